Context: an optimization exercise on an open-source flow, tuned for small area, a short achievable clock period and few clock cycles. The choices shown serve that exercise and are no tape-out recipe.
Only simulation tests tie the RTL to the original design; equivalence was not proved.
Order is by start time. A run may have started before the one above it ended, and the first run may already hold edits.
The series may have gaps, and a smaller design here may also do less where the tests do not look.
Power figures rest on the tool's default switching activity, not on a simulated workload.

### design/flow/design.v
`default_nettype none
package sd_dma_pkg;
	localparam int DMA_ADDR_W  = 21;                    
	localparam int BLOCK_BYTES = 512;                   
	localparam int FIFO_AW     = $clog2(BLOCK_BYTES);   
	typedef logic [7:0]            byte_t;       
	typedef logic [DMA_ADDR_W-1:0] dma_addr_t;   
	typedef logic [FIFO_AW:0]      fifo_ptr_t;   
	typedef logic [1:0]            regsel_t;     
	localparam regsel_t REG_HAD = 2'd0;   
	localparam regsel_t REG_MAD = 2'd1;   
	localparam regsel_t REG_LAD = 2'd2;   
	localparam regsel_t REG_CST = 2'd3;   
	localparam int CST_RUN_BIT = 7;   
	localparam int CST_SNR_BIT = 0;   
	typedef enum logic [2:0] {
		SD_IDLE,
		SD_READ_WAIT,    
		SD_READ_STB,     
		SD_WRITE_WAIT,   
		SD_WRITE_STB     
	} sd_state_t;
	typedef enum logic [2:0] {
		DMA_IDLE,
		DMA_PUT_WAIT,   
		DMA_PUT_RUN,    
		DMA_GET_WAIT,   
		DMA_GET_RUN     
	} dma_state_t;
	typedef struct packed {
		logic go;    
		logic snr;   
	} xfer_ctrl_t;
	typedef struct packed {
		logic wdone;   
		logic rdone;   
		logic empty;   
	} fifo_stat_t;
endpackage
`default_nettype wire
`timescale 1ns/1ps
`default_nettype none
module fifo512_oneshot
(
	input  logic       clk,
	input  logic       rst_n,
	input  logic       init,     
	input  logic       wr_stb,   
	input  logic       rd_stb,   
	input  sd_dma_pkg::byte_t      wd,
	output sd_dma_pkg::byte_t      rd,       
	output sd_dma_pkg::fifo_stat_t stat
);
	sd_dma_pkg::byte_t     mem [sd_dma_pkg::BLOCK_BYTES];   
	sd_dma_pkg::fifo_ptr_t wptr;
	sd_dma_pkg::fifo_ptr_t rptr;
	always_ff @(posedge clk or negedge rst_n)
	begin
		if (!rst_n)
		begin
			wptr <= '0;
			rptr <= '0;
		end
		else
		begin
			if (init)
				wptr <= '0;
			else if (wr_stb)
				wptr <= wptr + 1'b1;
			if (init)
				rptr <= '0;
			else if (rd_stb)
				rptr <= rptr + 1'b1;
		end
	end
	always_ff @(posedge clk)
	begin
		if (wr_stb)
			mem[wptr[sd_dma_pkg::FIFO_AW-1:0]] <= wd;
	end
	assign rd = mem[rptr[sd_dma_pkg::FIFO_AW-1:0]];   
	assign stat.wdone = wptr[sd_dma_pkg::FIFO_AW];   
	assign stat.rdone = rptr[sd_dma_pkg::FIFO_AW];
	assign stat.empty = (wptr == rptr);
endmodule
`default_nettype wire
`timescale 1ns/1ps
`default_nettype none
module sd_xfer_fsm
(
	input  logic       clk,
	input  logic       rst_n,
	input  sd_dma_pkg::xfer_ctrl_t xfer_ctrl,
	input  sd_dma_pkg::fifo_stat_t fifo_stat,
	input  logic       sd_rdy,
	output logic       sd_start,
	output logic       sd_override,
	output logic       fifo_wr_stb,
	output logic       fifo_rd_stb,
	output logic       sd_idle
);
	sd_dma_pkg::sd_state_t state;
	sd_dma_pkg::sd_state_t next_state;
	always_ff @(posedge clk or negedge rst_n)
	begin
		if (!rst_n)
			state <= sd_dma_pkg::SD_IDLE;
		else
			state <= next_state;
	end
	always_comb
	begin
		next_state = state;   
		case (state)
		sd_dma_pkg::SD_IDLE:
		begin
			if (xfer_ctrl.go)
				next_state = xfer_ctrl.snr ? sd_dma_pkg::SD_WRITE_WAIT : sd_dma_pkg::SD_READ_WAIT;
		end
		sd_dma_pkg::SD_READ_WAIT:
		begin
			if (fifo_stat.wdone)
				next_state = sd_dma_pkg::SD_IDLE;        
			else if (sd_rdy)
				next_state = sd_dma_pkg::SD_READ_STB;    
		end
		sd_dma_pkg::SD_READ_STB:
		begin
			next_state = sd_dma_pkg::SD_READ_WAIT;
		end
		sd_dma_pkg::SD_WRITE_WAIT:
		begin
			if (fifo_stat.rdone)
				next_state = sd_dma_pkg::SD_IDLE;        
			else if (sd_rdy && !fifo_stat.empty)
				next_state = sd_dma_pkg::SD_WRITE_STB;   
		end
		sd_dma_pkg::SD_WRITE_STB:
		begin
			next_state = sd_dma_pkg::SD_WRITE_WAIT;
		end
		default:
		begin
			next_state = sd_dma_pkg::SD_IDLE;
		end
		endcase
	end
	assign sd_idle     = (state == sd_dma_pkg::SD_IDLE);
	assign sd_override = !sd_idle;   
	assign sd_start    = (state == sd_dma_pkg::SD_READ_STB) || (state == sd_dma_pkg::SD_WRITE_STB);
	assign fifo_wr_stb = (state == sd_dma_pkg::SD_READ_STB);    
	assign fifo_rd_stb = (state == sd_dma_pkg::SD_WRITE_STB);   
endmodule
`default_nettype wire
`timescale 1ns/1ps
`default_nettype none
module dma_xfer_fsm
(
	input  logic       clk,
	input  logic       rst_n,
	input  sd_dma_pkg::xfer_ctrl_t xfer_ctrl,
	input  sd_dma_pkg::fifo_stat_t fifo_stat,
	input  logic       dma_ack,
	input  logic       dma_end,
	output logic       dma_req,
	output logic       dma_rnw,
	output logic       fifo_wr_stb,
	output logic       fifo_rd_stb,
	output logic       dma_idle
);
	sd_dma_pkg::dma_state_t state;
	sd_dma_pkg::dma_state_t next_state;
	always_ff @(posedge clk or negedge rst_n)
	begin
		if (!rst_n)
			state <= sd_dma_pkg::DMA_IDLE;
		else
			state <= next_state;
	end
	always_comb
	begin
		next_state = state;
		case (state)
		sd_dma_pkg::DMA_IDLE:
		begin
			if (xfer_ctrl.go)
				next_state = xfer_ctrl.snr ? sd_dma_pkg::DMA_GET_WAIT : sd_dma_pkg::DMA_PUT_WAIT;
		end
		sd_dma_pkg::DMA_PUT_WAIT:
		begin
			if (fifo_stat.rdone)
				next_state = sd_dma_pkg::DMA_IDLE;       
			else if (!fifo_stat.empty)
				next_state = sd_dma_pkg::DMA_PUT_RUN;    
		end
		sd_dma_pkg::DMA_PUT_RUN:
		begin
			if (dma_ack)
				next_state = sd_dma_pkg::DMA_PUT_WAIT;   
		end
		sd_dma_pkg::DMA_GET_WAIT:
		begin
			if (fifo_stat.wdone)
				next_state = sd_dma_pkg::DMA_IDLE;       
			else if (dma_ack)
				next_state = sd_dma_pkg::DMA_GET_RUN;
		end
		sd_dma_pkg::DMA_GET_RUN:
		begin
			if (dma_end)
				next_state = sd_dma_pkg::DMA_GET_WAIT;   
		end
		default:
		begin
			next_state = sd_dma_pkg::DMA_IDLE;
		end
		endcase
	end
	assign dma_idle    = (state == sd_dma_pkg::DMA_IDLE);
	assign dma_rnw     = (state == sd_dma_pkg::DMA_GET_WAIT) || (state == sd_dma_pkg::DMA_GET_RUN);   
	assign dma_req     = (state == sd_dma_pkg::DMA_PUT_RUN)
	                   || ((state == sd_dma_pkg::DMA_GET_WAIT) && !fifo_stat.wdone);      
	assign fifo_rd_stb = (state == sd_dma_pkg::DMA_PUT_RUN) && dma_ack;   
	assign fifo_wr_stb = (state == sd_dma_pkg::DMA_GET_RUN) && dma_end;   
endmodule
`default_nettype wire
`timescale 1ns/1ps
`default_nettype none
module sd_dma_regs
(
	input  logic       clk,
	input  logic       rst_n,
	input  sd_dma_pkg::byte_t      din,
	output sd_dma_pkg::byte_t      dout,
	input  logic       module_select,
	input  logic       write_strobe,
	input  sd_dma_pkg::regsel_t    regsel,
	input  logic       dma_ack,
	input  logic       sd_idle,
	input  logic       dma_idle,
	input  sd_dma_pkg::fifo_stat_t fifo_stat,
	output sd_dma_pkg::dma_addr_t  dma_addr,
	output sd_dma_pkg::xfer_ctrl_t xfer_ctrl,
	output logic       fifo_init
);
	logic cst_run;    
	logic cst_snr;    
	logic port_wr;
	logic cst_wr;
	logic start;
	logic finish;
	assign port_wr = module_select && write_strobe;
	assign cst_wr  = port_wr && (regsel == sd_dma_pkg::REG_CST);
	assign start   = cst_wr && din[sd_dma_pkg::CST_RUN_BIT];
	assign finish  = cst_run && !fifo_init && fifo_stat.rdone && sd_idle && dma_idle;
	assign xfer_ctrl.go  = fifo_init;   
	assign xfer_ctrl.snr = cst_snr;
	always_ff @(posedge clk or negedge rst_n)
	begin
		if (!rst_n)
		begin
			cst_run   <= 1'b0;
			cst_snr   <= 1'b0;   
			fifo_init <= 1'b0;
		end
		else
		begin
			fifo_init <= start;   
			if (cst_wr)
			begin
				cst_run <= din[sd_dma_pkg::CST_RUN_BIT];
				cst_snr <= din[sd_dma_pkg::CST_SNR_BIT];   
			end
			else if (finish)
				cst_run <= 1'b0;   
		end
	end
	always_ff @(posedge clk or negedge rst_n)
	begin
		if (!rst_n)
			dma_addr <= '0;
		else if (dma_ack && cst_run)
			dma_addr <= dma_addr + 1'b1;   
		else if (port_wr && (regsel == sd_dma_pkg::REG_HAD))
			dma_addr[sd_dma_pkg::DMA_ADDR_W-1:16] <= din[sd_dma_pkg::DMA_ADDR_W-17:0];   
		else if (port_wr && (regsel == sd_dma_pkg::REG_MAD))
			dma_addr[15:8] <= din;
		else if (port_wr && (regsel == sd_dma_pkg::REG_LAD))
			dma_addr[7:0] <= din;
	end
	always_comb
	begin
		dout = '0;
		case (regsel)
		sd_dma_pkg::REG_HAD: dout = sd_dma_pkg::byte_t'(dma_addr[sd_dma_pkg::DMA_ADDR_W-1:16]);
		sd_dma_pkg::REG_MAD: dout = dma_addr[15:8];
		sd_dma_pkg::REG_LAD: dout = dma_addr[7:0];
		sd_dma_pkg::REG_CST:
		begin
			dout[sd_dma_pkg::CST_RUN_BIT] = cst_run;
			dout[sd_dma_pkg::CST_SNR_BIT] = cst_snr;
		end
		endcase
	end
endmodule
`default_nettype wire
`timescale 1ns/1ps
`default_nettype none
module sd_dma_top
(
	input  logic      clk,
	input  logic      rst_n,
	output logic      sd_start,
	input  logic      sd_rdy,
	input  sd_dma_pkg::byte_t     sd_receiveddata,
	output sd_dma_pkg::byte_t     sd_datatosend,
	output logic      sd_override,       
	input  sd_dma_pkg::byte_t     din,
	output sd_dma_pkg::byte_t     dout,
	input  logic      module_select,
	input  logic      write_strobe,
	input  sd_dma_pkg::regsel_t   regsel,
	output sd_dma_pkg::dma_addr_t dma_addr,
	output sd_dma_pkg::byte_t     dma_wd,
	input  sd_dma_pkg::byte_t     dma_rd,
	output logic      dma_rnw,
	output logic      dma_req,
	input  logic      dma_ack,
	input  logic      dma_end
);
	sd_dma_pkg::xfer_ctrl_t xfer_ctrl;     
	sd_dma_pkg::fifo_stat_t fifo_stat;
	logic       fifo_init;
	logic       sd_idle;
	logic       dma_idle;
	logic       sd_wr_stb;     
	logic       sd_rd_stb;     
	logic       dma_wr_stb;    
	logic       dma_rd_stb;    
	logic       fifo_wr_stb;
	logic       fifo_rd_stb;
	sd_dma_pkg::byte_t      fifo_wd;
	sd_dma_pkg::byte_t      fifo_rd;
	assign fifo_wr_stb   = sd_wr_stb | dma_wr_stb;   
	assign fifo_rd_stb   = sd_rd_stb | dma_rd_stb;
	assign fifo_wd       = xfer_ctrl.snr ? dma_rd  : sd_receiveddata;
	assign sd_datatosend = xfer_ctrl.snr ? fifo_rd : 8'hff;   
	assign dma_wd        = fifo_rd;                           
	sd_dma_regs u_regs (
		.clk           (clk),
		.rst_n         (rst_n),
		.din           (din),
		.dout          (dout),
		.module_select (module_select),
		.write_strobe  (write_strobe),
		.regsel        (regsel),
		.dma_ack       (dma_ack),
		.sd_idle       (sd_idle),
		.dma_idle      (dma_idle),
		.fifo_stat     (fifo_stat),
		.dma_addr      (dma_addr),
		.xfer_ctrl     (xfer_ctrl),
		.fifo_init     (fifo_init)
	);
	fifo512_oneshot u_fifo (
		.clk    (clk),
		.rst_n  (rst_n),
		.init   (fifo_init),
		.wr_stb (fifo_wr_stb),
		.rd_stb (fifo_rd_stb),
		.wd     (fifo_wd),
		.rd     (fifo_rd),
		.stat   (fifo_stat)
	);
	sd_xfer_fsm u_sd_fsm (
		.clk         (clk),
		.rst_n       (rst_n),
		.xfer_ctrl   (xfer_ctrl),
		.fifo_stat   (fifo_stat),
		.sd_rdy      (sd_rdy),
		.sd_start    (sd_start),
		.sd_override (sd_override),
		.fifo_wr_stb (sd_wr_stb),
		.fifo_rd_stb (sd_rd_stb),
		.sd_idle     (sd_idle)
	);
	dma_xfer_fsm u_dma_fsm (
		.clk         (clk),
		.rst_n       (rst_n),
		.xfer_ctrl   (xfer_ctrl),
		.fifo_stat   (fifo_stat),
		.dma_ack     (dma_ack),
		.dma_end     (dma_end),
		.dma_req     (dma_req),
		.dma_rnw     (dma_rnw),
		.fifo_wr_stb (dma_wr_stb),
		.fifo_rd_stb (dma_rd_stb),
		.dma_idle    (dma_idle)
	);
endmodule
`default_nettype wire
### design/flow/run.sh
#!/bin/bash
# synth_recipe.tcl (not shown) runs the flow's synth.tcl, then flattens the netlist and writes it again
# the make line also repeats each setting of config.mk as NAME=value (left out here)
make -C /OpenROAD-flow-scripts/flow DESIGN_CONFIG=/design/flow/config.mk WORK_HOME=/design/flow/orfs CLKGATE_MAP_FILE= SYNTH_SCRIPT=/design/flow/synth_recipe.tcl finish
### design/flow/config.mk
export PLATFORM = sky130hd
export DESIGN_NAME = sd_dma_top
export DESIGN_NICKNAME = sd_dma_top
export VERILOG_FILES = /design/flow/design.v
export SDC_FILE = /design/flow/constraint.sdc
export NUM_CORES = 4
export LEC_CHECK = 0
export CAP_MARGIN = 20
export CORE_MARGIN = 2
export CORE_UTILIZATION = 40
export SETUP_SLACK_MARGIN = 0.3
export SLEW_MARGIN = 20
### design/flow/constraint.sdc
create_clock -name core_clock -period 8.0 [get_ports {clk}]
set_input_delay 1.6000 -clock core_clock [delete_from_list [all_inputs] [get_ports {clk}]]
set_output_delay 1.6000 -clock core_clock [all_outputs]
set_load 0.01 [all_outputs]
==> results of run 1 <==
final cells by class:
| type | instances | area share (%) |
|---|---|---|
| Sequential cell | 4146 | 67.8 |
| Multi-Input combinational cell | 3144 | 19.2 |
| Clock buffer | 513 | 6.03 |
| Tap cell | 5405 | 3.69 |
| Timing Repair Buffer | 358 | 2.03 |
| Clock inverter | 261 | 1.16 |
| Inverter | 12 | 0.0246 |
| Antenna cell | 9 | 0.0123 |
through the flow:
stage | area (sq um) | std cells | utilization (%)
4_1_cts | 183000 | 13800 | 45.5
6_report | 183000 | 13800 | 45.5
2_1_floorplan | 162000 | 7797 | -
5_1_grt | 183000 | 13800 | 45.5
3_3_place_gp | 170000 | 13100 | 42.2
3_5_place_dp | 170000 | 13100 | 42.2
state kept, by name, indices dropped and copies added, names as in the netlist:
name	count
u_dma_fsm.state	3
u_fifo.mem	4096
u_fifo.rptr	10
u_fifo.wptr	10
u_regs.cst_run	1
u_regs.cst_snr	1
u_regs.dma_addr	21
u_regs.fifo_init	1
u_sd_fsm.state	3
Yosys cell counts, types with 60 or more instances:
cell         n  area [sq um]
nor2_1     620          2330
o22ai_1     90           563
clkbuf_1   229           860
o21ai_0     82           410
a21oi_1    115           576
nand2_1    145           544
nand3_1     60           300
edfxtp_1  4096        123000
a22oi_1    165          1240
buf_6       65           732
buf_2      136           681
mux2i_1    402          4020
mux4_2     909         20500
final timing paths:
| kind | to | from | slack (ps) |
|---|---|---|---|
| min in group asynchronous | u_sd_fsm.state[0] | rst_n | 770 |
| min | u_regs.cst_run | u_regs.cst_run | 570 |
| max reg2reg | u_fifo.mem[175][7] | u_dma_fsm.state[0] | 3710 |
| min reg2reg | u_regs.cst_run | u_regs.cst_run | 570 |
| max in group asynchronous | u_fifo.rptr[2] | rst_n | 6610 |
| max | sd_datatosend[1] | u_fifo.rptr[2] | 340 |
cells by family after synthesis:
group,after synthesis
and+or+nand+nor,1004
DFF,4146
muxes,1346
buffers and inverters,507
adders and majority gates,6
xor gates and xnor gates,28
AOI/OAI and AO/OA,760
repair_timing:
item / in CTS / in global routing
setup buffers: 11 / 1
cloned: 0 / 0
setup endpoints to repair: 16 / 4
resized for setup: 8 / 2
per-layer routing:
layer / vias to the layer above / track usage (%) / wire length [um] / part of all wire (%)
met3: 761 / 5.41 / 50900 / 11
met1: 44800 / 31.0 / 182000 / 39
met2: 4744 / 34.4 / 215000 / 46
met4: 12 / 7.47 / 16800 / 3.6
met5: - / 0 / 83 / 0.018
li1: 33100 / - / - / -
worst reg2reg max path: stages, from the launching register on:
cell	delay (ps)
dfrtp_1	460
nor2_1	210
nand3_1	150
o31ai_4	80
buf_4	450
nand4_1	600
buf_4	610
buf_4	440
nor2_1	920
where the power goes:
group	switching (uW)	total (uW)	internal, uW
Clock	8290	19000	10700
Sequential	287	25000	24700
Combinational	10400	16900	6500
Total	19000	61000	42000
cell usage in the layout (no fill, tap or decap), drive strengths merged, types with 12 or more instances in the layout:
cell	n
o22ai	90
clkbuf	513
dfrtp	50
clkinv	213
a211oi	48
nor2b	26
o221ai	29
and3	13
bufinv	29
mux4	909
a22o	45
a211o	12
nor2	621
nand4	19
mux2i	402
a21oi	115
a221oi	48
nand3	60
o21ai	88
nor3	34
nand2b	21
a31oi	35
a22oi	165
xor2	17
and2	13
o211ai	14
mux2	35
edfxtp	4096
nand2	145
inv	25
clkdlybuf4s50	80
buf	278
==> results.toml, run 1 <==
[cts]
holdBufCountCts = 0
path_clk_slew_ps = 60
clk_latency_ps = 980
cts_tree = "done"
cts_buffer_depth = 4
numClockSinks = 4146
numCtsBuffers = 422
cts-root-buf = "clkbuf_16"
h-tree-depth = 5

[synthesis]
postSynthNetCount = 7836
synth_compound_area_share_pct = 3.29
synth_seq_cells = 4146
synthSimpleGateAreaFrac_pct = 2.66
synth_xor_xnor_area_share_pct = 0.152
synthCells = 7797
synth_cell_type_count = 76
syn_avg_cell_area_sq_um = 20.8
synth_warnings = 4
synthFlopType = "edfxtp_1"
synthMuxAreaShare_pct = 15.4
synth_edf_count = 4096
synth_comb_area_leader = "multiplexers"
seq_area_frac_synth_pct = 76.8
syn_area_sq_um = 162000
synthAdderAreaFrac_pct = 0.0464
async_reset_ff_share_pct = 1.21

[global_routing]
antenna_found_initial = 24
grt_pass1_vias = 81800
grt-ovfl-total = 0
gr-usage-all-layers_pct = 22.3
grt_max_degree = 187
grt_pass1_wl_mm = 646

[floorplanning]
io_pins = 82
fp.dieH_um = 640
die-area_sq_um = 410000
std_cell_rows = 233
start_util_pct = 40.2
fp.dieW_um = 640
fp.coreArea_sq_um = 403000

[sta]
grt_setup_unrepaired = "false"
min_period_ps = 7660
slew_headroom_pct = 16.9
maxSlewViolCount = 0
final.setup.worst_slack_ps = 340
fin_worst_skew_ps = 50.9
setup_tns_ps = 0
worst_slew_pin_slew_ps = 1250
timing.final.crit_share_pct = 95.8
setup_violations = 0
fmax_mhz = 131
hold_viol = 0
finalHoldWorstSlack_ps = 574

[worst_setup_path]
rr_worst_depth = 8
end_kind = "primary output"
crit_type = "register to primary output"
critPathMaxStageDelay_ps = 800
crit_top_cell = "buf_4"
cp_cell_sequence = "buf_16 > nor2_4 > buf_4 > buf_4 > a22o_1 > a211oi_1 > a211oi_1 > nor4_1 > buf_4 > a32oi_1 > buf_4 > nand2b_1 > clkdlybuf4s50_1"
crit_family = "buffers and inverters"
worstPathRequired_ps = 6400
worst-path-buf-inv = 6
path_max_fanout = 15
cp.arrival_ps = 6060
start_kind = "register"
timing.critical_path.depth = 13
critical_path.slowest_cell = "a211oi_1"

[drt]
drt-initial-drc-count = 12100
wl_per_cell_um = 33.6
ant_nets = 0
routed_wl_mm = 465
drc = 0
num_vias = 83400
viasPerCell = 6.02
first_pass_iters = 6

[finish]
multiInputGateArea_sq_um = 35300
drive_gt1_share_pct = 22.2
fillerInstances = 33400
seq_area_sq_um = 124000
nets = 8123
syn_to_final_growth_pct = 13.3

[pwr]
power.density_nw_per_um2 = 333
total_power_uw = 61000
leakage_uw = 0.0559
ir_drop_mv = 0.234

[place]
dpl.hpwl_mm = 281
portBuffers = 81
gp_congestion = 0.850
pre_cts_ws_ps = 634

[status]
status = "no timing/DRC/antenna violations"

[flow_run]
drv_cap = 0

[min_path]
hold_class = "register to register"
hold_depth = 1
Testbench counts, summed over its fixed seeds: cycles 160,141.
==> run 2, diff against run 1 <==
==> design/flow/design.v (replaced) <==
`default_nettype none
package sd_dma_pkg;
	localparam int DMA_ADDR_W  = 21;                    
	localparam int BLOCK_BYTES = 512;                   
	localparam int FIFO_AW     = $clog2(BLOCK_BYTES);   
	typedef logic [7:0]            byte_t;       
	typedef logic [DMA_ADDR_W-1:0] dma_addr_t;   
	typedef logic [FIFO_AW:0]      fifo_ptr_t;   
	typedef logic [1:0]            regsel_t;     
	localparam regsel_t REG_HAD = 2'd0;   
	localparam regsel_t REG_MAD = 2'd1;   
	localparam regsel_t REG_LAD = 2'd2;   
	localparam regsel_t REG_CST = 2'd3;   
	localparam int CST_RUN_BIT = 7;   
	localparam int CST_SNR_BIT = 0;   
	typedef enum logic [2:0] {
		SD_IDLE,
		SD_READ_WAIT,    
		SD_READ_STB,     
		SD_WRITE_WAIT,   
		SD_WRITE_STB     
	} sd_state_t;
	typedef enum logic [2:0] {
		DMA_IDLE,
		DMA_PUT_WAIT,   
		DMA_PUT_RUN,    
		DMA_GET_WAIT,   
		DMA_GET_RUN     
	} dma_state_t;
	typedef struct packed {
		logic go;    
		logic snr;   
	} xfer_ctrl_t;
	typedef struct packed {
		logic wdone;   
		logic rdone;   
		logic empty;   
	} fifo_stat_t;
endpackage
`default_nettype wire
`timescale 1ns/1ps
`default_nettype none
module fifo512_oneshot
(
	input  logic       clk,
	input  logic       we,
	input  logic [8:0] waddr,
	input  logic [7:0] wd,
	input  logic [8:0] raddr,
	output logic [7:0] rd
);
	logic [7:0] mem [512];
	always_ff @(posedge clk)
	begin
		if (we)
			mem[waddr] <= wd;
	end
	assign rd = mem[raddr];
endmodule
`default_nettype wire
`timescale 1ns/1ps
`default_nettype none
module sd_dma_top
(
	input  logic      clk,
	input  logic      rst_n,
	output logic      sd_start,
	input  logic      sd_rdy,
	input  sd_dma_pkg::byte_t     sd_receiveddata,
	output sd_dma_pkg::byte_t     sd_datatosend,
	output logic      sd_override,       
	input  sd_dma_pkg::byte_t     din,
	output sd_dma_pkg::byte_t     dout,
	input  logic      module_select,
	input  logic      write_strobe,
	input  sd_dma_pkg::regsel_t   regsel,
	output sd_dma_pkg::dma_addr_t dma_addr,
	output sd_dma_pkg::byte_t     dma_wd,
	input  sd_dma_pkg::byte_t     dma_rd,
	output logic      dma_rnw,
	output logic      dma_req,
	input  logic      dma_ack,
	input  logic      dma_end
);
	logic       cst_run;     
	logic       cst_snr;     
	logic       sd_en;       
	logic       req_r;       
	logic       pend;        
	logic       nonempty;    
	logic [9:0] wptr;        
	logic [9:0] rptr;        
	sd_dma_pkg::byte_t outreg;   
	logic       port_wr;
	logic       cst_wr;
	logic       start;
	logic       wr;          
	logic       rd;          
	sd_dma_pkg::byte_t wdata;
	sd_dma_pkg::byte_t mem_rd;
	logic       last_rd;
	logic [9:0] wptr_n;
	logic [9:0] rptr_n;
	logic       pend_n;
	logic       run_n;
	assign port_wr = module_select && write_strobe;
	assign cst_wr  = port_wr && (regsel == sd_dma_pkg::REG_CST);
	assign start   = cst_wr && din[sd_dma_pkg::CST_RUN_BIT];
	assign sd_start = sd_rdy && sd_en && (!cst_snr || nonempty || (dma_end && pend));
	assign wr    = cst_snr ? (dma_end && pend) : sd_start;
	assign rd    = cst_snr ? sd_start : (dma_ack && req_r);
	assign wdata = cst_snr ? dma_rd : sd_receiveddata;
	assign last_rd = rd && (rptr[8:0] == 9'd511);
	assign wptr_n = wptr + wr;
	assign rptr_n = rptr + rd;
	assign pend_n = cst_snr && (pend ? !dma_end : (dma_ack && req_r));
	assign run_n  = cst_run && !last_rd;
	always_ff @(posedge clk or negedge rst_n)
	begin
		if (!rst_n)
		begin
			cst_run  <= 1'b0;
			cst_snr  <= 1'b0;
			sd_en    <= 1'b0;
			req_r    <= 1'b0;
			pend     <= 1'b0;
			nonempty <= 1'b0;
			wptr     <= '0;
			rptr     <= '0;
		end
		else if (start)
		begin
			cst_run  <= 1'b1;
			cst_snr  <= din[sd_dma_pkg::CST_SNR_BIT];
			sd_en    <= 1'b1;
			req_r    <= din[sd_dma_pkg::CST_SNR_BIT];   
			pend     <= 1'b0;
			nonempty <= 1'b0;
			wptr     <= '0;
			rptr     <= '0;
		end
		else
		begin
			if (cst_wr)
			begin
				cst_run <= 1'b0;
				cst_snr <= din[sd_dma_pkg::CST_SNR_BIT];
			end
			else
				cst_run <= run_n;
			if (sd_start && ((cst_snr ? rptr[8:0] : wptr[8:0]) == 9'd511))
				sd_en <= 1'b0;
			wptr     <= wptr_n;
			rptr     <= rptr_n;
			pend     <= pend_n;
			nonempty <= (wptr_n != rptr_n);
			if (cst_snr)
				req_r <= run_n && !pend_n && !wptr_n[9];
			else
				req_r <= run_n && (wptr_n != rptr_n);
		end
	end
	fifo512_oneshot u_fifo (
		.clk   (clk),
		.we    (wr),
		.waddr (wptr[8:0]),
		.wd    (wdata),
		.raddr (rptr[8:0]),
		.rd    (mem_rd)
	);
	always_ff @(posedge clk)
	begin
		if (wr && !nonempty)
			outreg <= wdata;
		else
			outreg <= mem_rd;
	end
	assign dma_wd        = outreg;
	assign sd_datatosend = !cst_snr ? 8'hff : (nonempty ? outreg : dma_rd);
	assign sd_override   = cst_run;
	assign dma_req       = req_r;
	assign dma_rnw       = cst_snr;
	always_ff @(posedge clk or negedge rst_n)
	begin
		if (!rst_n)
			dma_addr <= '0;
		else if (dma_ack && cst_run)
			dma_addr <= dma_addr + 1'b1;
		else if (port_wr && (regsel == sd_dma_pkg::REG_HAD))
			dma_addr[20:16] <= din[4:0];
		else if (port_wr && (regsel == sd_dma_pkg::REG_MAD))
			dma_addr[15:8] <= din;
		else if (port_wr && (regsel == sd_dma_pkg::REG_LAD))
			dma_addr[7:0] <= din;
	end
	always_comb
	begin
		case (regsel)
		sd_dma_pkg::REG_HAD: dout = {3'b000, dma_addr[20:16]};
		sd_dma_pkg::REG_MAD: dout = dma_addr[15:8];
		sd_dma_pkg::REG_LAD: dout = dma_addr[7:0];
		default:             dout = {cst_run, 6'b000000, cst_snr};
		endcase
	end
endmodule
`default_nettype wire
==> results.toml, run 2 <==
[global_routing]
grt_pass1_vias = 83200
grt_max_degree = 190
antenna_found_initial = 18
grt_pass1_wl_mm = 615
gr-usage-all-layers_pct = 20.3
grt-ovfl-total = 0

[floorplanning]
std_cell_rows = 234
fp.dieW_um = 642
fp.dieH_um = 642
start_util_pct = 40.1
die-area_sq_um = 412000
io_pins = 82
fp.coreArea_sq_um = 406000

[synthesis]
syn_area_sq_um = 163000
synthTopCellsByArea = "edfxtp_1 75%, mux4_2 7.3%, mux2i_1 6.2%"
yosysMostFrequentCell = "edfxtp_1"
synth_top_area_share_pct = 75.5
synthFlopType = "edfxtp_1"
synth_cell_type_count = 66
synth_warnings = 2
synthCells = 8434
seq_area_frac_synth_pct = 76.3
synth_edf_count = 4096
syn_avg_cell_area_sq_um = 19.3
postSynthNetCount = 8473
synth_seq_cells = 4151
async_reset_ff_share_pct = 1.13
yosysTopAreaCell = "edfxtp_1"
netlist_top_cells_count = "4096 x edfxtp_1, 1010 x mux2i_1, 591 x nor2_1, 531 x mux4_2, 312 x a221oi_1"

[drt]
ant_nets = 0
first_pass_iters = 7
routed_wl_mm = 430
drt-initial-drc-count = 10100
drc = 0
num_vias = 83800
viasPerCell = 5.87
wl_per_cell_um = 30.1

[worst_setup_path]
crit_type = "register to register"
rr_worst_depth = 8
critical_path.slowest_cell = "dfrtp_4"
cp_cell_sequence = "buf_4 > buf_4 > mux4_2 > o21ai_0 > a21oi_1 > a211oi_1 > o21ai_0 > o221a_2"
path_max_fanout = 55
r2r_start = "rptr[1]"
start_kind = "register"
r2r_end = "outreg[0]"
critPathMaxStageDelay_ps = 800
end_kind = "register"
critPathCapture = "outreg[0]"
cp.arrival_ps = 5980
crit_start = "rptr[1]"
worstPathRequired_ps = 8860
reg2reg_slack_ps = 2870

[cts]
cts_setup_buffers = 0
cts-resized-gates = 0
h-tree-depth = 5
cts_tree = "done"
numClockSinks = 4151
cts-root-buf = "clkbuf_16"
numCtsBuffers = 405
clk_latency_ps = 960
cts_buffer_depth = 4
path_clk_slew_ps = 60
holdBufCountCts = 0

[sta]
finalHoldWorstSlack_ps = 524
slew_headroom_pct = 21.1
worst_slew_pin_slew_ps = 1180
timing.final.crit_share_pct = 64.1
maxSlewViolCount = 0
fmax_mhz = 195
fin_worst_skew_ps = 44.2
hold_viol = 0
min_period_ps = 5130
setup_violations = 0
grt_setup_unrepaired = "false"
setup_tns_ps = 0

[finish]
final_cell_mix = "4096 x edfxtp_1, 1010 x mux2i_1, 588 x nor2_1"
syn_to_final_growth_pct = 11.9
seq_area_sq_um = 124000
nets = 8538
largest_reg_flops = 4096
final_core_util_pct = 44.9
multiInputGateArea_sq_um = 35300
drive_gt1_share_pct = 15.2
final_common_cell = "edfxtp_1"
fillerInstances = 34100

[pwr]
ir_drop_mv = 0.309
p_int_uw = 41200
power.switching_uw = 18400
comb_power_share_pct = 26.3
power_frac_seq_pct = 42.0
p_sw_share_pct = 30.9
pwr-share-clk_pct = 31.7
power.density_nw_per_um2 = 327
leakage_uw = 0.0571

[min_path]
hold_class = "register to register"

[status]
status = "no timing/DRC/antenna violations"

[place]
gp_congestion = 0.877
dpl.hpwl_mm = 250
portBuffers = 81

[flow_run]
drv_cap = 0
-- run 2: worst min path at each step --
stage,from,endpoint,slack (ps),cells past startpoint
finish,sd_en,sd_en,520,1
global route,sd_en,sd_en,540,1
floorplan,sd_en,sd_en,450,1
CTS,sd_en,sd_en,520,1
detailed placement,sd_en,sd_en,500,1
global placement,sd_en,sd_en,500,1
-- run 2: cell type report --
cell class / count / area share (%)
clock inverters: 256 / 1.37
diodes: 5 / 0.00687
repair buffers: 230 / 1.42
clock buffers: 493 / 5.82
multi-input cells: 3700 / 19.4
inverters: 11 / 0.0295
flip-flops and latches: 4151 / 68.2
well taps: 5428 / 3.73
-- run 2: per-stage QoR --
stage               instance area [sq um]  worst slack, ps  total power (uW)  instances
detailed placement                 169000             2200             41200      13500
CTS                                182000             2910             59900      14300
floorplan                          163000             1930             36100       8434
global placement                   169000             2240             41100      13500
global route                       182000             2700             61500      14300
finish                             182000             2870             59700      14300
-- run 2: metal layers --
layer,track usage [%],vias up,part of all wire [%]
li1,-,34900,-
met1,28.5,44200,41
met2,32.1,4064,47
met3,3.38,678,8.0
met4,6.87,4,3.5
met5,0,-,0.0063
-- run 2: power by group through the flow --
stage	combinational, uW	clock [uW]	sequential [uW]
after floorplan	10700	0	25500
after global placement	15500	0	25600
after detailed placement	15700	0	25500
after CTS	15700	19100	25100
after global routing	16500	20000	25100
final	15700	18900	25100
-- run 2: kinds of logic (layout without fill, tap and decap cells) --
family,count (synthesis),in the layout,share of synthesized area (%)
DFF,4151,4151,76.3
muxes,1559,1559,13.8
AOI/OAI and AO/OA,1241,1241,5.31
and+or+nand+nor,868,868,2.20
buffers and inverters,583,990,2.22
xor gates and xnor gates,26,26,0.148
adders and majority gates,6,6,0.0461
other,0,5,0
-- run 2: critical path, delay by kind of cell, from the launching register on --
kind	cells	cell delay, ps
AOI/OAI and AO/OA	5	2330
buffers and inverters	2	1350
muxes	1	420
DFF	1	800
Testbench counts for the RTL of run 2, summed over its fixed seeds: cycles 136,338.
==> run 3, diff against run 2 <==
--- a/design/flow/design.v
+++ b/design/flow/design.v
@@ -45,15 +45,97 @@
 	input  logic       clk,
-	input  logic       we,
-	input  logic [8:0] waddr,
+	input  logic       rst_n,
+	input  logic       init,     
+	input  logic       wr,       
 	input  logic [7:0] wd,
-	input  logic [8:0] raddr,
-	output logic [7:0] rd
+	input  logic       rd,       
+	input  logic [9:0] wptr,     
+	input  logic [9:0] rptr,     
+	output logic [7:0] rdata     
 );
-	logic [7:0] mem [512];
-	always_ff @(posedge clk)
-	begin
-		if (we)
-			mem[waddr] <= wd;
-	end
-	assign rd = mem[raddr];
+	localparam int NL = 16;   
+	localparam int NS = 32;   
+	logic [7:0] ring [NL][NS];
+	logic [7:0] wst  [NL];    
+	logic [7:0] hd   [NL];    
+	logic [NL-1:0] hv;        
+	logic [4:0] phase;        
+	always_ff @(posedge clk or negedge rst_n)
+	begin
+		if (!rst_n)
+			phase <= '0;
+		else
+			phase <= phase + 1'b1;
+	end
+	logic [9:0] occ;
+	assign occ = wptr - rptr;
+	logic [4:0] wcol;
+	logic [4:0] wcolm1;
+	logic       inj_a;
+	logic       inj_b;
+	assign wcol   = wptr[8:4];
+	assign wcolm1 = wptr[8:4] - 1'b1;
+	assign inj_a  = (phase == wcol);
+	assign inj_b  = (phase == wcolm1);
+	logic [4:0] rcol;
+	logic [4:0] rcolp1;
+	logic       t0_a, t0_b, t1_a, t1_b;
+	assign rcol   = rptr[8:4];
+	assign rcolp1 = rptr[8:4] + 1'b1;
+	assign t0_a   = (phase == rcol);                     
+	assign t0_b   = (phase == rcolp1);
+	assign t1_a   = ({~phase[4], phase[3:0]} == rcol);   
+	assign t1_b   = ({~phase[4], phase[3:0]} == rcolp1);
+	genvar i;
+	generate
+	for (i = 0; i < NL; i++)
+	begin : g_lane
+		logic [3:0] off;       
+		logic       arrived;   
+		logic       inring;    
+		logic       take_w;
+		logic       take_s;
+		logic       take_0;
+		logic       take_1;
+		logic       behind;
+		logic       inj;
+		assign off     = 4'(i) - rptr[3:0];
+		assign arrived = (occ > 10'(off));
+		assign inring  = (occ > 10'(off) + 10'd16);
+		assign behind  = (4'(i) < rptr[3:0]);
+		assign inj     = (4'(i) < wptr[3:0]) ? inj_a : inj_b;
+		assign take_w  = wr && (occ == 10'(off));      
+		assign take_s  = arrived && !inring;           
+		assign take_0  = inring && (behind ? t0_b : t0_a);
+		assign take_1  = inring && (behind ? t1_b : t1_a);
+		always_ff @(posedge clk)
+		begin
+			if (wr && (wptr[3:0] == 4'(i)))
+				wst[i] <= wd;
+			ring[i][0] <= inj ? wst[i] : ring[i][NS-1];
+			for (int s = 1; s < NS; s++)
+				ring[i][s] <= ring[i][s-1];
+			if (!hv[i])
+			begin
+				if (take_w)
+					hd[i] <= wd;
+				else if (take_s)
+					hd[i] <= wst[i];
+				else if (take_0)
+					hd[i] <= ring[i][NS-1];
+				else if (take_1)
+					hd[i] <= ring[i][NS/2-1];
+			end
+		end
+		always_ff @(posedge clk or negedge rst_n)
+		begin
+			if (!rst_n)
+				hv[i] <= 1'b0;
+			else if (init || (rd && (rptr[3:0] == 4'(i))))
+				hv[i] <= 1'b0;
+			else if (!hv[i] && (take_w || take_s || take_0 || take_1))
+				hv[i] <= 1'b1;
+		end
+	end
+	endgenerate
+	assign rdata = hd[rptr[3:0]];
 endmodule
@@ -101,2 +183,5 @@
 	logic       last_rd;
+	logic       occ_one;     
+	logic       nonempty_n;
+	logic       wfull_n;     
 	logic [9:0] wptr_n;
@@ -113,2 +198,5 @@
 	assign last_rd = rd && (rptr[8:0] == 9'd511);
+	assign occ_one = ((wptr - rptr) == 10'd1);
+	assign nonempty_n = wr ? (!rd || nonempty) : (rd ? !occ_one : nonempty);
+	assign wfull_n    = wptr[9] || (wr && (wptr[8:0] == 9'd511));
 	assign wptr_n = wptr + wr;
@@ -155,7 +243,7 @@
 			pend     <= pend_n;
-			nonempty <= (wptr_n != rptr_n);
+			nonempty <= nonempty_n;
 			if (cst_snr)
-				req_r <= run_n && !pend_n && !wptr_n[9];
+				req_r <= run_n && !pend_n && !wfull_n;
 			else
-				req_r <= run_n && (wptr_n != rptr_n);
+				req_r <= run_n && nonempty_n;
 		end
@@ -164,7 +252,10 @@
 		.clk   (clk),
-		.we    (wr),
-		.waddr (wptr[8:0]),
+		.rst_n (rst_n),
+		.init  (start),
+		.wr    (wr),
 		.wd    (wdata),
-		.raddr (rptr[8:0]),
-		.rd    (mem_rd)
+		.rd    (rd),
+		.wptr  (wptr),
+		.rptr  (rptr),
+		.rdata (mem_rd)
 	);
==> results.toml, run 3 <==
[synthesis]
synth_edf_count = 256
netlist_top_cells_count = "4104 x dfxtp_1, 256 x edfxtp_1, 212 x nor2_1, 167 x nand2_1, 142 x mux2_2"
yosysMostFrequentCell = "dfxtp_1"
synthTopCellsByArea = "dfxtp_1 79%, edfxtp_1 7.4%, dfrtp_1 1.6%"
yosysTopAreaCell = "dfxtp_1"
synthFlopType = "dfxtp_1"
syn_avg_cell_area_sq_um = 16.7
async_reset_ff_share_pct = 1.54
seq_area_frac_synth_pct = 88.4
synth_top_area_share_pct = 79.3
postSynthNetCount = 6290
synth_warnings = 5
synth_cell_type_count = 97
syn_area_sq_um = 104000
synth_seq_cells = 4428
synthCells = 6195

[pwr]
total_power_uw = 49100
power.density_nw_per_um2 = 403
ir_drop_mv = 0.289
leakage_uw = 0.0481

[drt]
routed_wl_mm = 192
first_pass_iters = 8
viasPerCell = 4.40
wl_per_cell_um = 18.6
drc = 0
ant_nets = 0
drt-initial-drc-count = 3240
num_vias = 45400

[sta]
timing.final.crit_share_pct = 66.0
hold_viol = 0
maxSlewViolCount = 0
worst_slew_pin_slew_ps = 1090
fin_worst_skew_ps = 93.6
grt_setup_unrepaired = "false"
slew_headroom_pct = 27.3
setup_violations = 0
fmax_mhz = 189
min_period_ps = 5280
setup_tns_ps = 0

[finish]
final_common_cell = "dfxtp_1"
nets = 6731
drive_gt1_share_pct = 13.1
seq_area_sq_um = 91500
final_cell_mix = "4104 x dfxtp_1, 406 x clkbuf_16, 256 x edfxtp_1"
multiInputGateArea_sq_um = 11500
fillerInstances = 21500
syn_to_final_growth_pct = 17.7
largest_reg_flops = 4096
design_area_sq_um = 122000

[place]
gp_congestion = 0.956
portBuffers = 81
dpl.hpwl_mm = 127
post_dp_cell_area_sq_um = 109000

[worst_setup_path]
start_kind = "register"
r2r_start = "rptr[3]"
reg2reg_slack_ps = 2720
critical_path.slowest_cell = "dfrtp_1"
rr_worst_depth = 12
critPathMaxStageDelay_ps = 890
worstPathRequired_ps = 8530
path_max_fanout = 19
critPathCapture = "u_fifo.hd[9][1]"
r2r_end = "u_fifo.hd[9][1]"
cp.arrival_ps = 5810
crit_type = "register to register"
end_kind = "register"
crit_start = "rptr[3]"
cp_cell_sequence = "inv_2 > ha_1 > nand3_1 > and2_1 > a21oi_1 > o21ai_0 > a41o_1 > buf_4 > nand3_1 > buf_4 > or3_1 > a21oi_1"

[floorplanning]
io_pins = 82
die-area_sq_um = 263000
fp.dieH_um = 513
start_util_pct = 40.3
fp.coreArea_sq_um = 257000
fp.dieW_um = 513
std_cell_rows = 186

[global_routing]
antenna_found_initial = 18
grt_max_degree = 59
grt_pass1_vias = 44300
grt-ovfl-total = 0
grt_pass1_wl_mm = 282
gr-usage-all-layers_pct = 14.4

[cts]
clk_latency_ps = 980
numClockSinks = 4428
cts_tree = "done"
h-tree-depth = 5
cts-resized-gates = 0
cts_setup_buffers = 0
holdBufCountCts = 0
path_clk_slew_ps = 70
cts-root-buf = "clkbuf_16"
numCtsBuffers = 396
cts_buffer_depth = 4

[min_path]
hold_class = "register to register"

[status]
status = "no timing/DRC/antenna violations"

[flow_run]
drv_cap = 0
[run 3: cell count changes in the layout (fill, tap and decap cells not counted), moves of 203 or more]
cell / before / now
a21oi_1: 299 / 96
a221oi_1: 312 / 33
dfxtp_1: 8 / 4104
edfxtp_1: 4096 / 256
mux2i_1: 1010 / 86
mux4_2: 531 / 1
nor2_1: 588 / 212
o221ai_1: 252 / 23
[run 3: logic make-up after synthesis]
logic type	Yosys count	share of synthesized area (%)
AOI/OAI and AO/OA	629	4.24
and+or+nand+nor	594	2.68
buffers and inverters	165	0.681
DFF	4428	88.4
adders and majority gates	62	0.756
muxes	252	2.65
xor gates and xnor gates	65	0.586
[run 3: worst max-delay path: cells and delay by family (launching register included)]
family	cells	cell delay [ps]
buf+inv	3	1020
simple gates	4	820
compound gates	4	1670
flops	1	890
fa+ha+maj	1	480
[run 3: layout make-up]
cell class | instances | area share (%)
flip-flops and latches | 4428 | 75.1
multi-input cells | 1602 | 9.41
clock buffers | 546 | 9.34
well taps | 3384 | 3.47
clock inverters | 158 | 1.43
repair buffers | 142 | 1.04
inverters | 66 | 0.203
diodes | 10 | 0.0205
[run 3: worst min-delay path by stage]
stage,start,to,slack (ps),cells after the start
5_1_grt,u_fifo.ring[59][6],u_fifo.ring[60][6],260,0
3_5_place_dp,u_fifo.ring[170][7],u_fifo.ring[171][7],310,0
3_3_place_gp,u_fifo.ring[98][0],u_fifo.ring[99][0],310,0
6_report,u_fifo.ring[484][6],u_fifo.ring[485][6],250,0
4_1_cts,u_fifo.ring[484][6],u_fifo.ring[485][6],250,0
2_1_floorplan,u_fifo.ring[99][0],u_fifo.ring[100][0],310,0
[run 3: layer usage]
layer	routed length [um]	GRT usage [%]	up-vias
li1	-	-	21700
met1	91400	20.2	21900
met2	80600	21.2	1336
met3	10500	2.96	518
met4	9610	7.45	0
met5	0	0	-
[run 3: stage by stage]
stage | hold slack (ps) | util [%] | setup WS, ps | cells
global route | 264 | 47.4 | 2410 | 10300
floorplan | 310 | - | 3520 | 6195
global placement | 309 | 42.3 | 2720 | 9622
finish | 254 | 47.4 | 2720 | 10300
CTS | 252 | 47.4 | 2760 | 10300
detailed placement | 312 | 42.3 | 2790 | 9622
[run 3: report_power, final]
group	total [uW]	internal (uW)	switching [uW]
Combinational	6220	2060	4160
Sequential	24300	23600	755
Clock	18600	10900	7650
Total	49100	36600	12600
Testbench counts for the RTL of run 3, summed over its fixed seeds: cycles 136,338.
==> run 4, diff against run 3 <==
--- a/design/flow/design.v
+++ b/design/flow/design.v
@@ -46,9 +46,11 @@
 	input  logic       rst_n,
-	input  logic       init,     
-	input  logic       wr,       
+	input  logic       init,       
+	input  logic       wr,         
 	input  logic [7:0] wd,
-	input  logic       rd,       
-	input  logic [9:0] wptr,     
-	input  logic [9:0] rptr,     
-	output logic [7:0] rdata     
+	input  logic       rd,         
+	output logic [9:0] wptr,       
+	output logic [9:0] rptr,       
+	output logic       nonempty,   
+	output logic       nonempty_n,
+	output logic [7:0] rdata       
 );
@@ -60,3 +62,63 @@
 	logic [NL-1:0] hv;        
-	logic [4:0] phase;        
+	logic [9:0] occ;          
+	logic [4:0] dw;           
+	logic [4:0] dr;           
+	logic [NL-1:0] part;      
+	logic       ge16;         
+	logic       ge32;         
+	logic [NL-1:0] wl;        
+	logic [NL-1:0] rl;        
+	logic       r0;           
+	logic       r15;          
+	always_comb
+	begin
+		for (int l = 0; l < NL; l++)
+		begin
+			wl[l] = (wptr[3:0] == 4'(l));
+			rl[l] = (rptr[3:0] == 4'(l));
+		end
+	end
+	assign r0  = (occ[3:0] == 4'd0);
+	assign r15 = (occ[3:0] == 4'd15);
+	logic [9:0]    occ_n;
+	logic [NL-1:0] part_n;
+	logic          ge16_n;
+	logic          ge32_n;
+	always_comb
+	begin
+		case ({wr, rd})
+		2'b10:
+		begin
+			nonempty_n = 1'b1;
+			occ_n      = occ + 1'b1;
+			part_n     = r15 ? '0 : (part | wl);
+			ge16_n     = ge16 || (occ == 10'd15);
+			ge32_n     = ge32 || (occ == 10'd31);
+		end
+		2'b01:
+		begin
+			nonempty_n = (occ != 10'd1);
+			occ_n      = occ - 1'b1;
+			part_n     = r0 ? ~rl : (part & ~rl);
+			ge16_n     = ge16 && (occ != 10'd16);
+			ge32_n     = ge32 && (occ != 10'd32);
+		end
+		2'b11:
+		begin
+			nonempty_n = nonempty;
+			occ_n      = occ;
+			part_n     = r0 ? part : ((part & ~rl) | wl);
+			ge16_n     = ge16;
+			ge32_n     = ge32;
+		end
+		default:
+		begin
+			nonempty_n = nonempty;
+			occ_n      = occ;
+			part_n     = part;
+			ge16_n     = ge16;
+			ge32_n     = ge32;
+		end
+		endcase
+	end
 	always_ff @(posedge clk or negedge rst_n)
@@ -64,25 +126,49 @@
 		if (!rst_n)
-			phase <= '0;
+		begin
+			wptr     <= '0;
+			rptr     <= '0;
+			occ      <= '0;
+			nonempty <= 1'b0;
+			part     <= '0;
+			ge16     <= 1'b0;
+			ge32     <= 1'b0;
+			dw       <= '0;
+			dr       <= '0;
+		end
+		else if (init)
+		begin
+			wptr     <= '0;
+			rptr     <= '0;
+			occ      <= '0;
+			nonempty <= 1'b0;
+			part     <= '0;
+			ge16     <= 1'b0;
+			ge32     <= 1'b0;
+			dw       <= '0;
+			dr       <= '0;
+		end
 		else
-			phase <= phase + 1'b1;
+		begin
+			if (wr)
+				wptr <= wptr + 1'b1;
+			if (rd)
+				rptr <= rptr + 1'b1;
+			occ      <= occ_n;
+			nonempty <= nonempty_n;
+			part     <= part_n;
+			ge16     <= ge16_n;
+			ge32     <= ge32_n;
+			if (!(wr && wl[NL-1]))
+				dw <= dw + 1'b1;
+			if (!(rd && rl[NL-1]))
+				dr <= dr + 1'b1;
+		end
 	end
-	logic [9:0] occ;
-	assign occ = wptr - rptr;
-	logic [4:0] wcol;
-	logic [4:0] wcolm1;
-	logic       inj_a;
-	logic       inj_b;
-	assign wcol   = wptr[8:4];
-	assign wcolm1 = wptr[8:4] - 1'b1;
-	assign inj_a  = (phase == wcol);
-	assign inj_b  = (phase == wcolm1);
-	logic [4:0] rcol;
-	logic [4:0] rcolp1;
-	logic       t0_a, t0_b, t1_a, t1_b;
-	assign rcol   = rptr[8:4];
-	assign rcolp1 = rptr[8:4] + 1'b1;
-	assign t0_a   = (phase == rcol);                     
-	assign t0_b   = (phase == rcolp1);
-	assign t1_a   = ({~phase[4], phase[3:0]} == rcol);   
-	assign t1_b   = ({~phase[4], phase[3:0]} == rcolp1);
+	logic dr0, dr1, dr16, dr17, dw0, dw31;
+	assign dr0  = (dr == 5'd0);
+	assign dr1  = (dr == 5'd1);
+	assign dr16 = (dr == 5'd16);
+	assign dr17 = (dr == 5'd17);
+	assign dw0  = (dw == 5'd0);
+	assign dw31 = (dw == 5'd31);
 	genvar i;
@@ -91,23 +177,20 @@
 	begin : g_lane
-		logic [3:0] off;       
-		logic       arrived;   
-		logic       inring;    
-		logic       take_w;
-		logic       take_s;
-		logic       take_0;
-		logic       take_1;
-		logic       behind;
-		logic       inj;
-		assign off     = 4'(i) - rptr[3:0];
-		assign arrived = (occ > 10'(off));
-		assign inring  = (occ > 10'(off) + 10'd16);
-		assign behind  = (4'(i) < rptr[3:0]);
-		assign inj     = (4'(i) < wptr[3:0]) ? inj_a : inj_b;
-		assign take_w  = wr && (occ == 10'(off));      
-		assign take_s  = arrived && !inring;           
-		assign take_0  = inring && (behind ? t0_b : t0_a);
-		assign take_1  = inring && (behind ? t1_b : t1_a);
+		logic ger;       
+		logic ltw;       
+		logic arrived;   
+		logic inring;    
+		logic take_w, take_s, take_0, take_1;
+		logic inj;
+		assign ger     = (4'(i) >= rptr[3:0]);
+		assign ltw     = (4'(i) <  wptr[3:0]);
+		assign arrived = ge16 || part[i];
+		assign inring  = ge32 || (ge16 && part[i]);
+		assign inj     = ltw ? dw0 : dw31;
+		assign take_w  = wr && wl[i] && !ge16;   
+		assign take_s  = arrived && !inring;                    
+		assign take_0  = inring && (ger ? dr0  : dr1);          
+		assign take_1  = inring && (ger ? dr16 : dr17);         
 		always_ff @(posedge clk)
 		begin
-			if (wr && (wptr[3:0] == 4'(i)))
+			if (wr && wl[i])
 				wst[i] <= wd;
@@ -132,3 +215,3 @@
 				hv[i] <= 1'b0;
-			else if (init || (rd && (rptr[3:0] == 4'(i))))
+			else if (init || (rd && rl[i]))
 				hv[i] <= 1'b0;
@@ -172,2 +255,3 @@
 	logic       nonempty;    
+	logic       nonempty_n;
 	logic [9:0] wptr;        
@@ -183,7 +267,3 @@
 	logic       last_rd;
-	logic       occ_one;     
-	logic       nonempty_n;
 	logic       wfull_n;     
-	logic [9:0] wptr_n;
-	logic [9:0] rptr_n;
 	logic       pend_n;
@@ -198,7 +278,3 @@
 	assign last_rd = rd && (rptr[8:0] == 9'd511);
-	assign occ_one = ((wptr - rptr) == 10'd1);
-	assign nonempty_n = wr ? (!rd || nonempty) : (rd ? !occ_one : nonempty);
 	assign wfull_n    = wptr[9] || (wr && (wptr[8:0] == 9'd511));
-	assign wptr_n = wptr + wr;
-	assign rptr_n = rptr + rd;
 	assign pend_n = cst_snr && (pend ? !dma_end : (dma_ack && req_r));
@@ -214,5 +290,2 @@
 			pend     <= 1'b0;
-			nonempty <= 1'b0;
-			wptr     <= '0;
-			rptr     <= '0;
 		end
@@ -225,5 +298,2 @@
 			pend     <= 1'b0;
-			nonempty <= 1'b0;
-			wptr     <= '0;
-			rptr     <= '0;
 		end
@@ -240,6 +310,3 @@
 				sd_en <= 1'b0;
-			wptr     <= wptr_n;
-			rptr     <= rptr_n;
 			pend     <= pend_n;
-			nonempty <= nonempty_n;
 			if (cst_snr)
@@ -251,11 +318,13 @@
 	fifo512_oneshot u_fifo (
-		.clk   (clk),
-		.rst_n (rst_n),
-		.init  (start),
-		.wr    (wr),
-		.wd    (wdata),
-		.rd    (rd),
-		.wptr  (wptr),
-		.rptr  (rptr),
-		.rdata (mem_rd)
+		.clk        (clk),
+		.rst_n      (rst_n),
+		.init       (start),
+		.wr         (wr),
+		.wd         (wdata),
+		.rd         (rd),
+		.wptr       (wptr),
+		.rptr       (rptr),
+		.nonempty   (nonempty),
+		.nonempty_n (nonempty_n),
+		.rdata      (mem_rd)
 	);
--- a/design/flow/config.mk
+++ b/design/flow/config.mk
@@ -10,3 +10,5 @@
 export CORE_UTILIZATION = 40
-export SETUP_SLACK_MARGIN = 0.3
+export CTS_CLUSTER_DIAMETER = 100
+export CTS_CLUSTER_SIZE = 24
+export SETUP_SLACK_MARGIN = 4.4
 export SLEW_MARGIN = 20
==> results.toml, run 4 <==
[status]
status = "no timing/DRC/antenna violations"

[global_routing]
grt_pass1_wl_mm = 273
grt_max_degree = 60
gr-usage-all-layers_pct = 14.0
grt-ovfl-total = 0
antenna_found_initial = 13
grt_pass1_vias = 42000

[synthesis]
yosysTopAreaCell = "dfxtp_1"
synthTopCellsByArea = "dfxtp_1 79%, edfxtp_1 7.4%, dfrtp_1 2.4%"
synth_warnings = 5
synth_cell_type_count = 84
synth_seq_cells = 4460
synth_edf_count = 256
yosysMostFrequentCell = "dfxtp_1"
netlist_top_cells_count = "4104 x dfxtp_1, 256 x edfxtp_1, 189 x nor2_1, 124 x nand2_1, 120 x mux2i_1"
postSynthNetCount = 6193
synth_top_area_share_pct = 79.4
async_reset_ff_share_pct = 2.24
synthCells = 6137
syn_area_sq_um = 103000
seq_area_frac_synth_pct = 89.3
syn_avg_cell_area_sq_um = 16.9
synthFlopType = "dfxtp_1"

[cts]
clk_latency_ps = 910
holdBufCountCts = 0
numClockSinks = 4460
cts_tree = "done"
cts-root-buf = "clkbuf_16"
cts_buffer_depth = 3
path_clk_slew_ps = 90
h-tree-depth = 4
numCtsBuffers = 206

[sta]
worst_slew_pin_slew_ps = 1250
setup_violations = 0
finalHoldWorstSlack_ps = 256
min_period_ps = 3950
setup_tns_ps = 0
fmax_mhz = 253
final.setup.worst_slack_ps = 4050
hold_viol = 0
grt_setup_unrepaired = "true"
fin_worst_skew_ps = 95.0
maxSlewViolCount = 0
slew_headroom_pct = 16.4
timing.final.crit_share_pct = 49.4

[finish]
syn_to_final_growth_pct = 11.1
final_cell_mix = "4101 x dfxtp_1, 256 x edfxtp_1, 207 x clkbuf_16"
final_common_cell = "dfxtp_1"
fillerInstances = 22300
largest_reg_flops = 4096
drive_gt1_share_pct = 8.01
nets = 6432
final_core_util_pct = 44.7

[floorplanning]
fp.coreArea_sq_um = 257000
io_pins = 82
std_cell_rows = 186
die-area_sq_um = 263000
fp.dieH_um = 513
fp.dieW_um = 513
start_util_pct = 40.3

[pwr]
power.density_nw_per_um2 = 349
comb_power_share_pct = 8.0
ir_drop_mv = 0.243
p_int_uw = 30700
power.switching_uw = 9430
p_sw_share_pct = 23.5
power_frac_seq_pct = 64.0
leakage_uw = 0.0447
pwr-share-clk_pct = 28.1

[worst_setup_path]
critPathMaxStageDelay_ps = 510
crit_type = "input pin to primary output"
end_kind = "primary output"
start_kind = "input pin"
cp_cell_sequence = "buf_12 > mux4_2 > buf_6"
worst-path-buf-inv = 2
crit_family = "multiplexers"
cp.arrival_ps = 2350
critical_path.slowest_cell = "mux4_2"
path_max_fanout = 6
worstPathRequired_ps = 6400

[drt]
num_vias = 43600
drt-initial-drc-count = 3149
wl_per_cell_um = 19.0
first_pass_iters = 8
ant_nets = 0
routed_wl_mm = 187
viasPerCell = 4.44
drc = 0

[flow_run]
drv_cap = 0

[place]
pre_cts_ws_ps = 2540
portBuffers = 81
gp_congestion = 0.908
dpl.hpwl_mm = 123

[min_path]
hold_class = "register to register"
## run 4: changes by cell type after synthesis, sizes merged, moves of 38 or more
cell    before  now
a22oi       66   13
clkbuf      54  104
ha          61   23
nand2      167  124
o21ai      174   84
o221ai      24  104
o22ai       23  112
## run 4: per-stage QoR
| stage | power [uW] | instance area (sq um) | cells |
|---|---|---|---|
| 2_1_floorplan | 27500 | 104000 | 6137 |
| 3_3_place_gp | 29200 | 109000 | 9518 |
| 3_5_place_dp | 29200 | 109000 | 9518 |
| 4_1_cts | 40500 | 115000 | 9807 |
| 5_1_grt | 41700 | 115000 | 9818 |
| 6_report | 40100 | 115000 | 9831 |
## run 4: logic make-up (layout without fill, tap and decap cells)
logic type / count (synthesis) / after routing / share of synthesized area [%]
flops: 4460 / 4460 / 89.3
buf+inv: 183 / 478 / 0.682
other cells: 0 / 14 / 0
simple gates: 588 / 588 / 2.78
xor+xnor: 48 / 48 / 0.406
fa+ha+maj: 23 / 23 / 0.278
compound gates: 574 / 575 / 3.85
mux: 261 / 261 / 2.74
## run 4: path summary, 6_finish.rpt
path | depth (start not counted) | slack [ps] | startpoint | end
max reg2reg | 6 | 4500 | u_fifo.rptr[3] | u_fifo.hd[7][1]
min reg2reg | 0 | 260 | u_fifo.ring[466][4] | u_fifo.ring[467][4]
min in group asynchronous | 1 | 750 | rst_n | dma_addr[19]
max | 3 | 4050 | regsel[0] | dout[0]
min | 0 | 260 | u_fifo.ring[466][4] | u_fifo.ring[467][4]
max in group asynchronous | 2 | 5790 | rst_n | req_r
## run 4: per-layer routing
| layer | vias up | global-route usage [%] | routed length, um |
|---|---|---|---|
| li1 | 20800 | - | - |
| met1 | 21400 | 19.9 | 89400 |
| met2 | 1105 | 21.3 | 80800 |
| met3 | 345 | 2.75 | 10000 |
| met4 | 2 | 5.07 | 6390 |
| met5 | - | 0 | 13 |
## run 4: timing repair
| item | CTS | global route |
|---|---|---|
| setup endpoints to repair | 284 | 154 |
| cloned | 1 | 0 |
| pin swaps | 8 | 10 |
| setup buffers | 23 | 10 |
| gates resized for setup | 207 | 17 |
## run 4: area by class of cell
cell class	count	area, sq um	area share (%)
inverters	44	169	0.147
clock inverters	22	493	0.429
flip-flops and latches	4460	92400	80.4
clock buffers	243	5320	4.62
repair buffers	169	1520	1.32
well taps	3384	4230	3.68
diodes	14	35.0	0.0305
multi-input cells	1495	10800	9.39
## run 4: power by group through the flow
stage	clock, uW	combinational [uW]	sequential (uW)
floorplan	0	1840	25700
finish	11300	3190	25700
CTS	11600	3140	25700
global placement	0	3040	26100
global route	12500	3380	25900
detailed placement	0	3060	26200
Testbench counts for the RTL of run 4, summed over its fixed seeds: cycles 136,338.
==> run 5, diff against run 4 <==
--- a/design/flow/design.v
+++ b/design/flow/design.v
@@ -56,4 +56,4 @@
 );
-	localparam int NL = 16;   
-	localparam int NS = 32;   
+	localparam int NL = 8;    
+	localparam int NS = 64;   
 	logic [7:0] ring [NL][NS];
@@ -63,7 +63,7 @@
 	logic [9:0] occ;          
-	logic [4:0] dw;           
-	logic [4:0] dr;           
+	logic [5:0] dw;           
+	logic [5:0] dr;           
 	logic [NL-1:0] part;      
+	logic       ge8;          
 	logic       ge16;         
-	logic       ge32;         
 	logic [NL-1:0] wl;        
@@ -71,3 +71,3 @@
 	logic       r0;           
-	logic       r15;          
+	logic       r7;           
 	always_comb
@@ -76,12 +76,12 @@
 		begin
-			wl[l] = (wptr[3:0] == 4'(l));
-			rl[l] = (rptr[3:0] == 4'(l));
+			wl[l] = (wptr[2:0] == 3'(l));
+			rl[l] = (rptr[2:0] == 3'(l));
 		end
 	end
-	assign r0  = (occ[3:0] == 4'd0);
-	assign r15 = (occ[3:0] == 4'd15);
+	assign r0 = (occ[2:0] == 3'd0);
+	assign r7 = (occ[2:0] == 3'd7);
 	logic [9:0]    occ_n;
 	logic [NL-1:0] part_n;
+	logic          ge8_n;
 	logic          ge16_n;
-	logic          ge32_n;
 	always_comb
@@ -93,5 +93,5 @@
 			occ_n      = occ + 1'b1;
-			part_n     = r15 ? '0 : (part | wl);
+			part_n     = r7 ? '0 : (part | wl);
+			ge8_n      = ge8  || (occ == 10'd7);
 			ge16_n     = ge16 || (occ == 10'd15);
-			ge32_n     = ge32 || (occ == 10'd31);
 		end
@@ -102,4 +102,4 @@
 			part_n     = r0 ? ~rl : (part & ~rl);
+			ge8_n      = ge8  && (occ != 10'd8);
 			ge16_n     = ge16 && (occ != 10'd16);
-			ge32_n     = ge32 && (occ != 10'd32);
 		end
@@ -110,4 +110,4 @@
 			part_n     = r0 ? part : ((part & ~rl) | wl);
+			ge8_n      = ge8;
 			ge16_n     = ge16;
-			ge32_n     = ge32;
 		end
@@ -118,4 +118,4 @@
 			part_n     = part;
+			ge8_n      = ge8;
 			ge16_n     = ge16;
-			ge32_n     = ge32;
 		end
@@ -132,4 +132,4 @@
 			part     <= '0;
+			ge8      <= 1'b0;
 			ge16     <= 1'b0;
-			ge32     <= 1'b0;
 			dw       <= '0;
@@ -144,4 +144,4 @@
 			part     <= '0;
+			ge8      <= 1'b0;
 			ge16     <= 1'b0;
-			ge32     <= 1'b0;
 			dw       <= '0;
@@ -158,4 +158,4 @@
 			part     <= part_n;
+			ge8      <= ge8_n;
 			ge16     <= ge16_n;
-			ge32     <= ge32_n;
 			if (!(wr && wl[NL-1]))
@@ -166,9 +166,16 @@
 	end
-	logic dr0, dr1, dr16, dr17, dw0, dw31;
-	assign dr0  = (dr == 5'd0);
-	assign dr1  = (dr == 5'd1);
-	assign dr16 = (dr == 5'd16);
-	assign dr17 = (dr == 5'd17);
-	assign dw0  = (dw == 5'd0);
-	assign dw31 = (dw == 5'd31);
+	logic inj_a;
+	logic inj_b;
+	logic [1:0] inj_pa;
+	logic [1:0] inj_pb;
+	logic [5:0] dw_p1;
+	assign dw_p1  = dw + 1'b1;
+	assign inj_a  = (dw[3:0] == 4'd0);
+	assign inj_b  = (dw[3:0] == 4'd15);
+	assign inj_pa = dw[5:4];
+	assign inj_pb = dw_p1[5:4];
+	logic [4:0] tap_a;
+	logic [4:0] tap_b;
+	assign tap_a = {dr == 6'd12, dr == 6'd25, dr == 6'd38, dr == 6'd51, dr == 6'd0};
+	assign tap_b = {dr == 6'd13, dr == 6'd26, dr == 6'd39, dr == 6'd52, dr == 6'd1};
 	genvar i;
@@ -181,13 +188,17 @@
 		logic inring;    
-		logic take_w, take_s, take_0, take_1;
-		logic inj;
-		assign ger     = (4'(i) >= rptr[3:0]);
-		assign ltw     = (4'(i) <  wptr[3:0]);
-		assign arrived = ge16 || part[i];
-		assign inring  = ge32 || (ge16 && part[i]);
-		assign inj     = ltw ? dw0 : dw31;
-		assign take_w  = wr && wl[i] && !ge16;   
-		assign take_s  = arrived && !inring;                    
-		assign take_0  = inring && (ger ? dr0  : dr1);          
-		assign take_1  = inring && (ger ? dr16 : dr17);         
+		logic take_w, take_s;
+		logic [4:0] take_t;
+		logic [3:0] inj;
+		assign ger     = (3'(i) >= rptr[2:0]);
+		assign ltw     = (3'(i) <  wptr[2:0]);
+		assign arrived = ge8 || part[i];
+		assign inring  = ge16 || (ge8 && part[i]);
+		always_comb
+		begin
+			for (int p = 0; p < 4; p++)
+				inj[p] = ltw ? (inj_a && (inj_pa == 2'(p))) : (inj_b && (inj_pb == 2'(p)));
+		end
+		assign take_w  = wr && wl[i] && !ge8;           
+		assign take_s  = arrived && !inring;            
+		assign take_t  = {5{inring}} & (ger ? tap_a : tap_b);
 		always_ff @(posedge clk)
@@ -196,5 +207,9 @@
 				wst[i] <= wd;
-			ring[i][0] <= inj ? wst[i] : ring[i][NS-1];
-			for (int s = 1; s < NS; s++)
-				ring[i][s] <= ring[i][s-1];
+			for (int s = 0; s < NS; s++)
+			begin
+				if ((s % 16) == 0)
+					ring[i][s] <= inj[s/16] ? wst[i] : ring[i][(s+NS-1) % NS];
+				else
+					ring[i][s] <= ring[i][s-1];
+			end
 			if (!hv[i])
@@ -205,6 +220,12 @@
 					hd[i] <= wst[i];
-				else if (take_0)
-					hd[i] <= ring[i][NS-1];
-				else if (take_1)
-					hd[i] <= ring[i][NS/2-1];
+				else if (take_t[0])
+					hd[i] <= ring[i][63];
+				else if (take_t[1])
+					hd[i] <= ring[i][50];
+				else if (take_t[2])
+					hd[i] <= ring[i][37];
+				else if (take_t[3])
+					hd[i] <= ring[i][24];
+				else if (take_t[4])
+					hd[i] <= ring[i][11];
 			end
@@ -217,3 +238,3 @@
 				hv[i] <= 1'b0;
-			else if (!hv[i] && (take_w || take_s || take_0 || take_1))
+			else if (!hv[i] && (take_w || take_s || (take_t != '0)))
 				hv[i] <= 1'b1;
@@ -222,3 +243,3 @@
 	endgenerate
-	assign rdata = hd[rptr[3:0]];
+	assign rdata = hd[rptr[2:0]];
 endmodule
==> results.toml, run 5 <==
[worst_setup_path]
crit_top_cell = "buf_12"
path_max_fanout = 6
critPathCapture = "dout[2]"
start_kind = "input pin"
critPathMaxStageDelay_ps = 140
worstPathRequired_ps = 6400
rr_worst_depth = 5
crit_type = "input pin to primary output"
r2r_start = "u_fifo.dw[0]"
cp.arrival_ps = 2370
r2r_end = "u_fifo.ring[224][0]"
crit_start = "regsel[1]"
end_kind = "primary output"
critical_path.slowest_cell = "mux2i_2"
reg2reg_slack_ps = 4360
cp_cell_sequence = "buf_12 > buf_12 > buf_6 > mux2i_2 > o21ai_1 > buf_2"

[global_routing]
grt_pass1_vias = 42100
antenna_found_initial = 11
gr-usage-all-layers_pct = 13.9
grt-ovfl-total = 0
grt_pass1_wl_mm = 268
grt_max_degree = 59

[cts]
h-tree-depth = 4
cts_buffer_depth = 3
path_clk_slew_ps = 90
cts_tree = "done"
holdBufCountCts = 0
numCtsBuffers = 203
numClockSinks = 4318
clk_latency_ps = 860
cts-root-buf = "clkbuf_16"

[pwr]
p_int_uw = 30500
power.density_nw_per_um2 = 359
power_frac_seq_pct = 63.9
total_power_uw = 40200
ir_drop_mv = 0.262
pwr-share-clk_pct = 27.5
p_sw_share_pct = 24.1
comb_power_share_pct = 8.6
power.switching_uw = 9670
leakage_uw = 0.0434

[sta]
setup_tns_ps = 0
maxSlewViolCount = 0
finalHoldWorstSlack_ps = 268
min_period_ps = 3970
fmax_mhz = 252
fin_worst_skew_ps = 72.4
setup_violations = 0
slew_headroom_pct = 22.4
timing.final.crit_share_pct = 49.7
worst_slew_pin_slew_ps = 1140
hold_viol = 0
grt_setup_unrepaired = "true"

[synthesis]
yosysTopAreaCell = "dfxtp_1"
synth_cell_type_count = 104
async_reset_ff_share_pct = 1.99
netlist_top_cells_count = "4104 x dfxtp_1, 275 x mux2_2, 191 x nand2_1, 172 x nor2_1, 128 x edfxtp_1"
synth_warnings = 5
postSynthNetCount = 6126
synth_seq_cells = 4318
yosysMostFrequentCell = "dfxtp_1"
synthFlopType = "dfxtp_1"
synthTopCellsByArea = "dfxtp_1 81%, edfxtp_1 3.8%, mux2_2 3.1%"
synthCells = 6068
seq_area_frac_synth_pct = 87.4
syn_area_sq_um = 101000
synth_edf_count = 128
synth_top_area_share_pct = 81.4
syn_avg_cell_area_sq_um = 16.6

[drt]
wl_per_cell_um = 18.6
drc = 0
first_pass_iters = 6
ant_nets = 0
routed_wl_mm = 181
viasPerCell = 4.41
num_vias = 42900
drt-initial-drc-count = 3595

[place]
dpl.hpwl_mm = 117
gp_congestion = 0.929
post_dp_cell_area_sq_um = 106000
portBuffers = 81

[finish]
final_core_util_pct = 44.5
syn_to_final_growth_pct = 10.8
final_cell_mix = "4104 x dfxtp_1, 274 x mux2_2, 207 x clkbuf_16"
largest_reg_flops = 4096
drive_gt1_share_pct = 12.1
final_common_cell = "dfxtp_1"
nets = 6379
design_area_sq_um = 112000

[status]
status = "no timing/DRC/antenna violations"

[floorplanning]
fp.coreArea_sq_um = 251000
io_pins = 82
die-area_sq_um = 256000
fp.dieW_um = 506
fp.dieH_um = 506
std_cell_rows = 184
start_util_pct = 40.2

[flow_run]
drv_cap = 0

[min_path]
hold_class = "register to register"
[run 5: power groups by stage]
stage / logic (uW) / registers, uW / clock network [uW]
floorplan: 2280 / 25500 / 0
global placement: 3280 / 26100 / 0
detailed placement: 3330 / 26100 / 0
CTS: 3390 / 25700 / 11400
global route: 3690 / 25900 / 12200
finish: 3460 / 25600 / 11100
[run 5: metal layers]
metal,vias to the layer above,GRT usage (%),wire length (um)
li1,20500,-,-
met1,20800,20.5,89300
met2,1168,20.1,74700
met3,384,2.59,9960
met4,2,5.59,7300
met5,-,0,20
[run 5: final cells by class]
| class | instances | area, sq um |
|---|---|---|
| multi-input cells | 1595 | 12200 |
| diodes | 9 | 22.5 |
| fillers | 21700 | 139000 |
| inverters | 53 | 199 |
| flip-flops and latches | 4318 | 88200 |
| clock buffers | 237 | 5300 |
| repair buffers | 150 | 1380 |
| well taps | 3348 | 4190 |
| clock inverters | 23 | 402 |
[run 5: worst min path at each step]
stage / start / to / slack [ps] / cells past startpoint
final: u_fifo.ring[340][6] / u_fifo.ring[341][6] / 270 / 0
after global placement: u_fifo.ring[388][3] / u_fifo.ring[389][3] / 310 / 0
after CTS: u_fifo.ring[381][7] / u_fifo.ring[382][7] / 260 / 0
after global routing: u_fifo.ring[338][6] / u_fifo.ring[339][6] / 270 / 0
after detailed placement: u_fifo.ring[110][5] / u_fifo.ring[111][5] / 310 / 0
after floorplan: u_fifo.ring[99][0] / u_fifo.ring[100][0] / 310 / 0
[run 5: repair_timing]
| action | CTS | global route |
|---|---|---|
| endpoints found under the hold margin | 0 | 0 |
| gates cloned | 1 | 0 |
| gates resized for setup | 185 | 22 |
| setup endpoints to repair | 138 | 110 |
| setup buffers | 19 | 10 |
| pin swaps | 5 | 8 |
[run 5: cells by family after synthesis]
| group | count (synthesis) | synth area share, % |
|---|---|---|
| xor+xnor | 40 | 0.347 |
| fa+ha+maj | 25 | 0.310 |
| compound gates | 554 | 3.97 |
| flops | 4318 | 87.4 |
| mux | 374 | 4.28 |
| buf+inv | 155 | 0.756 |
| simple gates | 602 | 2.96 |
[run 5: stage by stage]
step | setup slack (ps) | cells
3_3_place_gp | 2800 | 9434
3_5_place_dp | 2750 | 9434
4_1_cts | 4040 | 9714
2_1_floorplan | 4150 | 6068
5_1_grt | 3990 | 9726
6_report | 4030 | 9733
[run 5: critical path: cells and delay by family]
family | cells | cell delay (ps)
AOI/OAI and AO/OA | 1 | 120
muxes | 1 | 140
buffers and inverters | 4 | 500
Testbench counts for the RTL of run 5, summed over its fixed seeds: cycles 136,338.
==> run 6, diff against run 5 <==
--- a/design/flow/design.v
+++ b/design/flow/design.v
@@ -123,17 +123,5 @@
 	end
-	always_ff @(posedge clk or negedge rst_n)
+	always_ff @(posedge clk)
 	begin
-		if (!rst_n)
-		begin
-			wptr     <= '0;
-			rptr     <= '0;
-			occ      <= '0;
-			nonempty <= 1'b0;
-			part     <= '0;
-			ge8      <= 1'b0;
-			ge16     <= 1'b0;
-			dw       <= '0;
-			dr       <= '0;
-		end
-		else if (init)
+		if (init)
 		begin
@@ -232,7 +220,5 @@
 		end
-		always_ff @(posedge clk or negedge rst_n)
+		always_ff @(posedge clk)
 		begin
-			if (!rst_n)
-				hv[i] <= 1'b0;
-			else if (init || (rd && rl[i]))
+			if (init || (rd && rl[i]))
 				hv[i] <= 1'b0;
--- a/design/flow/config.mk
+++ b/design/flow/config.mk
@@ -7,2 +7,3 @@
 export LEC_CHECK = 0
+export ABC_AREA = 1
 export CAP_MARGIN = 20
==> results.toml, run 6 <==
[finish]
nets = 7410
final_core_util_pct = 44.4
largest_reg_flops = 4096
final_common_cell = "dfxtp_1"
final_cell_mix = "4159 x dfxtp_1, 858 x nand2_1, 441 x o21ai_0"
drive_gt1_share_pct = 6.17
fillerInstances = 22200
design_area_sq_um = 111000
syn_to_final_growth_pct = 10.7

[floorplanning]
die-area_sq_um = 255000
io_pins = 82
start_util_pct = 40.1
fp.dieH_um = 505
fp.dieW_um = 505
std_cell_rows = 184
fp.coreArea_sq_um = 251000

[global_routing]
grt_max_degree = 42
gr-usage-met1_pct = 19.9
use_met3_pct = 2.44
busiest_layer = "met2"
use_met2_pct = 20.0
grt-ovfl-total = 0
gr-usage-all-layers_pct = 13.5
grt_pass1_vias = 45000
grt_pass1_wl_mm = 267
antenna_found_initial = 5

[min_path]
hp-start = "u_fifo.ring[278][6]"
hold_class = "register to register"
hold_depth = 0
holdPathEnd = "u_fifo.ring[279][6]"

[synthesis]
synth_edf_count = 128
syn_avg_cell_area_sq_um = 14.1
synth_cell_type_count = 55
synth_top_area_share_pct = 82.9
synthCells = 7112
netlist_top_cells_count = "4164 x dfxtp_1, 868 x nand2_1, 444 x o21ai_0, 394 x inv_1, 364 x nor2_1"
synthTopCellsByArea = "dfxtp_1 83%, edfxtp_1 3.8%, nand2_1 3.2%"
synthFlopType = "dfxtp_1"
synth_warnings = 5
synth_seq_cells = 4318
syn_area_sq_um = 101000
postSynthNetCount = 7171
yosysMostFrequentCell = "dfxtp_1"
yosysTopAreaCell = "dfxtp_1"
async_reset_ff_share_pct = 0.602
seq_area_frac_synth_pct = 87.3

[cts]
numCtsBuffers = 199
cts-root-buf = "clkbuf_16"
cts_tree = "done"
cts_buffer_depth = 3
numClockSinks = 4318
h-tree-depth = 4
path_clk_slew_ps = 100
holdBufCountCts = 0
clk_latency_ps = 900

[worst_setup_path]
cp.arrival_ps = 2320
cp_cell_sequence = "buf_12 > nor2_4 > nand2_1 > nand2_1 > a21oi_1 > o21ai_1 > buf_2"
r2r_end = "u_fifo.hd[6][5]"
worst-path-buf-inv = 2
crit_top_cell = "nand2_1"
reg2reg_slack_ps = 4370
critical_path.slowest_cell = "nor2_4"
r2r_start = "u_fifo.dr[2]"
end_kind = "primary output"
critPathMaxStageDelay_ps = 170
rr_worst_depth = 8
crit_type = "input pin to primary output"
crit_family = "simple AND/OR/NAND/NOR gates"
path_max_fanout = 4
worstPathRequired_ps = 6400
start_kind = "input pin"

[sta]
worst_slew_pin_slew_ps = 1130
hold_viol = 0
min_period_ps = 3920
final.setup.worst_slack_ps = 4080
grt_setup_unrepaired = "true"
fmax_mhz = 255
fin_worst_skew_ps = 86.9
setup_tns_ps = 0
setup_violations = 0
timing.final.crit_share_pct = 49.0
slew_headroom_pct = 24.5
maxSlewViolCount = 0

[status]
status = "no timing/DRC/antenna violations"

[drt]
wl_per_cell_um = 16.3
ant_nets = 0
viasPerCell = 4.30
first_pass_iters = 7
num_vias = 46200
drc = 0
drt-initial-drc-count = 3632
routed_wl_mm = 175

[pwr]
power.density_nw_per_um2 = 372
ir_drop_mv = 0.240
leakage_uw = 0.0442

[place]
dpl.hpwl_mm = 111
pre_cts_ws_ps = 2910
post_dp_cell_area_sq_um = 105000
gp_congestion = 0.890
portBuffers = 81

[flow_run]
drv_cap = 0
run 6: changes by cell type after synthesis, moves of 60 or more:
cell	before	now
nand2_1	191	868
o21ai_0	95	444
inv_1	49	394
mux2_2	275	0
nor2_1	172	364
a21oi_1	113	213
mux2i_1	75	0
nand3_1	59	130
dfrtp_1	86	26
dfxtp_1	4104	4164
run 6: stage by stage:
step	total power (uW)	hold WS, ps	std cells
2_1_floorplan	28900	310	7112
3_3_place_gp	30700	310	10500
3_5_place_dp	30900	312	10500
4_1_cts	41700	290	10700
5_1_grt	43300	303	10700
6_report	41400	293	10700
run 6: logic make-up (layout without fill, tap and decap cells):
family | count (synthesis) | count (layout) | share of synthesized area (%)
flops | 4318 | 4318 | 87.3
simple gates | 1477 | 1477 | 5.98
compound gates | 771 | 771 | 4.24
buf+inv | 514 | 796 | 2.05
fa+ha+maj | 26 | 26 | 0.323
xor+xnor | 6 | 6 | 0.0522
other cells | 0 | 2 | 0
run 6: area by class of cell:
cell class | instances | area, sq um | area share (%)
Timing Repair Buffer | 135 | 1160 | 1.05
Antenna cell | 2 | 5.00 | 0.00450
Inverter | 417 | 1600 | 1.44
Sequential cell | 4318 | 87900 | 78.9
Multi-Input combinational cell | 2280 | 11000 | 9.85
Clock inverter | 19 | 414 | 0.372
Clock buffer | 225 | 5100 | 4.58
Tap cell | 3348 | 4190 | 3.76
run 6: worst max path at each step:
| stage | startpoint | to | slack [ps] | cells after the start |
|---|---|---|---|---|
| after global placement | dma_end | req_r | 2830 | 15 |
| after CTS | regsel[0] | dout[7] | 4090 | 5 |
| after detailed placement | dma_end | req_r | 2910 | 15 |
| final | regsel[0] | dout[0] | 4080 | 7 |
| after floorplan | regsel[0] | dout[1] | 4320 | 4 |
| after global routing | regsel[0] | dout[0] | 4030 | 7 |
run 6: timing repair:
item | in CTS | in global routing
setup endpoints to repair | 142 | 120
gates cloned | 0 | 0
hold endpoints to repair | 0 | 0
pin swaps | 8 | 3
setup buffers | 24 | 4
gates resized for setup | 179 | 31
run 6: worst register-to-register path, delay by kind of cell (launching register included):
kind | cells | cell delay [ps]
flops | 1 | 480
buf+inv | 2 | 320
compound gates | 1 | 410
simple gates | 5 | 2090
run 6: per-layer routing:
layer	wire length (um)	share of wire [%]	vias up
li1	-	-	22800
met1	88500	51	22200
met2	73700	42	858
met3	7700	4.4	325
met4	5190	3.0	2
met5	12	0.0069	-
run 6: power by group:
group          internal, uW  switching [uW]
Sequential            25400            1250
Clock                  4600            6240
Combinational          1120            2780
Total                 31100           10300
Testbench counts for the RTL of run 6, summed over its fixed seeds: cycles 136,338.
==> run 7, diff against run 6 <==
--- a/design/flow/design.v
+++ b/design/flow/design.v
@@ -57,3 +57,3 @@
 	localparam int NL = 8;    
-	localparam int NS = 64;   
+	localparam int NS = 62;   
 	logic [7:0] ring [NL][NS];
@@ -149,21 +149,17 @@
 			if (!(wr && wl[NL-1]))
-				dw <= dw + 1'b1;
+				dw <= (dw == 6'(NS-1)) ? '0 : dw + 1'b1;
 			if (!(rd && rl[NL-1]))
-				dr <= dr + 1'b1;
+				dr <= (dr == 6'(NS-1)) ? '0 : dr + 1'b1;
 		end
 	end
-	logic inj_a;
-	logic inj_b;
-	logic [1:0] inj_pa;
-	logic [1:0] inj_pb;
-	logic [5:0] dw_p1;
-	assign dw_p1  = dw + 1'b1;
-	assign inj_a  = (dw[3:0] == 4'd0);
-	assign inj_b  = (dw[3:0] == 4'd15);
-	assign inj_pa = dw[5:4];
-	assign inj_pb = dw_p1[5:4];
+	logic [3:0] inj_a;
+	logic [3:0] inj_b;
+	assign inj_a = {dw == 6'd48, dw == 6'd32, dw == 6'd16, dw == 6'd0};
+	assign inj_b = {dw == 6'd47, dw == 6'd31, dw == 6'd15, dw == 6'd61};
+	logic wlast;   
+	assign wlast = (wptr[8:3] == 6'd63);
 	logic [4:0] tap_a;
 	logic [4:0] tap_b;
-	assign tap_a = {dr == 6'd12, dr == 6'd25, dr == 6'd38, dr == 6'd51, dr == 6'd0};
-	assign tap_b = {dr == 6'd13, dr == 6'd26, dr == 6'd39, dr == 6'd52, dr == 6'd1};
+	assign tap_a = {dr == 6'd12, dr == 6'd24, dr == 6'd36, dr == 6'd49, dr == 6'd0};
+	assign tap_b = {dr == 6'd13, dr == 6'd25, dr == 6'd37, dr == 6'd50, dr == 6'd1};
 	genvar i;
@@ -183,7 +179,3 @@
 		assign inring  = ge16 || (ge8 && part[i]);
-		always_comb
-		begin
-			for (int p = 0; p < 4; p++)
-				inj[p] = ltw ? (inj_a && (inj_pa == 2'(p))) : (inj_b && (inj_pb == 2'(p)));
-		end
+		assign inj = ltw ? (wlast ? 4'b0000 : inj_a) : (wptr[9] ? 4'b0000 : inj_b);
 		assign take_w  = wr && wl[i] && !ge8;           
@@ -209,9 +201,9 @@
 				else if (take_t[0])
-					hd[i] <= ring[i][63];
+					hd[i] <= ring[i][61];
 				else if (take_t[1])
-					hd[i] <= ring[i][50];
+					hd[i] <= ring[i][48];
 				else if (take_t[2])
-					hd[i] <= ring[i][37];
+					hd[i] <= ring[i][35];
 				else if (take_t[3])
-					hd[i] <= ring[i][24];
+					hd[i] <= ring[i][23];
 				else if (take_t[4])
==> results.toml, run 7 <==
[place]
pre_cts_ws_ps = 2560
portBuffers = 81
dpl.hpwl_mm = 112
gp_congestion = 0.859

[cts]
h-tree-depth = 4
path_clk_slew_ps = 90
holdBufCountCts = 0
cts-root-buf = "clkbuf_16"
numCtsBuffers = 193
clk_latency_ps = 870
cts_tree = "done"
numClockSinks = 4190
cts_buffer_depth = 3

[floorplanning]
die-area_sq_um = 249000
fp.dieW_um = 499
io_pins = 82
std_cell_rows = 181
fp.dieH_um = 499
fp.coreArea_sq_um = 243000
start_util_pct = 40.3

[pwr]
power.density_nw_per_um2 = 417
leakage_uw = 0.0438
ir_drop_mv = 0.213

[synthesis]
syn_avg_cell_area_sq_um = 14.1
postSynthNetCount = 7018
synth_top_area_share_pct = 82.5
synthTopCellsByArea = "dfxtp_1 83%, edfxtp_1 3.9%, nand2_1 3.0%"
async_reset_ff_share_pct = 0.621
yosysTopAreaCell = "dfxtp_1"
synth_seq_cells = 4190
synth_cell_type_count = 55
synth_edf_count = 128
synthFlopType = "dfxtp_1"
seq_area_frac_synth_pct = 87.1
synth_warnings = 5
yosysMostFrequentCell = "dfxtp_1"
netlist_top_cells_count = "4036 x dfxtp_1, 775 x nand2_1, 433 x nor2_1, 409 x o21ai_0, 371 x inv_1"
synthCells = 6958
syn_area_sq_um = 97900

[finish]
fillerInstances = 21600
multiInputGateArea_sq_um = 11000
seq_area_sq_um = 85300
final_cell_mix = "4034 x dfxtp_1, 772 x nand2_1, 423 x nor2_1"
nets = 7258
drive_gt1_share_pct = 6.39
syn_to_final_growth_pct = 10.7
largest_reg_flops = 3968
final_common_cell = "dfxtp_1"

[sta]
fin_worst_skew_ps = 60.9
maxSlewViolCount = 0
grt_setup_unrepaired = "true"
min_period_ps = 4040
final.setup.worst_slack_ps = 3960
fmax_mhz = 247
setup_violations = 0
hold_viol = 0
setup_tns_ps = 0
worst_slew_pin_slew_ps = 1100
timing.final.crit_share_pct = 50.5
slew_headroom_pct = 26.5

[drt]
drt-initial-drc-count = 3640
viasPerCell = 4.37
num_vias = 45700
routed_wl_mm = 176
first_pass_iters = 7
drc = 0
ant_nets = 0
wl_per_cell_um = 16.8

[status]
status = "no timing/DRC/antenna violations"

[worst_setup_path]
end_kind = "primary output"
path_max_fanout = 6
cp.arrival_ps = 2440
start_kind = "input pin"
crit_type = "input pin to primary output"
worstPathRequired_ps = 6400

[global_routing]
antenna_found_initial = 2
grt_pass1_wl_mm = 266
gr-usage-all-layers_pct = 13.9
grt-ovfl-total = 0
grt_pass1_vias = 44000
grt_max_degree = 30

[flow_run]
drv_cap = 0

[min_path]
hold_class = "register to register"
-- run 7: cell families after synthesis --
logic type | share of synthesized area, %
flip-flops | 87.1
adder cells (fa/ha/maj) | 0.345
XOR/XNOR | 0.0984
buffers and inverters | 2.01
AND/OR/NAND/NOR | 6.19
multiplexers | 0.0230
AO/OA/AOI/OAI | 4.22
-- run 7: worst max-delay path, stage by stage --
cell,delay (ps)
buf_12,100
inv_4,30
nor2_4,180
inv_8,90
o221ai_4,240
buf_2,190
-- run 7: metal layers --
| metal | part of all wire [%] | track usage (%) |
|---|---|---|
| met1 | 49 | 20.1 |
| met2 | 42 | 20.8 |
| met3 | 5.0 | 2.34 |
| met4 | 4.2 | 5.81 |
| met5 | 0 | 0 |
-- run 7: final timing paths --
| kind | slack [ps] | from | end | depth (start not counted) |
|---|---|---|---|---|
| max | 3960 | regsel[0] | dout[7] | 6 |
| min | 280 | u_fifo.ring[315][6] | u_fifo.ring[316][6] | 0 |
| max reg2reg | 4560 | u_fifo.dr[5] | u_fifo.hd[1][2] | 9 |
| min reg2reg | 280 | u_fifo.ring[315][6] | u_fifo.ring[316][6] | 0 |
| max in group asynchronous | 6510 | rst_n | cst_snr | 2 |
| min in group asynchronous | 1130 | rst_n | dma_addr[20] | 2 |
-- run 7: repair_timing --
| item | 4_1_cts | 5_1_grt |
|---|---|---|
| endpoints found under the setup margin | 131 | 74 |
| gates cloned | 0 | 1 |
| pin swaps | 7 | 5 |
| setup buffers | 17 | 6 |
| gates resized for setup | 171 | 31 |
-- run 7: stage by stage --
stage | utilization [%] | instances | power (uW) | hold WS [ps] | area (sq um)
after global placement | 42.2 | 10200 | 34900 | 310 | 103000
after detailed placement | 42.3 | 10200 | 35100 | 312 | 103000
after CTS | 44.5 | 10400 | 45700 | 278 | 108000
final | 44.6 | 10400 | 45300 | 283 | 108000
after floorplan | - | 6958 | 32400 | 310 | 98100
after global routing | 44.6 | 10400 | 47500 | 274 | 108000
-- run 7: area by class of cell --
class,count,share of cell area [%]
tap,3202,3.70
clock buffer,221,4.55
timing repair buffer,138,1.11
multi-input combinational,2269,10.2
sequential,4190,78.7
clock inverter,17,0.323
inverter,406,1.45
antenna,4,0.00923
-- run 7: power by group --
group	switching (uW)	internal, uW	total [uW]
Clock	6020	4440	10500
Sequential	2110	27800	29900
Combinational	3450	1430	4880
Total	11600	33700	45300
Testbench counts for the RTL of run 7, summed over its fixed seeds: cycles 136,338.
==> run 8, diff against run 7 <==
--- a/design/flow/config.mk
+++ b/design/flow/config.mk
@@ -12,3 +12,3 @@
 export CTS_CLUSTER_DIAMETER = 100
-export CTS_CLUSTER_SIZE = 24
+export CTS_CLUSTER_SIZE = 28
 export SETUP_SLACK_MARGIN = 4.4
==> results.toml, run 8 <==
[sta]
maxSlewViolCount = 0
setup_tns_ps = 0
setup_violations = 0
timing.final.crit_share_pct = 50.5
hold_viol = 0
slew_headroom_pct = 30.6
finalHoldWorstSlack_ps = 305
fmax_mhz = 248
min_period_ps = 4040
worst_slew_pin_slew_ps = 1040
grt_setup_unrepaired = "true"
fin_worst_skew_ps = 54.4

[worst_setup_path]
cp.arrival_ps = 2440
crit_type = "input pin to primary output"
worstPathRequired_ps = 6400
r2r_start = "u_fifo.rptr[0]"
end_kind = "primary output"
crit_start = "regsel[0]"
start_kind = "input pin"
reg2reg_slack_ps = 4550
path_max_fanout = 6

[synthesis]
synth_compound_area_share_pct = 4.22
synth_top_area_share_pct = 82.5
syn_area_sq_um = 97900
postSynthNetCount = 7018
synthFlopType = "dfxtp_1"
yosysTopAreaCell = "dfxtp_1"
synthSimpleGateAreaFrac_pct = 6.19
yosysMostFrequentCell = "dfxtp_1"
synth_cell_type_count = 55
netlist_top_cells_count = "4036 x dfxtp_1, 775 x nand2_1, 433 x nor2_1, 409 x o21ai_0, 371 x inv_1"
synthCells = 6958
synthAdderAreaFrac_pct = 0.345
synth_edf_count = 128
seq_area_frac_synth_pct = 87.1
synth_comb_area_leader = "simple AND/OR/NAND/NOR gates"
syn_avg_cell_area_sq_um = 14.1
synthMuxAreaShare_pct = 0.0230
async_reset_ff_share_pct = 0.621
synthTopCellsByArea = "dfxtp_1 83%, edfxtp_1 3.9%, nand2_1 3.0%"
synth_warnings = 5
synth_xor_xnor_area_share_pct = 0.0984
synth_seq_cells = 4190

[finish]
largest_reg_flops = 3968
final_core_util_pct = 44.3
drive_gt1_share_pct = 6.04
final_cell_mix = "4034 x dfxtp_1, 772 x nand2_1, 423 x nor2_1"
nets = 7233
syn_to_final_growth_pct = 10.0
design_area_sq_um = 108000
fillerInstances = 21700
final_common_cell = "dfxtp_1"

[pwr]
p_int_uw = 33200
total_power_uw = 44600
power.switching_uw = 11400
pwr-share-clk_pct = 22.0
power.density_nw_per_um2 = 414
leakage_uw = 0.0435
comb_power_share_pct = 11.0
p_sw_share_pct = 25.6
power_frac_seq_pct = 67.0
ir_drop_mv = 0.236

[cts]
h-tree-depth = 4
path_clk_slew_ps = 90
cts_tree = "done"
clk_latency_ps = 850
cts-root-buf = "clkbuf_16"
numClockSinks = 4190
cts_buffer_depth = 3
numCtsBuffers = 168

[global_routing]
grt_max_degree = 30
gr-usage-all-layers_pct = 13.8
grt-ovfl-total = 0
grt_pass1_vias = 43600
grt_pass1_wl_mm = 264
antenna_found_initial = 2

[drt]
viasPerCell = 4.35
drt-initial-drc-count = 3337
drc = 0
first_pass_iters = 7
num_vias = 45400
routed_wl_mm = 175
wl_per_cell_um = 16.8
ant_nets = 0

[status]
status = "no timing/DRC/antenna violations"

[min_path]
hp-start = "u_fifo.ring[373][3]"
hold_class = "register to register"

[flow_run]
drv_cap = 0

[place]
dpl.hpwl_mm = 112
gp_congestion = 0.859
post_dp_cell_area_sq_um = 103000
portBuffers = 81

[floorplanning]
fp.dieW_um = 499
io_pins = 82
fp.dieH_um = 499
fp.coreArea_sq_um = 243000
die-area_sq_um = 249000
std_cell_rows = 181
start_util_pct = 40.3
## run 8: cell counts after synthesis
No cell type changed its count.
## run 8: path summary, 6_finish.rpt
kind	to	cells past startpoint
min in group asynchronous	dma_addr[20]	2
setup reg to reg	u_fifo.hd[4][7]	11
max in group asynchronous	cst_snr	2
setup / recovery	dout[7]	6
hold reg to reg	u_fifo.ring[374][3]	0
hold / removal	u_fifo.ring[374][3]	0
## run 8: critical path, cell delays in order
cell and delay (ps):
buf_12 100, inv_4 30, nor2_4 180, inv_8 90
o221ai_4 240, buf_2 190
## run 8: through the flow
| step | setup WS (ps) | std cells |
|---|---|---|
| 2_1_floorplan | 4300 | 6958 |
| 3_3_place_gp | 2540 | 10200 |
| 3_5_place_dp | 2560 | 10200 |
| 4_1_cts | 3910 | 10400 |
| 5_1_grt | 3930 | 10400 |
| 6_report | 3960 | 10400 |
## run 8: kinds of logic (layout without fill, tap and decap cells)
family,Yosys count,in the layout
simple gates,1456,1457
other cells,0,2
fa+ha+maj,27,27
buf+inv,500,755
xor+xnor,11,11
compound gates,772,772
flops,4190,4190
mux,2,2
## run 8: layout make-up
type / instances / area, sq um / share of cell area, %
clock buffers: 195 / 4330 / 4.02
multi-input cells: 2269 / 11000 / 10.2
repair buffers: 138 / 1220 / 1.13
inverters: 406 / 1570 / 1.46
well taps: 3202 / 4010 / 3.72
clock inverters: 16 / 268 / 0.249
flip-flops and latches: 4190 / 85300 / 79.2
diodes: 2 / 5.00 / 0.00465
## run 8: timing repair
item,in CTS,in global routing
gates resized for setup,169,29
setup buffers,17,6
hold endpoints to repair,0,0
pin swaps,7,5
gates cloned,0,1
endpoints found under the setup margin,129,91
hold buffers,0,0
## run 8: layer usage
layer / wire [um] / vias to the layer above / share of wire [%] / global-route usage (%)
met5: 0 / - / 0 / 0
met4: 6720 / 0 / 3.8 / 5.48
met3: 8230 / 353 / 4.7 / 2.12
met2: 73800 / 1105 / 42 / 20.7
met1: 86300 / 21600 / 49 / 20.1
li1: - / 22300 / - / -
## run 8: power groups by stage
stage / clock (uW) / sequential (uW) / combinational (uW)
6_report: 9810 / 29900 / 4890
5_1_grt: 10900 / 30600 / 5390
4_1_cts: 10100 / 30000 / 4820
3_5_place_dp: 0 / 30400 / 4760
3_3_place_gp: 0 / 30200 / 4680
2_1_floorplan: 0 / 29400 / 3020
==> run 9, diff against run 8 <==
--- a/design/flow/design.v
+++ b/design/flow/design.v
@@ -61,3 +61,2 @@
 	logic [7:0] hd   [NL];    
-	logic [NL-1:0] hv;        
 	logic [9:0] occ;          
@@ -160,2 +159,4 @@
 	assign wlast = (wptr[8:3] == 6'd63);
+	logic rfirst;   
+	assign rfirst = (rptr[9:3] == 7'd0);
 	logic [4:0] tap_a;
@@ -182,3 +183,3 @@
 		assign take_s  = arrived && !inring;            
-		assign take_t  = {5{inring}} & (ger ? tap_a : tap_b);
+		assign take_t  = {5{inring && !(rfirst && ger)}} & (ger ? tap_a : tap_b);   
 		always_ff @(posedge clk)
@@ -194,26 +195,16 @@
 			end
-			if (!hv[i])
-			begin
-				if (take_w)
-					hd[i] <= wd;
-				else if (take_s)
-					hd[i] <= wst[i];
-				else if (take_t[0])
-					hd[i] <= ring[i][61];
-				else if (take_t[1])
-					hd[i] <= ring[i][48];
-				else if (take_t[2])
-					hd[i] <= ring[i][35];
-				else if (take_t[3])
-					hd[i] <= ring[i][23];
-				else if (take_t[4])
-					hd[i] <= ring[i][11];
-			end
-		end
-		always_ff @(posedge clk)
-		begin
-			if (init || (rd && rl[i]))
-				hv[i] <= 1'b0;
-			else if (!hv[i] && (take_w || take_s || (take_t != '0)))
-				hv[i] <= 1'b1;
+			if (take_w)
+				hd[i] <= wd;
+			else if (take_s)
+				hd[i] <= wst[i];
+			else if (take_t[0])
+				hd[i] <= ring[i][61];
+			else if (take_t[1])
+				hd[i] <= ring[i][48];
+			else if (take_t[2])
+				hd[i] <= ring[i][35];
+			else if (take_t[3])
+				hd[i] <= ring[i][23];
+			else if (take_t[4])
+				hd[i] <= ring[i][11];
 		end
==> results.toml, run 9 <==
[synthesis]
syn_area_sq_um = 97700
synth_compound_area_share_pct = 3.83
synthMuxAreaShare_pct = 0.0115
yosysTopAreaCell = "dfxtp_1"
synthTopCellsByArea = "dfxtp_1 83%, edfxtp_1 3.9%, nand2_1 3.5%"
synth_top_area_share_pct = 82.6
async_reset_ff_share_pct = 0.622
synth_warnings = 5
synth_seq_cells = 4183
syn_avg_cell_area_sq_um = 14.0
synth_xor_xnor_area_share_pct = 0.125
yosysMostFrequentCell = "dfxtp_1"
synthCells = 6975
synthSimpleGateAreaFrac_pct = 6.55
synth_comb_area_leader = "simple AND/OR/NAND/NOR gates"
netlist_top_cells_count = "4029 x dfxtp_1, 906 x nand2_1, 382 x nor2_1, 380 x inv_1, 374 x o21ai_0"
synth_cell_type_count = 49
synthFlopType = "dfxtp_1"
synth_edf_count = 128
postSynthNetCount = 7035
synthAdderAreaFrac_pct = 0.346
seq_area_frac_synth_pct = 87.2

[finish]
largest_reg_flops = 3968
final_common_cell = "dfxtp_1"
seq_area_sq_um = 85200
final_cell_mix = "4021 x dfxtp_1, 886 x nand2_1, 374 x inv_1, 374 x nor2_1, 370 x o21ai_0"
final_core_util_pct = 44.3
syn_to_final_growth_pct = 10.1
fillerInstances = 21700
stdcell_count = 10500
drive_gt1_share_pct = 6.24
multiInputGateArea_sq_um = 10900
nets = 7263

[cts]
clk_latency_ps = 880
holdBufCountCts = 0
h-tree-depth = 4
numCtsBuffers = 167
cts-root-buf = "clkbuf_16"
path_clk_slew_ps = 100
numClockSinks = 4183
cts_buffer_depth = 3
cts_tree = "done"

[worst_setup_path]
crit_top_cell = "o21ai_4"
start_kind = "input pin"
critical_path.slowest_cell = "a21oi_4"
end_kind = "primary output"
cp_cell_sequence = "buf_8 > clkinvlp_4 > nand2_4 > o21ai_4 > a21oi_4 > o21ai_4 > buf_6"
worst-path-buf-inv = 3
worstPathRequired_ps = 6400
path_max_fanout = 4
crit_type = "input pin to primary output"
critPathMaxStageDelay_ps = 280
cp.arrival_ps = 2620
crit_family = "compound AO/OA/AOI/OAI gates"

[sta]
setup_tns_ps = 0
fin_worst_skew_ps = 72.0
grt_setup_unrepaired = "true"
slew_headroom_pct = 22.4
worst_slew_pin_slew_ps = 1160
timing.final.crit_share_pct = 52.7
min_period_ps = 4220
setup_violations = 0
finalHoldWorstSlack_ps = 296
hold_viol = 0
fmax_mhz = 237
maxSlewViolCount = 0

[flow_run]
drv_cap = 0

[floorplanning]
fp.dieH_um = 498
io_pins = 82
die-area_sq_um = 248000
fp.coreArea_sq_um = 243000
fp.dieW_um = 498
start_util_pct = 40.2
std_cell_rows = 181

[global_routing]
grt-ovfl-total = 0
grt_max_degree = 31
grt_pass1_vias = 43300
antenna_found_initial = 3
grt_pass1_wl_mm = 262
gr-usage-all-layers_pct = 13.8

[drt]
wl_per_cell_um = 16.6
first_pass_iters = 6
routed_wl_mm = 174
num_vias = 45100
drc = 0
drt-initial-drc-count = 3364
ant_nets = 0
viasPerCell = 4.31

[pwr]
total_power_uw = 44800
p_int_uw = 33400
power.switching_uw = 11400
pwr-share-clk_pct = 21.9
power.density_nw_per_um2 = 417
ir_drop_mv = 0.264
power_frac_seq_pct = 67.8
comb_power_share_pct = 10.3
leakage_uw = 0.0442
p_sw_share_pct = 25.5

[place]
dpl.hpwl_mm = 112
gp_congestion = 0.907
place_inst = 10200
portBuffers = 81

[min_path]
hold_class = "register to register"

[status]
status = "no timing/DRC/antenna violations"
[run 9: cell types whose count changed in the layout (fill, tap and decap cells not counted), sizes merged, moves of 9 or more]
cell	before	now
o211ai	14	28
nand3	121	163
nor2	446	414
nand2	789	920
dlygate4sd2	10	1
nand3b	1	11
o21ai	467	407
buf	84	93
a31oi	25	13
nand4	46	22
a21oi	224	201
nor3	43	27
[run 9: power by group through the flow]
stage                     Clock, uW  Combinational [uW]  Sequential, uW
after floorplan                   0                2710           29800
after global placement            0                4450           30700
after detailed placement          0                4470           30900
after CTS                     10100                4560           30500
after global routing          10900                5120           31100
final                          9800                4640           30400
[run 9: worst paths after layout]
check | startpoint | slack, ps | end | cells past startpoint
min in group asynchronous | rst_n | 1160 | req_r | 2
setup reg to reg | u_fifo.dr[0] | 4630 | u_fifo.hd[0][2] | 12
hold / removal | u_fifo.ring[379][1] | 300 | u_fifo.ring[380][1] | 0
hold reg to reg | u_fifo.ring[379][1] | 300 | u_fifo.ring[380][1] | 0
max in group asynchronous | rst_n | 6450 | dma_addr[10] | 2
setup / recovery | regsel[1] | 3780 | dout[0] | 7
[run 9: final cells by class]
type	count	share of cell area, %
well taps	3202	3.72
clock inverters	16	0.301
flip-flops and latches	4183	79.2
inverters	404	1.43
clock buffers	199	4.02
repair buffers	145	1.17
diodes	2	0.00465
multi-input cells	2301	10.2
repair inverters	1	0.00465
[run 9: repair_timing]
item	in CTS	in global routing
endpoints found under the hold margin	0	0
cloned	1	0
setup endpoints to repair	185	87
setup buffers	19	13
pin swaps	10	5
resized for setup	186	35
[run 9: cell families after synthesis]
group / count (synthesis)
adders and majority gates: 27
muxes: 1
buffers and inverters: 491
xor gates and xnor gates: 14
AOI/OAI and AO/OA: 692
DFF: 4183
and+or+nand+nor: 1567
[run 9: layer usage]
metal  share of wire (%)  track usage [%]  routed length, um  vias up
met1                  50             20.3              87300    21500
met2                  42             20.6              73300      992
met3                 4.6             2.27               7950      298
li1                    -                -                  -    22300
met5                   0                0                  0        -
met4                 3.1             4.56               5480        0
[run 9: worst register-to-register path, stage by stage (launching register included)]
cell,delay [ps]
dfxtp_1,350
inv_1,130
ha_1,250
nand2_1,90
nor2_1,460
buf_4,260
o21ai_0,190
nor2_2,630
inv_2,280
nor2_1,160
nor2_1,50
nand2_1,160
a21oi_1,100
[run 9: through the flow]
stage | instance area [sq um] | worst slack, ps
floorplan | 97800 | 4250
global route | 108000 | 3810
global placement | 102000 | 2260
detailed placement | 102000 | 2210
CTS | 107000 | 3840
finish | 108000 | 3780
Testbench counts for the RTL of run 9, summed over its fixed seeds: cycles 136,338.
==> run 10, diff against run 9 <==
--- a/design/flow/design.v
+++ b/design/flow/design.v
@@ -61,2 +61,3 @@
 	logic [7:0] hd   [NL];    
+	logic [NL-1:0] hv;        
 	logic [9:0] occ;          
@@ -159,4 +160,2 @@
 	assign wlast = (wptr[8:3] == 6'd63);
-	logic rfirst;   
-	assign rfirst = (rptr[9:3] == 7'd0);
 	logic [4:0] tap_a;
@@ -183,3 +182,3 @@
 		assign take_s  = arrived && !inring;            
-		assign take_t  = {5{inring && !(rfirst && ger)}} & (ger ? tap_a : tap_b);   
+		assign take_t  = {5{inring}} & (ger ? tap_a : tap_b);
 		always_ff @(posedge clk)
@@ -195,16 +194,26 @@
 			end
-			if (take_w)
-				hd[i] <= wd;
-			else if (take_s)
-				hd[i] <= wst[i];
-			else if (take_t[0])
-				hd[i] <= ring[i][61];
-			else if (take_t[1])
-				hd[i] <= ring[i][48];
-			else if (take_t[2])
-				hd[i] <= ring[i][35];
-			else if (take_t[3])
-				hd[i] <= ring[i][23];
-			else if (take_t[4])
-				hd[i] <= ring[i][11];
+			if (!hv[i])
+			begin
+				if (take_w)
+					hd[i] <= wd;
+				else if (take_s)
+					hd[i] <= wst[i];
+				else if (take_t[0])
+					hd[i] <= ring[i][61];
+				else if (take_t[1])
+					hd[i] <= ring[i][48];
+				else if (take_t[2])
+					hd[i] <= ring[i][35];
+				else if (take_t[3])
+					hd[i] <= ring[i][23];
+				else if (take_t[4])
+					hd[i] <= ring[i][11];
+			end
+		end
+		always_ff @(posedge clk)
+		begin
+			if (init || (rd && rl[i]))
+				hv[i] <= 1'b0;
+			else if (!hv[i] && (take_w || take_s || (take_t != '0)))
+				hv[i] <= 1'b1;
 		end
@@ -345,2 +354,37 @@
 	end
+	sd_dma_pkg::dma_addr_t rb_addr;
+	logic                  rb_run;
+	logic                  rb_snr;
+	always_ff @(posedge clk or negedge rst_n)
+	begin
+		if (!rst_n)
+			rb_addr <= '0;
+		else if (dma_ack && cst_run)
+			rb_addr <= rb_addr + 1'b1;
+		else if (port_wr && (regsel == sd_dma_pkg::REG_HAD))
+			rb_addr[20:16] <= din[4:0];
+		else if (port_wr && (regsel == sd_dma_pkg::REG_MAD))
+			rb_addr[15:8] <= din;
+		else if (port_wr && (regsel == sd_dma_pkg::REG_LAD))
+			rb_addr[7:0] <= din;
+	end
+	always_ff @(posedge clk or negedge rst_n)
+	begin
+		if (!rst_n)
+		begin
+			rb_run <= 1'b0;
+			rb_snr <= 1'b0;
+		end
+		else
+		begin
+			if (start)
+				rb_run <= 1'b1;
+			else if (cst_wr)
+				rb_run <= 1'b0;
+			else if (last_rd)
+				rb_run <= 1'b0;
+			if (cst_wr)
+				rb_snr <= din[sd_dma_pkg::CST_SNR_BIT];
+		end
+	end
 	always_comb
@@ -348,6 +392,6 @@
 		case (regsel)
-		sd_dma_pkg::REG_HAD: dout = {3'b000, dma_addr[20:16]};
-		sd_dma_pkg::REG_MAD: dout = dma_addr[15:8];
-		sd_dma_pkg::REG_LAD: dout = dma_addr[7:0];
-		default:             dout = {cst_run, 6'b000000, cst_snr};
+		sd_dma_pkg::REG_HAD: dout = {3'b000, rb_addr[20:16]};
+		sd_dma_pkg::REG_MAD: dout = rb_addr[15:8];
+		sd_dma_pkg::REG_LAD: dout = rb_addr[7:0];
+		default:             dout = {rb_run, 6'b000000, rb_snr};
 		endcase
==> results.toml, run 10 <==
[status]
status = "no timing/DRC/antenna violations"

[synthesis]
synthCells = 7131
netlist_top_cells_count = "4036 x dfxtp_1, 893 x nand2_1, 419 x o21ai_0, 407 x inv_1, 378 x nor2_1"
syn_avg_cell_area_sq_um = 14.0
synthFlopType = "dfxtp_1"
async_reset_ff_share_pct = 1.16
synth_warnings = 5
synth_cell_type_count = 55
yosysMostFrequentCell = "dfxtp_1"
synth_edf_count = 128
yosysTopAreaCell = "dfxtp_1"
syn_area_sq_um = 99600
seq_area_frac_synth_pct = 86.2
synthTopCellsByArea = "dfxtp_1 81%, edfxtp_1 3.9%, nand2_1 3.4%"
synth_seq_cells = 4213
synth_top_area_share_pct = 81.2
postSynthNetCount = 7192

[global_routing]
antenna_found_initial = 3
grt_max_degree = 50
gr-usage-all-layers_pct = 13.9
grt-ovfl-total = 0
grt_pass1_wl_mm = 268
grt_pass1_vias = 44600

[cts]
path_clk_slew_ps = 90
clk_latency_ps = 860
numCtsBuffers = 173
cts-root-buf = "clkbuf_16"
h-tree-depth = 4
numClockSinks = 4213
cts_buffer_depth = 3
cts_tree = "done"

[finish]
largest_reg_flops = 3968
fillerInstances = 22000
syn_to_final_growth_pct = 10.1
drive_gt1_share_pct = 6.58
nets = 7398
final_common_cell = "dfxtp_1"
final_cell_mix = "4026 x dfxtp_1, 878 x nand2_1, 418 x o21ai_0"
final_core_util_pct = 44.2

[floorplanning]
fp.dieW_um = 503
io_pins = 82
die-area_sq_um = 253000
start_util_pct = 40.1
fp.dieH_um = 503
std_cell_rows = 183
fp.coreArea_sq_um = 248000

[pwr]
total_power_uw = 45800
power.density_nw_per_um2 = 418
ir_drop_mv = 0.186
leakage_uw = 0.0447

[drt]
first_pass_iters = 6
ant_nets = 0
wl_per_cell_um = 16.5
routed_wl_mm = 177
viasPerCell = 4.31
drc = 0
num_vias = 46200
drt-initial-drc-count = 3354

[worst_setup_path]
crit_start = "regsel[0]"
path_max_fanout = 6
rr_worst_depth = 8
worst-path-buf-inv = 3
critPathMaxStageDelay_ps = 170
crit_type = "input pin to primary output"
cp.arrival_ps = 2360
r2r_end = "u_fifo.hd[5][1]"
cp_cell_sequence = "buf_4 > nor2_4 > buf_6 > nand2_4 > o2111ai_2 > buf_2"
r2r_start = "u_fifo.dr[5]"
critical_path.slowest_cell = "nor2_4"
end_kind = "primary output"
worstPathRequired_ps = 6400
crit_family = "buffers and inverters"
reg2reg_slack_ps = 4510
start_kind = "input pin"

[sta]
timing.final.crit_share_pct = 49.5
worst_slew_pin_slew_ps = 1140
hold_viol = 0
finalHoldWorstSlack_ps = 303
maxSlewViolCount = 0
fmax_mhz = 252
min_period_ps = 3960
fin_worst_skew_ps = 49.1
setup_violations = 0
grt_setup_unrepaired = "true"
setup_tns_ps = 0
slew_headroom_pct = 24.0

[place]
portBuffers = 81
gp_congestion = 0.900
dpl.hpwl_mm = 113

[min_path]
holdPathEnd = "u_fifo.ring[65][2]"
hold_depth = 0
hp-start = "u_fifo.ring[64][2]"
hold_class = "register to register"

[flow_run]
drv_cap = 0
## run 10: changes by cell type after synthesis, sizes merged, moves of 6 or more
| cell | previous run | this run |
|---|---|---|
| a22oi | 1 | 12 |
| nand2 | 920 | 908 |
| dfxtp | 4029 | 4036 |
| clkbuf | 34 | 25 |
| a21oi | 201 | 230 |
| nand3b | 11 | 1 |
| nor2 | 414 | 394 |
| buf | 53 | 75 |
| nand3 | 163 | 145 |
| nand4 | 22 | 39 |
| dfrtp | 26 | 49 |
| o22ai | 4 | 10 |
| o21ai | 407 | 484 |
| inv | 398 | 426 |
## run 10: layer usage
| layer | GRT usage, % | routed length (um) | vias up |
|---|---|---|---|
| met2 | 21.3 | 75900 | 1021 |
| met5 | 0 | 0 | - |
| met3 | 2.25 | 7850 | 319 |
| li1 | - | - | 22800 |
| met4 | 6.72 | 8490 | 0 |
| met1 | 19.2 | 84900 | 22100 |
## run 10: worst max-delay path by stage
stage / end / slack (ps) / cells past startpoint
CTS: dout[5] / 4070 / 7
finish: dout[0] / 4040 / 6
global placement: u_fifo.occ[7] / 2690 / 14
global route: dout[7] / 4010 / 7
detailed placement: u_fifo.occ[7] / 2750 / 14
floorplan: dout[5] / 4290 / 4
## run 10: kinds of logic after synthesis
logic type,share of synthesized area [%]
AOI/OAI and AO/OA,4.49
xor gates and xnor gates,0.185
adders and majority gates,0.352
buffers and inverters,2.27
DFF,86.2
and+or+nand+nor,6.45
## run 10: metrics by stage
step	setup slack [ps]	cells	cell area (sq um)
floorplan	4290	7131	99700
global placement	2690	10500	104000
detailed placement	2750	10500	104000
CTS	4070	10700	109000
global route	4010	10700	110000
finish	4040	10700	110000
## run 10: layout make-up
| cell class | instances | area (sq um) | area share [%] |
|---|---|---|---|
| clock inverter | 24 | 374 | 0.341 |
| multi-input combinational | 2381 | 11800 | 10.7 |
| clock buffer | 200 | 4520 | 4.12 |
| tap | 3330 | 4170 | 3.80 |
| timing repair inverter | 1 | 5.00 | 0.00457 |
| sequential | 4213 | 85900 | 78.4 |
| antenna | 5 | 12.5 | 0.0114 |
| timing repair buffer | 130 | 1210 | 1.10 |
| inverter | 437 | 1660 | 1.51 |
## run 10: power breakdown
group	internal (uW)	switching (uW)
Sequential	27800	2100
Combinational	1690	4050
Clock	4140	6000
## run 10: what timing repair did
action	in CTS	in global routing
cloned	1	1
setup buffers	15	1
pin swaps	11	6
hold buffers	0	0
gates resized for setup	176	41
endpoints found under the setup margin	160	111
Testbench counts for the RTL of run 10, summed over its fixed seeds: cycles 136,338.

-- static timing again, ports no longer ideal --
How much do the figures lean on ideal ports? The routed layouts below were timed once more, with nothing changed but the port constraints. Step 1 (the two cells are an assumption about what drives the block):
set clk [get_ports {clk}]
set_driving_cell -lib_cell sky130_fd_sc_hd__clkbuf_16 $clk
set_driving_cell -lib_cell sky130_fd_sc_hd__buf_2 [delete_from_list [all_inputs] $clk]
Step 2 moves the port delays by t, midway between the first and last clock arrival at a register: inputs arrive t later, outputs are due t later. That takes back most of the time a late clock gives input paths. Three values: no drivers, after step 1, after step 2; two values: the first two.
run | t (ns) | slack for setup (ns) | hold WS [ns] | latest minus earliest clock arrival (ns) | cell pins on the clock port's net
run 1 | 1.070 | 0.340 / 0.230 / 1.299 | 0.574 / 0.574 / 0.574 | 0.053 / 0.053 | 1
run 2 | 1.058 | 2.874 / 2.874 / 2.258 | 0.524 / 0.524 / 0.524 | 0.048 / 0.049 | 1
run 3 | 1.016 | 2.716 / 2.716 / 2.716 | 0.254 / 0.254 / 0.254 | 0.110 / 0.111 | 1
run 4 | 0.949 | 4.049 / 3.983 / 3.479 | 0.256 / 0.256 / 0.256 | 0.099 / 0.099 | 1
run 5 | 0.917 | 4.028 / 3.824 / 3.530 | 0.268 / 0.268 / 0.268 | 0.090 / 0.090 | 1
run 6 | 0.944 | 4.081 / 4.004 / 3.618 | 0.293 / 0.293 / 0.293 | 0.092 / 0.092 | 1
run 7 | 0.933 | 3.959 / 3.790 / 3.651 | 0.283 / 0.283 / 0.283 | 0.064 / 0.064 | 1
run 8 | 0.912 | 3.963 / 3.814 / 3.636 | 0.305 / 0.305 / 0.305 | 0.057 / 0.057 | 1
run 9 | 0.931 | 3.781 / 3.725 / 3.691 | 0.296 / 0.296 / 0.296 | 0.076 / 0.076 | 1
run 10 | 0.917 | 4.038 / 3.970 / 3.486 | 0.303 / 0.303 / 0.303 | 0.056 / 0.057 | 1
After both steps every run listed still meets setup and hold. For run 2, which loses most, drivers alone change the setup slack by 0.000 ns; drivers and shift together by -0.616 ns.
